Source: an optimization exercise on an open RTL-to-GDS flow (aim: small area). Production flows keep margins and buffers that such runs may drop. The RTL was checked by simulation tests, not by an equivalence proof against the original design. Runs are listed by start time; runs that overlapped did not see each other's results, and the first one shown may already differ from the original design. Not every run is shown, and edits may drop behaviour that the tests do not exercise. Power is estimated from default activity; no workload was simulated.

==> design/flow/run.sh <==
#!/bin/bash
# synth_recipe.tcl (not shown) runs the flow's synth.tcl, then flattens the netlist and writes it again
# the make line also repeats each setting of config.mk as NAME=value (left out here)
make -C /OpenROAD-flow-scripts/flow DESIGN_CONFIG=/design/flow/config.mk WORK_HOME=/design/flow/orfs CLKGATE_MAP_FILE= SYNTH_SCRIPT=/design/flow/synth_recipe.tcl finish
==> design/flow/config.mk <==
export PLATFORM = sky130hd
export DESIGN_NAME = reg_file_2r1w
export DESIGN_NICKNAME = reg_file_2r1w
export VERILOG_FILES = /design/flow/design.v
export SDC_FILE = /design/flow/constraint.sdc
export NUM_CORES = 4
export LEC_CHECK = 0
export CAP_MARGIN = 20
export CORE_MARGIN = 2
export CORE_UTILIZATION = 30
export PLACE_DENSITY = 0.45
export SETUP_SLACK_MARGIN = 0.5
export SLEW_MARGIN = 20
==> design/flow/design.v <==
module reg_file_2r1w #(
  parameter int N      = 32,
  parameter int ADDR_W = 5
) (
  input  logic              clk,
  input  logic              rst,
  input  logic [ADDR_W-1:0] rd_addr0,
  input  logic [ADDR_W-1:0] rd_addr1,
  output logic [N-1:0]      rd_data0,
  output logic [N-1:0]      rd_data1,
  input  logic              wr_ena,
  input  logic [ADDR_W-1:0] wr_addr,
  input  logic [N-1:0]      wr_data
);
  localparam int NREG = 2 ** ADDR_W;
  logic [N-1:0] regs_q [NREG];
  logic [N-1:0] regs_d [NREG];
  logic         wr_act;
  logic         byp0;
  logic         byp1;
  always_comb begin
    wr_act = wr_ena && (wr_addr != '0) && !rst;
    for (int i = 0; i < NREG; i++) begin
      regs_d[i] = regs_q[i];
    end
    regs_d[0] = '0;
    if (wr_act) begin
      regs_d[wr_addr] = wr_data;
    end
  end
  always_ff @(posedge clk) begin
    if (rst) begin
      for (int i = 0; i < NREG; i++) begin
        regs_q[i] <= '0;
      end
    end else begin
      for (int i = 0; i < NREG; i++) begin
        regs_q[i] <= regs_d[i];
      end
    end
  end
  always_comb begin
    byp0 = wr_act && (wr_addr == rd_addr0);
    byp1 = wr_act && (wr_addr == rd_addr1);
    rd_data0 = '0;
    if (rd_addr0 != '0) begin
      rd_data0 = byp0 ? wr_data : regs_q[rd_addr0];
    end
    rd_data1 = '0;
    if (rd_addr1 != '0) begin
      rd_data1 = byp1 ? wr_data : regs_q[rd_addr1];
    end
  end
endmodule
==> design/flow/constraint.sdc <==
create_clock -name core_clock -period 6.0 [get_ports {clk}]
set_input_delay 1.2000 -clock core_clock [delete_from_list [all_inputs] [get_ports {clk}]]
set_output_delay 1.2000 -clock core_clock [all_outputs]
set_load 0.01 [all_outputs]
==> results.json, run 1 <==
{
  "syn_inst": 6624,
  "cts_tree": "done",
  "viasPerCell": 6.752,
  "maxCapViolations": 0,
  "ys_ff_latch": 992,
  "drive_gt1_share_pct": 13.00,
  "dieArea_um2": 166200,
  "cp.required_ns": 4.80,
  "finalSetupViolations": 0,
  "powerDensity_nw_per_um2": 271.8,
  "place.gp.congestion": 1.053,
  "antenna_found_initial": 48,
  "grt_max_degree": 191,
  "status": "no timing/DRC/antenna violations",
  "peakVddDrop_uv": 311.5,
  "biggestRegsByFlops": "regs_q: 992 flops",
  "syn_area_um2": 48900,
  "synth_comb_area_leader": "compound AO/OA/AOI/OAI gates",
  "die_y_um": 407.7,
  "crit_path_max_incr_delay_ns": 0.98,
  "regMostFlops": "regs_q",
  "crit_fanout": 14,
  "rr_worst_depth": 2,
  "hold_viol_final": 0,
  "path_cells": "buf_2, or2_4, nor2_4, a221o_1, nor4_1, a21oi_1, clkdlybuf4s50_1",
  "relSlewSlack_pct": 11.37,
  "muxShareOfSynthArea_pct": 3.247,
  "synthMostInstantiatedCell": "nand2_1",
  "clk_pin_slew_ns": 0.07,
  "ant_nets": 0,
  "seq_area_frac_synth_pct": 40.61,
  "dp.cells": 8694,
  "synth_area_leader_cell": "dfxtp_1",
  "first_global_vias": 53350,
  "yosysTopAreaCellShare_pct": 40.61,
  "final_cell_area_um2": 59590,
  "hpwlAfterDp_mm": 256.2,
  "cts_root_buf": "clkbuf_16",
  "synth_nets": 6674,
  "synth_compound_area_share_pct": 26.04,
  "gr-total-overflow": 0,
  "largest_reg_flops": 992,
  "yosysWarningCount": 3,
  "final_cells": 8971,
  "totalWireLength_mm": 399.7,
  "hold_path.class": "flip-flop to flip-flop",
  "arrival_ns": 4.45,
  "portBuffers": 113,
  "fin_crit_sh_pct": 94.18,
  "ys.flop_type": "dfxtp_1",
  "grt_pass1_wl_mm": 516.0,
  "fin_setup_tns_ns": 0,
  "synth_common_cells": "2142 x nand2_1, 1058 x a21oi_1, 992 x dfxtp_1, 566 x a22oi_1, 455 x clkbuf_1",
  "critPathKind": "primary input to output pin",
  "yosys-top-cells-area": "dfxtp_1 41%, nand2_1 16%, a21oi_1 11%, a22oi_1 8.7%, clkbuf_1 3.5%",
  "syn_to_final_growth_pct": 21.86,
  "synth_edf_count": 0,
  "worst_pin_slew_ns": 1.322,
  "ys_types": 81,
  "dr.pass1.iters": 7,
  "skew_ns": 0,
  "period_minus_slack_ns": 5.651,
  "cts_buffer_depth": 3,
  "syn_avg_cell_area_um2": 7.382,
  "synth_xor_area_share_pct": 0.1791,
  "ios": 114,
  "hold_depth": 2,
  "cp_num_buf_inv": 2,
  "die_w_um": 407.7,
  "fmax_ghz": 0.1770,
  "wire_per_inst_um": 44.55,
  "route.detailed.drc": 0,
  "cts_sinks": 992,
  "yosys.area_share.simple_pct": 23.87,
  "crit_family": "simple AND/OR/NAND/NOR gates",
  "p_leak_uw": 0.01945,
  "cts_buffers": 118,
  "drtIter0Drc": 12400,
  "synthAdderAreaFrac_pct": 0,
  "initial_core_util_pct": 30.11,
  "cts_max_level": 3,
  "crit_path_end_kind": "output pin",
  "track_usage_pct": 45.87,
  "critPathSlowestCell": "nor2_4",
  "nets": 6712,
  "rsz0062_at_grt": "false",
  "async_reset_ff_share_pct": 0,
  "rows": 148,
  "insertion_delay_ns": 0.78,
  "path_depth": 7,
  "drv_slew": 0,
  "core_um2": 162400,
  "vias": 60570,
  "start_kind": "primary input",
  "postPlaceCellArea_um2": 54800
}
-- layout by cell type (no fill, tap or decap), types with 9 or more instances in the layout --
cell             count
nand3_1             67
a221oi_1            50
nand2_1           2115
a32o_1              10
nand2_2             27
a22oi_1            565
a32oi_1             17
mux2_2              19
a22o_1             116
nor3_1              67
and4_1              10
nand2b_1            16
inv_1                9
nor2_1              91
o22a_1              10
nor2b_1             13
a2111oi_0            9
dfxtp_1            992
clkbuf_1            24
nand3b_1             9
bufinv_16           23
clkinv_2            16
o21ai_0             30
nor2_4              89
diode_2             34
a211oi_1            18
nor4_1              37
mux2i_1            125
buf_12              72
clkdlybuf4s50_1    101
clkbuf_8            25
clkbuf_16          120
a21oi_1           1057
a31oi_1             34
nand4_1             96
o32ai_1             15
and3_1              46
o22ai_1             14
buf_4              412
-- final cells by class --
| type | instances | area, µm² |
|---|---|---|
| well taps | 2175 | 2721 |
| multi-input cells | 4950 | 26930 |
| diodes | 34 | 85.08 |
| clock buffers | 169 | 3437 |
| flip-flops and latches | 992 | 19860 |
| fillers | 17070 | 102800 |
| repair buffers | 591 | 5602 |
| clock inverters | 51 | 915.9 |
| inverters | 9 | 33.78 |
-- power breakdown --
part | switching, µW | internal [µW]
clock | 3320 | 4970
sequential | 36.3 | 6610
combinational | 995 | 263
-- stage by stage --
stage / total power [µW] / hold WS (ns) / utilization, % / setup slack, ns
final: 16200 / 0.4681 / 36.69 / 0.3489
after global routing: 16380 / 0.4842 / 36.65 / 0.4412
after CTS: 16090 / 0.4637 / 36.58 / 0.5045
after detailed placement: 7948 / 0.4501 / 33.74 / 0.1124
after global placement: 7946 / 0.4429 / 33.73 / 0.001088
after floorplan: 7261 / 0.4363 / - / 2.005
-- routing by layer --
metal  share of wire, %  up-vias  global-route usage, %  routed length, µm
li1                   -    23410                      -                  -
met1                 38    29770                  58.92             152700
met2                 39     5778                  62.39             156300
met3                 14     1583                  17.33              57110
met4                8.3       25                  32.36              33130
met5               0.11        -                 0.5172                422
-- cells by family (layout without fill, tap and decap cells) --
logic type | Yosys count | in the layout
AND/OR/NAND/NOR | 2779 | 2779
XOR/XNOR | 10 | 10
AO/OA/AOI/OAI | 2010 | 2010
other | 0 | 34
flip-flops | 992 | 992
multiplexers | 151 | 151
buffers and inverters | 682 | 820
-- worst paths after layout --
kind	from	endpoint	slack, ns
hold reg to reg	regs_q[11][24]$_SDFFE_PP0P_	regs_q[11][24]$_SDFFE_PP0P_	0.47
hold / removal	regs_q[11][24]$_SDFFE_PP0P_	regs_q[11][24]$_SDFFE_PP0P_	0.47
setup / recovery	rd_addr1[0]	rd_data1[24]	0.35
setup reg to reg	regs_q[23][26]$_SDFFE_PP0P_	regs_q[23][26]$_SDFFE_PP0P_	5.09
-- worst reg2reg max path: stages, from the launching register on --
cell and delay (ns):
dfxtp_1 0.56, nand2_1 0.09, a21oi_1 0.17
-- repair_timing --
action                     in CTS  in global routing
hold buffers                    0                  0
setup buffers                  18                  4
pin swaps                       7                  4
gates resized for setup        13                 11
setup endpoints to repair      43                 23
==> run 2: changes to the inputs <==
==> design/flow/design.v (replaced) <==
module rf_aoi222 (
  input  logic a1, b1, a2, b2, a3, b3,
  output logic y_n
);
  assign y_n = !((a1 && b1) || (a2 && b2) || (a3 && b3));
endmodule
module rf_aoi22 (
  input  logic a1, b1, a2, b2,
  output logic y_n
);
  assign y_n = !((a1 && b1) || (a2 && b2));
endmodule
module rf_rd_bit (
  input  logic [31:0] sel,
  input  logic [31:0] d,
  output logic        y
);
  logic [10:0] p_n;
  for (genvar g = 0; g < 10; g++) begin : g_aoi
    rf_aoi222 u_aoi (
      .a1(sel[3*g]),   .b1(d[3*g]),
      .a2(sel[3*g+1]), .b2(d[3*g+1]),
      .a3(sel[3*g+2]), .b3(d[3*g+2]),
      .y_n(p_n[g]));
  end
  rf_aoi22 u_aoi_last (.a1(sel[30]), .b1(d[30]), .a2(sel[31]), .b2(d[31]), .y_n(p_n[10]));
  assign y = !(&p_n);
endmodule
module rf_rd_dec (
  input  logic [4:0]  rd_addr,
  input  logic [4:0]  wr_addr,
  input  logic        wr_act,
  input  logic [31:1] wact,
  output logic [31:0] sel
);
  always_comb begin
    sel[0] = wr_act && (wr_addr == rd_addr) && (rd_addr != '0);
    for (int i = 1; i < 32; i++) begin
      sel[i] = (rd_addr == 5'(i)) && !wact[i];
    end
  end
endmodule
module reg_file_2r1w #(
  parameter int N      = 32,
  parameter int ADDR_W = 5
) (
  input  logic              clk,
  input  logic              rst,
  input  logic [ADDR_W-1:0] rd_addr0,
  input  logic [ADDR_W-1:0] rd_addr1,
  output logic [N-1:0]      rd_data0,
  output logic [N-1:0]      rd_data1,
  input  logic              wr_ena,
  input  logic [ADDR_W-1:0] wr_addr,
  input  logic [N-1:0]      wr_data
);
  localparam int NREG = 2 ** ADDR_W;
  logic [N-1:0]    regs_q [1:NREG-1];
  logic [NREG-1:1] wr_en;
  logic [N-1:0]    wr_val;
  logic            wr_act;
  logic [NREG-1:1] wact;
  logic [NREG-1:0] sel0;
  logic [NREG-1:0] sel1;
  always_comb begin
    wr_act = wr_ena && !rst;
    wr_val = rst ? '0 : wr_data;
    for (int i = 1; i < NREG; i++) begin
      wr_en[i] = rst || (wr_ena && (wr_addr == ADDR_W'(i)));
      wact[i]  = wr_act && (wr_addr == ADDR_W'(i));
    end
  end
  always_ff @(posedge clk) begin
    for (int i = 1; i < NREG; i++) begin
      if (wr_en[i]) regs_q[i] <= wr_val;
    end
  end
  rf_rd_dec u_dec0 (.rd_addr(rd_addr0), .wr_addr(wr_addr), .wr_act(wr_act), .wact(wact), .sel(sel0));
  rf_rd_dec u_dec1 (.rd_addr(rd_addr1), .wr_addr(wr_addr), .wr_act(wr_act), .wact(wact), .sel(sel1));
  for (genvar b = 0; b < N; b++) begin : g_bit
    logic [NREG-1:0] col;
    always_comb begin
      col[0] = wr_data[b];
      for (int i = 1; i < NREG; i++) col[i] = regs_q[i][b];
    end
    rf_rd_bit u_rd0 (.sel(sel0), .d(col), .y(rd_data0[b]));
    rf_rd_bit u_rd1 (.sel(sel1), .d(col), .y(rd_data1[b]));
  end
endmodule
==> design/flow/flow/run.sh (new file) <==
#!/bin/bash
# Own layout flow: the standard ORFS flow (standard.sh, unchanged synthesis) with
#  * port buffers of the smallest plain buffer instead of the default delay-cell buffers;
#  * clock tree synthesis without dummy loads.
# Each tool's full output is kept in ORFS's own logs under orfs/logs; make's output goes to
# flow_make.log here.
set -euo pipefail
export BUFFER_PORTS_ARGS="-buffer_cell sky130_fd_sc_hd__buf_1"
export CTS_ARGS="-sink_clustering_enable -repair_clock_nets -dont_use_dummy_load -buf_list {sky130_fd_sc_hd__clkbuf_4 sky130_fd_sc_hd__clkbuf_8}"
bash standard.sh finish > flow_make.log 2>&1
==> design/flow/standard.sh (new file) <==
#!/bin/bash
# synth_recipe.tcl (not shown) runs the flow's synth.tcl, then flattens the netlist and writes it again
# the make line also repeats each setting of config.mk as NAME=value (left out here)
make -C /OpenROAD-flow-scripts/flow DESIGN_CONFIG=/design/flow/config.mk WORK_HOME=/design/flow/orfs CLKGATE_MAP_FILE= SYNTH_SCRIPT=/design/flow/synth_recipe.tcl "${@:-finish}"
--- a/design/flow/config.mk
+++ b/design/flow/config.mk
@@ -9,5 +9,7 @@
 export CORE_MARGIN = 2
-export CORE_UTILIZATION = 30
-export PLACE_DENSITY = 0.45
-export SETUP_SLACK_MARGIN = 0.5
+export CORE_UTILIZATION = 55
+export CTS_BUF_LIST = sky130_fd_sc_hd__clkbuf_4 sky130_fd_sc_hd__clkbuf_8
+export PLACE_DENSITY = 0.65
+export SETUP_SLACK_MARGIN = 0.3
 export SLEW_MARGIN = 20
+export SYNTH_HIERARCHICAL = 1
removed: design/flow/run.sh
==> results.json, run 2 <==
{
  "power_frac_seq_pct": 59.1,
  "grtUsageMet1_pct": 53.35,
  "nets": 2667,
  "vias": 30960,
  "ios": 114,
  "wire_per_inst_um": 43.55,
  "worst_pin_slew_ns": 1.207,
  "layout_commonest_cell": "edfxtp_1",
  "rows": 99,
  "place.gp.congestion": 0.9876,
  "cts_sinks": 992,
  "ant_nets": 0,
  "start_kind": "primary input",
  "arrival_ns": 4.53,
  "route.detailed.drc": 0,
  "gr-total-overflow": 0,
  "power.switching_fraction_pct": 24.81,
  "cts_resized": 0,
  "power_frac_clock_pct": 32.2,
  "relSlewSlack_pct": 19.29,
  "synth_edf_count": 992,
  "core_um2": 72710,
  "antenna_found_initial": 9,
  "crit_top_cell": "buf_4",
  "synthMostInstantiatedCell": "edfxtp_1",
  "grt_pass1_wl_mm": 215.7,
  "startpoint": "wr_addr[1]",
  "initial_core_util_pct": 55.29,
  "period_minus_slack_ns": 5.728,
  "finalSetupViolations": 0,
  "critPathKind": "primary input to output pin",
  "rsz0062_at_grt": "true",
  "ys_ff_latch": 992,
  "ys_types": 33,
  "regMostFlops": "regs_q",
  "syn_to_final_growth_pct": 14.55,
  "peakVddDrop_uv": 225.4,
  "dieArea_um2": 75280,
  "p_int_uw": 10970,
  "fin_setup_tns_ns": 0,
  "cts_buffer_depth": 3,
  "combPwrFrac_pct": 8.6,
  "powerDensity_nw_per_um2": 316.8,
  "yosysWarningCount": 9,
  "fmax_ghz": 0.1746,
  "hold_path.class": "primary input to flip-flop",
  "ys.flop_type": "edfxtp_1",
  "crit_fanout": 32,
  "async_reset_ff_share_pct": 0,
  "drv_slew": 0,
  "hpwlAfterDp_mm": 89.11,
  "track_usage_pct": 41.17,
  "dr.pass1.iters": 11,
  "cts_max_level": 4,
  "met3_usage_pct": 11.69,
  "fin_crit_sh_pct": 95.47,
  "crit_path_end_kind": "output pin",
  "drtIter0Drc": 8661,
  "maxCapViolations": 0,
  "cts_root_buf": "clkbuf_8",
  "regArea_um2": 29790,
  "nFillCells": 5117,
  "largest_reg_flops": 992,
  "multiInputGateArea_um2": 11020,
  "critPathSlowestCell": "a222oi_1",
  "viasPerCell": 8.651,
  "first_global_vias": 30040,
  "drive_gt1_share_pct": 19.96,
  "met2_usage_pct": 59.74,
  "grt_max_degree": 38,
  "synth_area_leader_cell": "edfxtp_1",
  "cts_tree": "done",
  "final_cell_mix": "992 x edfxtp_1, 640 x a222oi_1, 159 x clkbuf_8, 144 x buf_4, 129 x nand4_1",
  "status": "no timing/DRC/antenna violations",
  "cts_hold_buf": 0,
  "seq_area_frac_synth_pct": 74.09,
  "timing.hold.ws_ns": 0.8690,
  "syn_avg_cell_area_um2": 18.18,
  "yosysTopAreaCellShare_pct": 74.09,
  "cp.required_ns": 4.80,
  "portBuffers": 113,
  "yosys-top-cells-area": "edfxtp_1 74%, a222oi_1 16%, nand4_1 2.0%, a22oi_2 2.0%, or3_1 1.0%",
  "cts_setup_buffers": 0,
  "totalWireLength_mm": 155.9,
  "cts_buffers": 159,
  "die_y_um": 274.4,
  "hold_viol_final": 0,
  "crit_path_max_incr_delay_ns": 0.69,
  "top_usage_layer": "met2",
  "crit_path_end": "rd_data1[10]",
  "syn_area_um2": 40200,
  "p_leak_uw": 0.01454,
  "clk_pin_slew_ns": 0.05,
  "switching_power_uw": 3619,
  "synth_nets": 2261,
  "syn_inst": 2211,
  "synth_common_cells": "992 x edfxtp_1, 640 x a222oi_1, 129 x nand4_1, 68 x nand3_1",
  "biggestRegsByFlops": "regs_q: 992 flops",
  "path_cells": "buf_1, buf_4, nand2b_1, buf_4, nor3_1, nor3_2, buf_4, a222oi_1, nand4_1, or3_1, buf_1",
  "die_w_um": 274.4
}
[run 2: changes by cell type after synthesis, sizes merged, moves of 48 or more]
| cell | before | now |
|---|---|---|
| a221oi | 51 | 0 |
| or3 | 6 | 66 |
| a222oi | 8 | 640 |
| clkbuf | 461 | 11 |
| and3 | 48 | 0 |
| dfxtp | 992 | 0 |
| a21oi | 1058 | 0 |
| nor2 | 182 | 13 |
| edfxtp | 0 | 992 |
| nand2 | 2143 | 11 |
| mux2i | 126 | 0 |
| a22oi | 566 | 64 |
| a22o | 116 | 0 |
| buf | 212 | 20 |
[run 2: worst max-delay path: cells and delay by family]
family | cells | cell delay, ns
compound gates | 1 | 0.69
buf+inv | 5 | 0.95
simple gates | 5 | 1.61
[run 2: final cells by class]
type	count	share of cell area (%)
sequential	992	64.68
multi-input combinational	1188	23.92
clock buffer	159	4.752
timing repair buffer	276	4.010
tap	959	2.605
antenna	5	0.02717
[run 2: metrics by stage]
stage                     instance area [µm²]  cells  total power (µW)  setup WS (ns)  utilization, %
after CTS                               45920   3572             14510         0.3521           63.16
after global placement                  43600   3406              9873         0.3890           59.96
after floorplan                         40210   2211              9229        -0.2191               -
after detailed placement                43730   3413              9941         0.3579           60.15
after global routing                    46050   3577             14930         0.3009           63.33
final                                   46050   3579             14590         0.2716           63.34
[run 2: power groups by stage]
stage | Sequential (µW) | Clock [µW] | Combinational, µW
floorplan | 8660 | 0 | 571
global placement | 8700 | 0 | 1170
detailed placement | 8750 | 0 | 1200
CTS | 8610 | 4710 | 1200
global route | 8680 | 4990 | 1270
finish | 8630 | 4700 | 1260
[run 2: worst min-delay path by stage]
stage	start	endpoint	slack [ns]	depth (start not counted)
after global routing	wr_data[10]	regs_q[3][10]$_DFFE_PP_	0.84	2
after global placement	wr_data[6]	regs_q[4][6]$_DFFE_PP_	1.65	2
after detailed placement	wr_data[6]	regs_q[3][6]$_DFFE_PP_	1.66	2
after CTS	wr_data[10]	regs_q[3][10]$_DFFE_PP_	0.80	2
after floorplan	wr_data[29]	regs_q[10][29]$_DFFE_PP_	1.74	1
final	wr_data[10]	regs_q[4][10]$_DFFE_PP_	0.87	2
[run 2: per-layer routing]
layer  routed length, µm  up-vias
met2               66860     3539
met4               13230        8
li1                    -    11700
met3               26290      706
met1               49400    15010
met5                  78        -
[run 2: cells by family after synthesis]
logic type             after synthesis  share of synthesized area (%)
AO/OA/AOI/OAI                      739                          18.59
buffers and inverters               31                         0.4450
XOR/XNOR                             8                         0.1743
flip-flops                         992                          74.09
AND/OR/NAND/NOR                    441                          6.694
[run 2: per-module statistics from Yosys (local to each module, per instance)]
| module | cell area [µm²] | copies in the design | cells |
|---|---|---|---|
| rf_rd_dec | 411.6 | 2 | 60 |
| rf_aoi222 | 10.01 | 640 | 1 |
| rf_aoi22 | 12.51 | 64 | 1 |
| rf_rd_bit | 23.77 | 64 | 4 |
| reg_file_2r1w | 30650 | 1 | 1131 |
==> run 3: changes to the inputs <==
==> design/flow/flow/run.sh (replaced) <==
#!/bin/bash
# Own layout flow: the standard ORFS flow (standard.sh, unchanged synthesis) with
#  * port buffers of the smallest plain buffer instead of the default delay-cell buffers;
#  * clock tree synthesis without dummy loads and with somewhat larger sink clusters;
#  * power recovery after global routing, which downsizes gates off the critical paths.
# Each tool's full output is kept in ORFS's own logs under orfs/logs; make's output goes to
# flow_make.log here.
set -euo pipefail
export BUFFER_PORTS_ARGS="-buffer_cell sky130_fd_sc_hd__buf_1"
export CTS_ARGS="-sink_clustering_enable -repair_clock_nets -dont_use_dummy_load -sink_clustering_size 16 -sink_clustering_max_diameter 45 -buf_list {sky130_fd_sc_hd__clkbuf_4 sky130_fd_sc_hd__clkbuf_8}"
export RECOVER_POWER=100
bash standard.sh finish > flow_make.log 2>&1
==> results.json, run 3 <==
{
  "status": "complete, but fails checks",
  "violations": "max-capacitance violations, max-slew violations",
  "start_kind": "primary input",
  "cts_tree": "done",
  "cts_sinks": 992,
  "p_leak_uw": 0.01383,
  "drv_slew": 1457,
  "rows": 99,
  "relSlewSlack_pct": -141.4,
  "syn_to_final_growth_pct": 11.39,
  "path_depth": 10,
  "yosys-top-cells-area": "edfxtp_1 74%, a222oi_1 16%, nand4_1 2.0%, a22oi_2 2.0%, or3_1 1.0%",
  "place.gp.congestion": 0.9876,
  "fin_crit_sh_pct": 97.69,
  "cp.required_ns": 4.80,
  "crit_path_max_incr_delay_ns": 0.72,
  "hold_viol_final": 0,
  "synth_edf_count": 992,
  "gr-total-overflow": 0,
  "syn_area_um2": 40200,
  "synth_area_leader_cell": "edfxtp_1",
  "vias": 30660,
  "min_to": "regs_q[3][6]$_DFFE_PP_",
  "crit_family": "simple AND/OR/NAND/NOR gates",
  "synthAdderAreaFrac_pct": 0,
  "yosysTopAreaCellShare_pct": 74.09,
  "syn_inst": 2211,
  "grtUsageMet1_pct": 53.15,
  "clk_pin_slew_ns": 0.06,
  "ios": 114,
  "ys.flop_type": "edfxtp_1",
  "hold_depth": 2,
  "drtIter0Drc": 8707,
  "portBuffers": 113,
  "final_cell_area_um2": 44780,
  "final_cell_mix": "992 x edfxtp_1, 640 x a222oi_1, 129 x nand4_1, 111 x buf_1, 110 x clkbuf_8",
  "syn_avg_cell_area_um2": 18.18,
  "startpoint": "wr_addr[3]",
  "seq_area_frac_synth_pct": 74.09,
  "nets": 2617,
  "synth_compound_area_share_pct": 18.59,
  "maxCapViolations": 51,
  "grt_pass1_wl_mm": 214.3,
  "cts_buffer_depth": 3,
  "yosysWarningCount": 9,
  "cts_buffers": 110,
  "path_cells": "clkbuf_1, nand3b_1, buf_4, nor3_1, nor3_2, buf_2, a222oi_1, nand4_1, or3_1, buf_1",
  "antenna_found_initial": 4,
  "drive_gt1_share_pct": 14.46,
  "grt_max_degree": 38,
  "yosys.area_share.simple_pct": 6.694,
  "period_minus_slack_ns": 5.861,
  "nFillCells": 5290,
  "cts_max_level": 3,
  "layout_commonest_cell": "edfxtp_1",
  "final_core_util_pct": 61.59,
  "crit_path_end_kind": "output pin",
  "route.detailed.drc": 0,
  "powerDensity_nw_per_um2": 304.9,
  "dieArea_um2": 75280,
  "synth_comb_area_leader": "compound AO/OA/AOI/OAI gates",
  "ant_nets": 0,
  "ys_ff_latch": 992,
  "critPathKind": "primary input to output pin",
  "hold_path.class": "primary input to flip-flop",
  "biggestRegsByFlops": "regs_q: 992 flops",
  "crit_fanout": 32,
  "peakVddDrop_uv": 232.6,
  "critPathSlowestCell": "a222oi_1",
  "async_reset_ff_share_pct": 0,
  "largest_reg_flops": 992,
  "ys_types": 33,
  "met3_usage_pct": 10.37,
  "finalSetupViolations": 0,
  "cts_root_buf": "clkbuf_8",
  "wire_per_inst_um": 43.90,
  "synth_xor_area_share_pct": 0.1743,
  "die_w_um": 274.4,
  "rsz0062_at_grt": "false",
  "worst_pin_slew_ns": 3.620,
  "synthMostInstantiatedCell": "edfxtp_1",
  "synth_nets": 2261,
  "fmax_ghz": 0.1706,
  "regMostFlops": "regs_q",
  "viasPerCell": 8.696,
  "hpwlAfterDp_mm": 89.11,
  "top_usage_layer": "met2",
  "die_y_um": 274.4,
  "muxShareOfSynthArea_pct": 0,
  "arrival_ns": 4.66,
  "cp_num_buf_inv": 4,
  "met2_usage_pct": 59.61,
  "min-delay-start": "wr_data[6]",
  "initial_core_util_pct": 55.29,
  "totalWireLength_mm": 154.8,
  "track_usage_pct": 40.74,
  "dr.pass1.iters": 13,
  "postPlaceCellArea_um2": 43730,
  "core_um2": 72710,
  "first_global_vias": 29560,
  "synth_common_cells": "992 x edfxtp_1, 640 x a222oi_1, 129 x nand4_1, 68 x nand3_1"
}
==> run 3: cells by family (layout without fill, tap and decap cells) <==
logic type	Yosys count	after routing
DFF	992	992
AOI/OAI and AO/OA	739	739
and+or+nand+nor	441	441
buffers and inverters	31	385
xor gates and xnor gates	8	8
other	0	2
==> run 3: per-module statistics from Yosys (local to each module, per instance) <==
| module | times used | cells inside |
|---|---|---|
| reg_file_2r1w | 1 | 1131 |
| rf_rd_dec | 2 | 60 |
| rf_rd_bit | 64 | 4 |
| rf_aoi22 | 64 | 1 |
| rf_aoi222 | 640 | 1 |
==> run 3: metrics by stage <==
| stage | hold WS [ns] | cells | power, µW | setup WS (ns) | TNS, ns |
|---|---|---|---|---|---|
| 2_1_floorplan | 1.739 | 2211 | 9229 | -0.2191 | -14.02 |
| 3_3_place_gp | 1.645 | 3406 | 9873 | 0.3890 | 0 |
| 3_5_place_dp | 1.664 | 3413 | 9941 | 0.3579 | 0 |
| 4_1_cts | 0.8526 | 3523 | 13600 | 0.3514 | 0 |
| 5_1_grt | 0.8965 | 3525 | 13970 | 0.1542 | 0 |
| 6_report | 0.8918 | 3526 | 13660 | 0.1385 | 0 |
==> run 3: cell type report <==
class / instances / area [µm²] / share of cell area, %
timing repair buffer: 275 / 1582 / 3.531
tap: 959 / 1200 / 2.679
clock buffer: 110 / 1514 / 3.381
sequential: 992 / 29790 / 66.52
multi-input combinational: 1188 / 10700 / 23.88
antenna: 2 / 5.005 / 0.01118
==> run 3: routing by layer <==
layer	part of all wire (%)	vias up	wire [µm]
met4	8.8	2	13650
met2	43	3354	66470
met1	32	15020	49160
met3	16	695	25490
li1	-	11590	-
met5	0.0058	-	9
==> run 3: worst max-delay path by stage <==
stage / to
6_report: rd_data1[10]
4_1_cts: rd_data0[4]
2_1_floorplan: rd_data0[0]
3_3_place_gp: rd_data1[3]
5_1_grt: rd_data1[10]
3_5_place_dp: rd_data0[4]
==> run 3: repair_timing <==
item | 4_1_cts | 5_1_grt
setup endpoints to repair | 0 | 16
gates resized for setup | 0 | 4
setup buffers | 0 | 0
hold buffers | 0 | 0
==> run 3: where the power goes <==
part           internal [µW]  total (µW)  switching (µW)
Combinational            299        1210             916
Clock                   1610        3800            2190
Sequential              8330        8640             315
Total                  10200       13700            3420
==> run 4: changes to the inputs <==
==> design/flow/flow/run.sh (replaced) <==
#!/bin/bash
# Own layout flow: the standard ORFS flow (standard.sh, unchanged synthesis) with
#  * port buffers of the smallest plain buffer instead of the default delay-cell buffers;
#  * clock tree synthesis without dummy loads and with somewhat larger sink clusters.
# Each tool's full output is kept in ORFS's own logs under orfs/logs; make's output goes to
# flow_make.log here.
set -euo pipefail
export BUFFER_PORTS_ARGS="-buffer_cell sky130_fd_sc_hd__buf_1"
export CTS_ARGS="-sink_clustering_enable -repair_clock_nets -dont_use_dummy_load -sink_clustering_size 16 -sink_clustering_max_diameter 45 -buf_list {sky130_fd_sc_hd__clkbuf_4 sky130_fd_sc_hd__clkbuf_8}"
bash standard.sh finish > flow_make.log 2>&1
==> results.json, run 4 <==
{
  "dieArea_um2": 75280,
  "p_int_uw": 10240,
  "rsz0062_at_grt": "false",
  "nets": 2617,
  "syn_area_um2": 40200,
  "yosysWarningCount": 9,
  "arrival_ns": 4.51,
  "route.detailed.drc": 0,
  "cts_root_buf": "clkbuf_8",
  "worst_pin_slew_ns": 1.202,
  "synth_area_leader_cell": "edfxtp_1",
  "wire_per_inst_um": 44.00,
  "synth_common_cells": "992 x edfxtp_1, 640 x a222oi_1, 129 x nand4_1, 68 x nand3_1",
  "power_frac_seq_pct": 63.0,
  "gr-total-overflow": 0,
  "fmax_ghz": 0.1750,
  "synth_nets": 2261,
  "power_frac_clock_pct": 27.8,
  "cts_buffers": 110,
  "hold_depth": 2,
  "crit_path_end_kind": "output pin",
  "rows": 99,
  "final_cell_area_um2": 45360,
  "dr.pass1.iters": 13,
  "dp.cells": 3413,
  "postPlaceCellArea_um2": 43730,
  "cts_tree": "done",
  "biggestRegsByFlops": "regs_q: 992 flops",
  "track_usage_pct": 40.74,
  "power.switching_fraction_pct": 25.13,
  "largest_reg_flops": 992,
  "seq_area_frac_synth_pct": 74.09,
  "crit_fanout": 32,
  "vias": 30720,
  "portBuffers": 113,
  "cp.required_ns": 4.80,
  "fin_setup_tns_ns": 0,
  "drive_gt1_share_pct": 18.40,
  "regMostFlops": "regs_q",
  "powerDensity_nw_per_um2": 301.7,
  "cts_buffer_depth": 3,
  "ys.flop_type": "edfxtp_1",
  "cts_sinks": 992,
  "syn_to_final_growth_pct": 12.82,
  "ant_nets": 0,
  "syn_avg_cell_area_um2": 18.18,
  "hold_path.class": "primary input to flip-flop",
  "async_reset_ff_share_pct": 0,
  "switching_power_uw": 3438,
  "clk_pin_slew_ns": 0.06,
  "cts_max_level": 3,
  "viasPerCell": 8.712,
  "initial_core_util_pct": 55.29,
  "p_leak_uw": 0.01417,
  "yosys-top-cells-area": "edfxtp_1 74%, a222oi_1 16%, nand4_1 2.0%, a22oi_2 2.0%, or3_1 1.0%",
  "place.gp.congestion": 0.9876,
  "ys_ff_latch": 992,
  "start_kind": "primary input",
  "hold_viol_final": 0,
  "cts_setup_buffers": 0,
  "critPathKind": "primary input to output pin",
  "peakVddDrop_uv": 234.2,
  "drv_slew": 0,
  "layout_commonest_cell": "edfxtp_1",
  "synth_edf_count": 992,
  "core_um2": 72710,
  "syn_inst": 2211,
  "antenna_found_initial": 4,
  "hpwlAfterDp_mm": 89.11,
  "min_to": "regs_q[3][6]$_DFFE_PP_",
  "ys_types": 33,
  "relSlewSlack_pct": 19.60,
  "totalWireLength_mm": 155.2,
  "cts_hold_buf": 0,
  "synthMostInstantiatedCell": "edfxtp_1",
  "period_minus_slack_ns": 5.714,
  "final_cells": 3526,
  "multiInputGateArea_um2": 11020,
  "drtIter0Drc": 8904,
  "grt_max_degree": 38,
  "final_cell_mix": "992 x edfxtp_1, 640 x a222oi_1, 144 x buf_4, 129 x nand4_1, 112 x buf_1",
  "regArea_um2": 29790,
  "grt_pass1_wl_mm": 214.3,
  "first_global_vias": 29560,
  "combPwrFrac_pct": 9.2,
  "final_core_util_pct": 62.38,
  "maxCapViolations": 0,
  "finalSetupViolations": 0,
  "fin_crit_sh_pct": 95.23,
  "min-delay-start": "wr_data[6]",
  "die_w_um": 274.4,
  "status": "no timing/DRC/antenna violations",
  "ios": 114,
  "die_y_um": 274.4,
  "nFillCells": 5195,
  "yosysTopAreaCellShare_pct": 74.09
}
==> run 4: cell counts after synthesis <==
Identical to the previous run, type by type.
==> run 4: per-stage QoR <==
step	setup WS (ns)	hold slack, ns	power (µW)
floorplan	-0.2191	1.739	9229
global placement	0.3890	1.645	9873
detailed placement	0.3579	1.664	9941
CTS	0.3514	0.8526	13600
global route	0.3021	0.8867	13990
finish	0.2864	0.9029	13680
==> run 4: critical path, stage by stage <==
cell	delay, ns
clkbuf_4	0.14
or3b_1	0.53
buf_4	0.23
nor3_1	0.35
nor3_2	0.12
buf_12	0.19
a222oi_1	0.56
nand4_1	0.49
or3_1	0.49
buf_1	0.14
==> run 4: power groups by stage <==
stage	clock network (µW)	logic, µW	registers, µW
2_1_floorplan	0	571	8660
3_3_place_gp	0	1170	8700
3_5_place_dp	0	1200	8750
4_1_cts	3800	1200	8600
5_1_grt	4050	1270	8660
6_report	3810	1260	8610
==> run 4: cell type report <==
type	count	share of cell area, %
diodes	2	0.01103
clock buffers	110	3.338
repair buffers	275	4.036
well taps	959	2.645
flip-flops and latches	992	65.68
multi-input cells	1188	24.29
==> run 4: logic make-up after synthesis <==
| logic type | Yosys count | synth area share [%] |
|---|---|---|
| buffers and inverters | 31 | 0.4450 |
| AND/OR/NAND/NOR | 441 | 6.694 |
| AO/OA/AOI/OAI | 739 | 18.59 |
| flip-flops | 992 | 74.09 |
| XOR/XNOR | 8 | 0.1743 |
==> run 4: per-module statistics from Yosys, one instance, submodules excluded <==
module | area (µm²) | cells inside | copies in the design | flip-flops and latches
rf_aoi222 | 10.01 | 1 | 640 | 0
rf_rd_bit | 23.77 | 4 | 64 | 0
rf_rd_dec | 411.6 | 60 | 2 | 0
reg_file_2r1w | 30650 | 1131 | 1 | 992
rf_aoi22 | 12.51 | 1 | 64 | 0
==> run 4: timing repair <==
action | in CTS | in global routing
endpoints found under the setup margin | 0 | 16
hold endpoints to repair | 0 | 0
gates resized for setup | 0 | 4
==> run 4: how the worst max path moves through the flow <==
stage,startpoint,endpoint,slack (ns),depth (start not counted)
finish,rst,rd_data1[3],0.29,10
global placement,rst,rd_data1[3],0.39,8
global route,wr_addr[3],rd_data0[25],0.30,10
floorplan,wr_addr[0],rd_data0[0],-0.22,7
detailed placement,rst,rd_data0[4],0.36,9
CTS,rst,rd_data0[4],0.35,9
==> run 4: routing by layer <==
metal  track usage, %  vias up  part of all wire, %
li1                 -    11590                    -
met1            53.15    14960                   32
met2            59.61     3467                   43
met3            10.37      705                   16
met4            29.72        6                  9.1
met5                0        -                0.039
==> run 5: changes to the inputs <==
==> design/flow/flow/run.sh (replaced) <==
#!/bin/bash
# Own layout flow: the standard ORFS flow (standard.sh, unchanged synthesis) with
#  * port buffers of the smallest plain buffer instead of the default delay-cell buffers;
#  * clock tree synthesis without dummy loads, built from small clock buffers.
# Each tool's full output is kept in ORFS's own logs under orfs/logs; make's output goes to
# flow_make.log here.
set -euo pipefail
export BUFFER_PORTS_ARGS="-buffer_cell sky130_fd_sc_hd__buf_1"
export CTS_ARGS="-sink_clustering_enable -repair_clock_nets -dont_use_dummy_load -sink_clustering_size 10 -sink_clustering_max_diameter 35 -buf_list {sky130_fd_sc_hd__clkbuf_4}"
bash standard.sh finish > flow_make.log 2>&1
--- a/design/flow/config.mk
+++ b/design/flow/config.mk
@@ -10,3 +10,3 @@
 export CORE_UTILIZATION = 55
-export CTS_BUF_LIST = sky130_fd_sc_hd__clkbuf_4 sky130_fd_sc_hd__clkbuf_8
+export CTS_BUF_LIST = sky130_fd_sc_hd__clkbuf_4
 export PLACE_DENSITY = 0.65
==> results.json, run 5 <==
{
  "status": "no timing/DRC/antenna violations",
  "start_kind": "primary input",
  "muxShareOfSynthArea_pct": 0,
  "hold_viol_final": 0,
  "drtIter0Drc": 8633,
  "synth_nets": 2261,
  "rows": 99,
  "portBuffers": 113,
  "hold_depth": 2,
  "fmax_ghz": 0.1736,
  "met3_usage_pct": 11.88,
  "dr.pass1.iters": 13,
  "p_leak_uw": 0.01409,
  "final_core_util_pct": 61.87,
  "synth_xor_area_share_pct": 0.1743,
  "crit_family": "simple AND/OR/NAND/NOR gates",
  "largest_reg_flops": 992,
  "peakVddDrop_uv": 212.9,
  "cts_max_level": 4,
  "period_minus_slack_ns": 5.759,
  "synthMostInstantiatedCell": "edfxtp_1",
  "wire_per_inst_um": 43.56,
  "synth_area_leader_cell": "edfxtp_1",
  "crit_path_max_incr_delay_ns": 0.55,
  "synthAdderAreaFrac_pct": 0,
  "syn_area_um2": 40200,
  "hpwlAfterDp_mm": 89.11,
  "yosys.area_share.simple_pct": 6.694,
  "cp_num_buf_inv": 4,
  "async_reset_ff_share_pct": 0,
  "powerDensity_nw_per_um2": 292.8,
  "totalWireLength_mm": 155.4,
  "yosysTopAreaCellShare_pct": 74.09,
  "syn_avg_cell_area_um2": 18.18,
  "critPathKind": "primary input to output pin",
  "worst_pin_slew_ns": 1.187,
  "cts_setup_buffers": 0,
  "ys.flop_type": "edfxtp_1",
  "crit_fanout": 32,
  "viasPerCell": 8.706,
  "drv_slew": 0,
  "synth_comb_area_leader": "compound AO/OA/AOI/OAI gates",
  "grt_max_degree": 38,
  "antenna_found_initial": 9,
  "syn_to_final_growth_pct": 11.89,
  "ios": 114,
  "synth_edf_count": 992,
  "hold_path.class": "primary input to flip-flop",
  "finalSetupViolations": 0,
  "clk_pin_slew_ns": 0.10,
  "met2_usage_pct": 59.92,
  "cts_tree": "done",
  "ys_types": 33,
  "path_cells": "clkbuf_4, or3b_1, buf_4, nor3_1, nor3_2, buf_12, a222oi_1, nand4_1, or3_1, buf_1",
  "maxCapViolations": 0,
  "arrival_ns": 4.56,
  "yosys-top-cells-area": "edfxtp_1 74%, a222oi_1 16%, nand4_1 2.0%, a22oi_2 2.0%, or3_1 1.0%",
  "cts_buffers": 150,
  "crit_path_end_kind": "output pin",
  "layout_commonest_cell": "edfxtp_1",
  "die_y_um": 274.4,
  "seq_area_frac_synth_pct": 74.09,
  "relSlewSlack_pct": 20.62,
  "core_um2": 72710,
  "initial_core_util_pct": 55.29,
  "syn_inst": 2211,
  "cp.required_ns": 4.80,
  "nets": 2657,
  "cts_hold_buf": 0,
  "grtUsageMet1_pct": 52.62,
  "rsz0062_at_grt": "true",
  "die_w_um": 274.4,
  "first_global_vias": 29910,
  "cts_resized": 0,
  "cts_root_buf": "clkbuf_4",
  "route.detailed.drc": 0,
  "biggestRegsByFlops": "regs_q: 992 flops",
  "ant_nets": 0,
  "cts_sinks": 992,
  "cts_buffer_depth": 3,
  "track_usage_pct": 40.96,
  "synth_compound_area_share_pct": 18.59,
  "dieArea_um2": 75280,
  "fin_crit_sh_pct": 95.99,
  "vias": 31060,
  "grt_pass1_wl_mm": 214.8,
  "final_cell_mix": "992 x edfxtp_1, 640 x a222oi_1, 151 x clkbuf_4, 144 x buf_4, 129 x nand4_1",
  "synth_common_cells": "992 x edfxtp_1, 640 x a222oi_1, 129 x nand4_1, 68 x nand3_1",
  "power_uw": 13170,
  "yosysWarningCount": 9,
  "critPathSlowestCell": "or3b_1",
  "gr-total-overflow": 0,
  "top_usage_layer": "met2",
  "regMostFlops": "regs_q",
  "ys_ff_latch": 992,
  "drive_gt1_share_pct": 19.69,
  "place.gp.congestion": 0.9876,
  "path_depth": 10
}
## run 5: cells by family (layout without fill, tap and decap cells)
kind of cell | count (synthesis) | count (layout)
xor gates and xnor gates | 8 | 8
DFF | 992 | 992
other | 0 | 4
and+or+nand+nor | 441 | 441
buffers and inverters | 31 | 425
AOI/OAI and AO/OA | 739 | 739
## run 5: Yosys stat by module (local to each module, per instance)
module         flops+latches  cells  cell area [µm²]  times used
rf_aoi22                   0      1            12.51          64
rf_rd_dec                  0     60            411.6           2
rf_rd_bit                  0      4            23.77          64
reg_file_2r1w            992   1131            30650           1
rf_aoi222                  0      1            10.01         640
## run 5: layer usage
| layer | part of all wire [%] | wire length, µm |
|---|---|---|
| met4 | 8.7 | 13500 |
| met2 | 43 | 66390 |
| met1 | 32 | 49060 |
| met5 | 0.035 | 54 |
| met3 | 17 | 26410 |
## run 5: where the power goes
part	leakage, µW	internal, µW	total, µW	switching [µW]
combinational	0.00381	332	1260	927
clock	0.000690	1140	3310	2160
sequential	0.00959	8290	8610	314
## run 5: cell type report
type                            count  area [µm²]
Clock buffer                      150        1126
Sequential cell                   992       29790
Antenna cell                        4       10.01
Fill cell                        5304       27730
Timing Repair Buffer              275        1832
Multi-Input combinational cell   1188       11030
Tap cell                          959        1200
## run 5: path summary, 6_finish.rpt
path	from	end	slack [ns]
setup / recovery	rst	rd_data0[3]	0.24
hold / removal	wr_data[6]	regs_q[3][6]$_DFFE_PP_	0.64
## run 5: through the flow
step / std cells / hold slack, ns / instance area, µm² / TNS, ns / setup WS (ns)
6_report: 3568 / 0.6401 / 44990 / 0 / 0.2408
4_1_cts: 3563 / 0.5643 / 44860 / 0 / 0.3521
3_5_place_dp: 3413 / 1.664 / 43730 / 0 / 0.3579
2_1_floorplan: 2211 / 1.739 / 40210 / -14.02 / -0.2191
3_3_place_gp: 3406 / 1.645 / 43600 / 0 / 0.3890
5_1_grt: 3567 / 0.5765 / 44980 / 0 / 0.2855
==> run 6: changes to the inputs <==
--- a/design/flow/design.v
+++ b/design/flow/design.v
@@ -6,7 +6,37 @@
 endmodule
-module rf_aoi22 (
-  input  logic a1, b1, a2, b2,
-  output logic y_n
+module rf_ao221 (
+  input  logic a1, b1, a2, b2, c1,
+  output logic y
 );
-  assign y_n = !((a1 && b1) || (a2 && b2));
+  assign y = (a1 && b1) || (a2 && b2) || c1;
+endmodule
+module rf_nand4 (
+  input  logic a, b, c, d,
+  output logic y
+);
+  assign y = !(a && b && c && d);
+endmodule
+module rf_nand2 (
+  input  logic a, b,
+  output logic y
+);
+  assign y = !(a && b);
+endmodule
+module rf_or3 (
+  input  logic a, b, c,
+  output logic y
+);
+  assign y = a || b || c;
+endmodule
+module rf_or2 (
+  input  logic a, b,
+  output logic y
+);
+  assign y = a || b;
+endmodule
+module rf_and3 (
+  input  logic a, b, c,
+  output logic y
+);
+  assign y = a && b && c;
 endmodule
@@ -17,3 +47,4 @@
 );
-  logic [10:0] p_n;
+  logic [9:0] p_n;
+  logic       q0, q1, q2, r;
   for (genvar g = 0; g < 10; g++) begin : g_aoi
@@ -25,4 +56,7 @@
   end
-  rf_aoi22 u_aoi_last (.a1(sel[30]), .b1(d[30]), .a2(sel[31]), .b2(d[31]), .y_n(p_n[10]));
-  assign y = !(&p_n);
+  rf_nand4 u_q0 (.a(p_n[0]), .b(p_n[1]), .c(p_n[2]), .d(p_n[3]), .y(q0));
+  rf_nand4 u_q1 (.a(p_n[4]), .b(p_n[5]), .c(p_n[6]), .d(p_n[7]), .y(q1));
+  rf_nand2 u_q2 (.a(p_n[8]), .b(p_n[9]), .y(q2));
+  rf_ao221 u_r  (.a1(sel[30]), .b1(d[30]), .a2(sel[31]), .b2(d[31]), .c1(q2), .y(r));
+  rf_or3   u_y  (.a(q0), .b(q1), .c(r), .y(y));
 endmodule
@@ -32,10 +66,14 @@
   input  logic        wr_act,
-  input  logic [31:1] wact,
+  input  logic [31:1] nwact,
   output logic [31:0] sel
 );
+  logic [3:0] hi;
+  logic [7:0] lo;
   always_comb begin
+    for (int j = 0; j < 4; j++) hi[j] = (rd_addr[4:3] == 2'(j));
+    for (int k = 0; k < 8; k++) lo[k] = (rd_addr[2:0] == 3'(k));
     sel[0] = wr_act && (wr_addr == rd_addr) && (rd_addr != '0);
-    for (int i = 1; i < 32; i++) begin
-      sel[i] = (rd_addr == 5'(i)) && !wact[i];
-    end
+  end
+  for (genvar i = 1; i < 32; i++) begin : g_sel
+    rf_and3 u_sel (.a(hi[i / 8]), .b(lo[i % 8]), .c(nwact[i]), .y(sel[i]));
   end
@@ -58,2 +96,3 @@
   logic [N-1:0]    regs_q [1:NREG-1];
+  logic [NREG-1:1] wr_dec;
   logic [NREG-1:1] wr_en;
@@ -61,3 +100,3 @@
   logic            wr_act;
-  logic [NREG-1:1] wact;
+  logic [NREG-1:1] nwact;
   logic [NREG-1:0] sel0;
@@ -68,5 +107,8 @@
     for (int i = 1; i < NREG; i++) begin
-      wr_en[i] = rst || (wr_ena && (wr_addr == ADDR_W'(i)));
-      wact[i]  = wr_act && (wr_addr == ADDR_W'(i));
+      wr_dec[i] = wr_ena && (wr_addr == ADDR_W'(i));
+      nwact[i]  = !(wr_act && (wr_addr == ADDR_W'(i)));
     end
+  end
+  for (genvar i = 1; i < NREG; i++) begin : g_wen
+    rf_or2 u_wen (.a(rst), .b(wr_dec[i]), .y(wr_en[i]));
   end
@@ -77,4 +119,4 @@
   end
-  rf_rd_dec u_dec0 (.rd_addr(rd_addr0), .wr_addr(wr_addr), .wr_act(wr_act), .wact(wact), .sel(sel0));
-  rf_rd_dec u_dec1 (.rd_addr(rd_addr1), .wr_addr(wr_addr), .wr_act(wr_act), .wact(wact), .sel(sel1));
+  rf_rd_dec u_dec0 (.rd_addr(rd_addr0), .wr_addr(wr_addr), .wr_act(wr_act), .nwact(nwact), .sel(sel0));
+  rf_rd_dec u_dec1 (.rd_addr(rd_addr1), .wr_addr(wr_addr), .wr_act(wr_act), .nwact(nwact), .sel(sel1));
   for (genvar b = 0; b < N; b++) begin : g_bit
==> design/flow/flow/run.sh (replaced) <==
#!/bin/bash
# Own layout flow: the standard ORFS flow (standard.sh, unchanged synthesis) with
#  * port buffers of the smallest plain buffer instead of the default delay-cell buffers;
#  * clock tree synthesis without dummy loads and with somewhat larger sink clusters.
# Each tool's full output is kept in ORFS's own logs under orfs/logs; make's output goes to
# flow_make.log here.
set -euo pipefail
export BUFFER_PORTS_ARGS="-buffer_cell sky130_fd_sc_hd__buf_1"
export CTS_ARGS="-sink_clustering_enable -repair_clock_nets -dont_use_dummy_load -sink_clustering_size 16 -sink_clustering_max_diameter 45 -buf_list {sky130_fd_sc_hd__clkbuf_4 sky130_fd_sc_hd__clkbuf_8}"
bash standard.sh finish > flow_make.log 2>&1
--- a/design/flow/config.mk
+++ b/design/flow/config.mk
@@ -10,3 +10,3 @@
 export CORE_UTILIZATION = 55
-export CTS_BUF_LIST = sky130_fd_sc_hd__clkbuf_4
+export CTS_BUF_LIST = sky130_fd_sc_hd__clkbuf_4 sky130_fd_sc_hd__clkbuf_8
 export PLACE_DENSITY = 0.65
==> results.json, run 6 <==
{
  "syn_inst": 2243,
  "period_minus_slack_ns": 5.699,
  "powerDensity_nw_per_um2": 306.7,
  "final_core_util_pct": 61.51,
  "seq_area_frac_synth_pct": 74.12,
  "peakVddDrop_uv": 237.2,
  "drive_gt1_share_pct": 14.42,
  "syn_area_um2": 40190,
  "cts_buffer_depth": 3,
  "critPathKind": "primary input to output pin",
  "hold_viol_final": 0,
  "drtIter0Drc": 9053,
  "die_w_um": 274.3,
  "cts_buffers": 111,
  "yosysWarningCount": 9,
  "ant_nets": 0,
  "hold_depth": 2,
  "maxCapViolations": 0,
  "relSlewSlack_pct": 14.11,
  "worst_pin_slew_ns": 1.288,
  "crit_top_cell": "buf_1",
  "first_global_vias": 30800,
  "crit_path_end_kind": "output pin",
  "finalSetupViolations": 0,
  "min-delay-start": "wr_data[22]",
  "async_reset_ff_share_pct": 0,
  "crit_family": "simple AND/OR/NAND/NOR gates",
  "yosys.area_share.simple_pct": 7.552,
  "timing.final.ws_setup_ns": 0.3012,
  "regMostFlops": "regs_q",
  "p_leak_uw": 0.01476,
  "synth_xor_area_share_pct": 0.2926,
  "cts_hold_buf": 0,
  "die_y_um": 274.3,
  "status": "no timing/DRC/antenna violations",
  "synth_compound_area_share_pct": 17.59,
  "cts_root_buf": "clkbuf_8",
  "ys.flop_type": "edfxtp_1",
  "biggestRegsByFlops": "regs_q: 992 flops",
  "route.detailed.drc": 0,
  "min_to": "regs_q[1][22]$_DFFE_PP_",
  "syn_avg_cell_area_um2": 17.92,
  "antenna_found_initial": 12,
  "muxShareOfSynthArea_pct": 0,
  "crit_path_max_incr_delay_ns": 0.67,
  "crit_fanout": 26,
  "yosys-top-cells-area": "edfxtp_1 74%, a222oi_1 16%, nand4_1 2.1%, a221o_1 1.6%, and3_1 1.0%",
  "place.gp.congestion": 0.9356,
  "final_cell_mix": "992 x edfxtp_1, 640 x a222oi_1, 147 x buf_4, 133 x nand4_1, 111 x clkbuf_8",
  "synth_nets": 2293,
  "timing.hold.ws_ns": 0.9643,
  "cp_num_buf_inv": 3,
  "drv_slew": 0,
  "fin_setup_tns_ns": 0,
  "hold_path.class": "primary input to flip-flop",
  "cp.required_ns": 4.80,
  "dr.pass1.iters": 13,
  "syn_to_final_growth_pct": 11.27,
  "grt_max_degree": 43,
  "clk_pin_slew_ns": 0.08,
  "fin_crit_sh_pct": 94.98,
  "synth_common_cells": "992 x edfxtp_1, 640 x a222oi_1, 133 x nand4_1, 94 x nand2_1",
  "yosysTopAreaCellShare_pct": 74.12,
  "arrival_ns": 4.50,
  "final_cell_area_um2": 44720,
  "fmax_ghz": 0.1755,
  "largest_reg_flops": 992,
  "path_cells": "buf_1, buf_4, and4b_1, nand2_1, and3_2, a222oi_1, nand4_1, or3_1, buf_1",
  "ys_types": 35,
  "totalWireLength_mm": 162.0,
  "post-place-ws_ns": 0.2450,
  "layout_commonest_cell": "edfxtp_1",
  "synth_comb_area_leader": "compound AO/OA/AOI/OAI gates",
  "rows": 99,
  "synth_area_leader_cell": "edfxtp_1",
  "track_usage_pct": 42.47,
  "dieArea_um2": 75250,
  "cts_sinks": 992,
  "synthAdderAreaFrac_pct": 0,
  "postPlaceCellArea_um2": 43060,
  "synthMostInstantiatedCell": "edfxtp_1",
  "ys_ff_latch": 992,
  "grt_pass1_wl_mm": 222.2,
  "critPathSlowestCell": "a222oi_1",
  "rsz0062_at_grt": "false",
  "portBuffers": 113,
  "vias": 31540,
  "cts_max_level": 3,
  "gr-total-overflow": 0,
  "ios": 114,
  "cts_tree": "done",
  "viasPerCell": 8.847,
  "core_um2": 72710,
  "synth_edf_count": 992,
  "hpwlAfterDp_mm": 95.89,
  "start_kind": "primary input",
  "wire_per_inst_um": 45.44,
  "nets": 2652,
  "initial_core_util_pct": 55.28
}
run 6: worst max-delay path by stage:
stage	startpoint	slack, ns	to	cells past startpoint
finish	wr_addr[2]	0.30	rd_data0[28]	9
CTS	wr_addr[1]	0.30	rd_data1[15]	10
global placement	wr_addr[2]	0.33	rd_data0[28]	9
detailed placement	wr_addr[0]	0.25	rd_data0[15]	9
floorplan	wr_addr[0]	1.55	rd_data0[0]	9
global route	wr_addr[2]	0.34	rd_data1[28]	10
run 6: per-layer routing:
layer	up-vias	routed length, µm	global-route usage (%)
met3	875	28580	16.85
met1	15330	49930	51.60
met2	3662	70730	63.56
met4	4	12700	27.00
met5	-	63	0
li1	11670	-	-
run 6: area by class of cell:
| cell class | count | area (µm²) |
|---|---|---|
| sequential | 992 | 29790 |
| fill | 5333 | 27990 |
| multi-input combinational | 1226 | 10460 |
| timing repair buffer | 271 | 1734 |
| clock buffer | 111 | 1528 |
| tap | 959 | 1200 |
| antenna | 6 | 15.01 |
run 6: modules after synthesis, one instance, submodules excluded, a selection:
module,flops+latches,cells,times used,area (µm²)
rf_aoi222,0,1,640,10.01
rf_nand2,0,1,64,3.754
rf_or2,0,1,31,6.256
reg_file_2r1w,992,1142,1,30720
rf_nand4,0,1,128,6.256
rf_rd_dec,0,24,2,201.4
rf_and3,0,1,62,6.256
rf_or3,0,1,64,6.256
rf_ao221,0,1,64,10.01
run 6: timing repair:
item / CTS / global route
setup buffers: 0 / 0
pin swaps: 0 / 3
gates resized for setup: 2 / 8
endpoints found under the setup margin: 2 / 16
run 6: metrics by stage:
stage,total power (µW),std cells
CTS,13590,3559
floorplan,9215,2243
global placement,9845,3445
finish,13710,3565
detailed placement,9911,3448
global route,13980,3562
run 6: power breakdown:
group	switching, µW	internal (µW)	total (µW)
registers	310	8300	8610
clock network	2220	1630	3850
logic	926	328	1250
total	3460	10300	13700
run 6: cells by family after synthesis:
kind of cell,Yosys count
compound gates,706
xor+xnor,10
buf+inv,25
flops,992
simple gates,510
==> run 7: changes to the inputs <==
--- a/design/flow/design.v
+++ b/design/flow/design.v
@@ -30,7 +30,7 @@
 endmodule
-module rf_or2 (
-  input  logic a, b,
+module rf_ao21 (
+  input  logic a1, a2, b1,
   output logic y
 );
-  assign y = a || b;
+  assign y = (a1 && a2) || b1;
 endmodule
@@ -96,3 +96,5 @@
   logic [N-1:0]    regs_q [1:NREG-1];
-  logic [NREG-1:1] wr_dec;
+  logic [3:0]      whi;
+  logic [3:0]      ahi;
+  logic [7:0]      wlo;
   logic [NREG-1:1] wr_en;
@@ -106,9 +108,11 @@
     wr_val = rst ? '0 : wr_data;
-    for (int i = 1; i < NREG; i++) begin
-      wr_dec[i] = wr_ena && (wr_addr == ADDR_W'(i));
-      nwact[i]  = !(wr_act && (wr_addr == ADDR_W'(i)));
+    for (int j = 0; j < 4; j++) begin
+      whi[j] = wr_ena && (wr_addr[4:3] == 2'(j));
+      ahi[j] = wr_act && (wr_addr[4:3] == 2'(j));
     end
+    for (int k = 0; k < 8; k++) wlo[k] = (wr_addr[2:0] == 3'(k));
   end
   for (genvar i = 1; i < NREG; i++) begin : g_wen
-    rf_or2 u_wen (.a(rst), .b(wr_dec[i]), .y(wr_en[i]));
+    rf_ao21  u_wen (.a1(whi[i / 8]), .a2(wlo[i % 8]), .b1(rst), .y(wr_en[i]));
+    rf_nand2 u_act (.a(ahi[i / 8]), .b(wlo[i % 8]), .y(nwact[i]));
   end
==> design/flow/flow/run.sh (replaced) <==
#!/bin/bash
# Own layout flow: the standard ORFS flow (standard.sh, unchanged synthesis) with
#  * port buffers of the smallest plain buffer instead of the default delay-cell buffers;
#  * clock tree synthesis without dummy loads, built from small clock buffers.
# Each tool's full output is kept in ORFS's own logs under orfs/logs; make's output goes to
# flow_make.log here.
set -euo pipefail
export BUFFER_PORTS_ARGS="-buffer_cell sky130_fd_sc_hd__buf_1"
export CTS_ARGS="-sink_clustering_enable -repair_clock_nets -dont_use_dummy_load -sink_clustering_size 10 -sink_clustering_max_diameter 35 -buf_list {sky130_fd_sc_hd__clkbuf_4}"
bash standard.sh finish > flow_make.log 2>&1
--- a/design/flow/config.mk
+++ b/design/flow/config.mk
@@ -10,3 +10,3 @@
 export CORE_UTILIZATION = 55
-export CTS_BUF_LIST = sky130_fd_sc_hd__clkbuf_4 sky130_fd_sc_hd__clkbuf_8
+export CTS_BUF_LIST = sky130_fd_sc_hd__clkbuf_4
 export PLACE_DENSITY = 0.65
==> results.json, run 7 <==
{
  "antenna_found_initial": 6,
  "cp.required_ns": 4.80,
  "hpwlAfterDp_mm": 82.82,
  "rsz0062_at_grt": "false",
  "regArea_um2": 29790,
  "synth_edf_count": 992,
  "dieArea_um2": 74520,
  "ant_nets": 0,
  "critPathKind": "primary input to output pin",
  "portBuffers": 113,
  "route.detailed.drc": 0,
  "fin_crit_sh_pct": 94.56,
  "cts_buffers": 144,
  "maxCapViolations": 0,
  "switching_power_uw": 3324,
  "layout_commonest_cell": "edfxtp_1",
  "place.gp.congestion": 0.9280,
  "yosys.area_share.simple_pct": 6.272,
  "async_reset_ff_share_pct": 0,
  "arrival_ns": 4.47,
  "power_frac_clock_pct": 24.9,
  "grt_pass1_wl_mm": 207.2,
  "drv_slew": 0,
  "regMostFlops": "regs_q",
  "syn_inst": 2176,
  "grt_max_degree": 34,
  "fin_setup_tns_ns": 0,
  "yosysWarningCount": 9,
  "ys.flop_type": "edfxtp_1",
  "biggestRegsByFlops": "regs_q: 992 flops",
  "largest_reg_flops": 992,
  "powerDensity_nw_per_um2": 299.8,
  "synthMostInstantiatedCell": "edfxtp_1",
  "muxShareOfSynthArea_pct": 0,
  "core_um2": 71610,
  "peakVddDrop_uv": 176.6,
  "vias": 30110,
  "cts_hold_buf": 0,
  "syn_area_um2": 39800,
  "clk_pin_slew_ns": 0.10,
  "synth_common_cells": "992 x edfxtp_1, 640 x a222oi_1, 130 x nand4_1, 99 x nand2_1, 66 x and3_1",
  "viasPerCell": 8.714,
  "drive_gt1_share_pct": 12.97,
  "period_minus_slack_ns": 5.673,
  "first_global_vias": 29400,
  "synth_nets": 2226,
  "finalSetupViolations": 0,
  "p_leak_uw": 0.01423,
  "seq_area_frac_synth_pct": 74.85,
  "cts_resized": 0,
  "dr.pass1.iters": 13,
  "cts_tree": "done",
  "rows": 98,
  "ys_ff_latch": 992,
  "ios": 114,
  "hold_path.class": "primary input to flip-flop",
  "worst_pin_slew_ns": 1.254,
  "cts_setup_buffers": 0,
  "die_y_um": 273.0,
  "power_frac_seq_pct": 65.9,
  "totalWireLength_mm": 150.4,
  "cts_sinks": 992,
  "relSlewSlack_pct": 16.43,
  "synth_comb_area_leader": "compound AO/OA/AOI/OAI gates",
  "synth_compound_area_share_pct": 18.36,
  "syn_avg_cell_area_um2": 18.29,
  "cts_buffer_depth": 3,
  "final_cells": 3455,
  "crit_path_end_kind": "output pin",
  "drtIter0Drc": 8004,
  "track_usage_pct": 39.60,
  "final_cell_mix": "992 x edfxtp_1, 640 x a222oi_1, 145 x clkbuf_4, 130 x nand4_1, 110 x buf_1",
  "initial_core_util_pct": 55.57,
  "synth_xor_area_share_pct": 0.2955,
  "status": "no timing/DRC/antenna violations",
  "fmax_ghz": 0.1763,
  "yosys-top-cells-area": "edfxtp_1 75%, a222oi_1 16%, nand4_1 2.0%, a221o_1 1.6%, and3_1 1.0%",
  "hold_viol_final": 0,
  "cts_max_level": 4,
  "synth_area_leader_cell": "edfxtp_1",
  "syn_to_final_growth_pct": 9.168,
  "crit_fanout": 19,
  "dp.cells": 3303,
  "p_int_uw": 9702,
  "synthAdderAreaFrac_pct": 0,
  "start_kind": "primary input",
  "yosysTopAreaCellShare_pct": 74.85,
  "combPwrFrac_pct": 9.1,
  "cts_root_buf": "clkbuf_4",
  "power.switching_fraction_pct": 25.52,
  "nets": 2550,
  "timing.hold.ws_ns": 0.7304,
  "ys_types": 24,
  "die_w_um": 273.0,
  "nFillCells": 5367,
  "wire_per_inst_um": 43.54,
  "multiInputGateArea_um2": 10270,
  "gr-total-overflow": 0
}
[run 7: area by class of cell]
class                      instances  area share (%)
antenna                            7         0.04032
clock buffer                     144           2.488
multi-input combinational       1175           23.63
sequential                       992           68.57
tap                              950           2.736
timing repair buffer             187           2.537
[run 7: layer usage]
| layer | share of wire (%) | wire length, µm | track usage, % |
|---|---|---|---|
| met5 | 0.074 | 112 | 0.7702 |
| met4 | 8.4 | 12620 | 30.04 |
| met2 | 45 | 66980 | 59.22 |
| met3 | 15 | 23020 | 12.84 |
| met1 | 32 | 47720 | 48.08 |
[run 7: worst paths after layout]
path	slack, ns	end	depth (start not counted)	from
min	0.73	regs_q[2][21]$_DFFE_PP_	2	wr_data[21]
max	0.33	rd_data1[9]	8	rd_addr1[1]
[run 7: per-stage QoR]
| stage | utilization [%] | total power, µW | instance area [µm²] | setup slack, ns |
|---|---|---|---|---|
| finish | 60.67 | 13030 | 43440 | 0.3265 |
| global route | 60.65 | 13360 | 43430 | 0.3144 |
| CTS | 60.44 | 12970 | 43280 | 0.5195 |
| detailed placement | 58.93 | 9865 | 42200 | 0.5268 |
| global placement | 58.66 | 9790 | 42010 | 0.5340 |
| floorplan | - | 9199 | 39800 | 1.473 |
[run 7: critical path, stage by stage]
cell and delay [ns]:
buf_1 0.30, nor3_2 0.54, a211oi_4 0.31, buf_4 0.32, a222oi_1 0.46, nand4_1 0.58
or3_1 0.59, buf_1 0.15
[run 7: cell families after synthesis]
logic type	count (synthesis)
buffers and inverters	9
XOR/XNOR	10
AO/OA/AOI/OAI	737
flip-flops	992
AND/OR/NAND/NOR	428
[run 7: power by group through the flow]
stage	Sequential, µW	Clock (µW)	Combinational, µW
6_report	8590	3240	1190
5_1_grt	8640	3520	1210
4_1_cts	8570	3260	1140
3_5_place_dp	8730	0	1130
3_3_place_gp	8680	0	1110
2_1_floorplan	8640	0	560
[run 7: per-module statistics from Yosys (local to each module, per instance), a selection]
module,flip-flops and latches,cells,cell area (µm²),copies in the design
rf_ao221,0,1,10.01,64
rf_nand2,0,1,3.754,95
rf_rd_dec,0,24,201.4,2
rf_or3,0,1,6.256,64
reg_file_2r1w,992,1044,30170,1
rf_nand4,0,1,6.256,128
rf_and3,0,1,6.256,62
==> run 8: changes to the inputs <==
--- a/design/flow/design.v
+++ b/design/flow/design.v
@@ -35,2 +35,8 @@
   assign y = (a1 && a2) || b1;
+endmodule
+module rf_and2 (
+  input  logic a, b,
+  output logic y
+);
+  assign y = a && b;
 endmodule
@@ -102,2 +108,3 @@
   logic            wr_act;
+  logic            nrst;
   logic [NREG-1:1] nwact;
@@ -107,3 +114,3 @@
     wr_act = wr_ena && !rst;
-    wr_val = rst ? '0 : wr_data;
+    nrst   = !rst;
     for (int j = 0; j < 4; j++) begin
@@ -113,2 +120,5 @@
     for (int k = 0; k < 8; k++) wlo[k] = (wr_addr[2:0] == 3'(k));
+  end
+  for (genvar b = 0; b < N; b++) begin : g_wval
+    rf_and2 u_wval (.a(wr_data[b]), .b(nrst), .y(wr_val[b]));
   end
==> results.json, run 8 <==
{
  "status": "no timing/DRC/antenna violations",
  "peakVddDrop_uv": 204.7,
  "die_w_um": 272.9,
  "critPathSlowestCell": "a222oi_1",
  "fin_crit_sh_pct": 95.69,
  "ant_nets": 0,
  "drtIter0Drc": 7907,
  "hold_path.class": "primary input to flip-flop",
  "syn_inst": 2174,
  "ios": 114,
  "track_usage_pct": 39.04,
  "power_uw": 13060,
  "cts_sinks": 992,
  "yosysWarningCount": 9,
  "grt_max_degree": 33,
  "hold_viol_final": 0,
  "critPathKind": "primary input to output pin",
  "cts_max_level": 4,
  "cts_root_buf": "clkbuf_4",
  "syn_to_final_growth_pct": 8.186,
  "crit_fanout": 32,
  "first_global_vias": 29450,
  "crit_path_max_incr_delay_ns": 0.64,
  "biggestRegsByFlops": "regs_q: 992 flops",
  "ys_types": 26,
  "arrival_ns": 4.54,
  "grt_pass1_wl_mm": 204.7,
  "synth_nets": 2224,
  "syn_avg_cell_area_um2": 18.29,
  "hpwlAfterDp_mm": 79.72,
  "yosys-top-cells-area": "edfxtp_1 75%, a222oi_1 16%, nand4_1 2.0%, a221o_1 1.6%, and3_1 1.0%",
  "crit_top_cell": "buf_1",
  "regMostFlops": "regs_q",
  "powerDensity_nw_per_um2": 303.4,
  "fin_setup_tns_ns": 0,
  "core_um2": 71490,
  "vias": 30190,
  "synth_edf_count": 992,
  "relSlewSlack_pct": 16.84,
  "layout_commonest_cell": "edfxtp_1",
  "p_leak_uw": 0.01396,
  "worst_pin_slew_ns": 1.247,
  "crit_path_end_kind": "output pin",
  "place.gp.congestion": 0.9261,
  "ys.flop_type": "edfxtp_1",
  "nets": 2530,
  "route.detailed.drc": 0,
  "rsz0062_at_grt": "false",
  "path_cells": "buf_1, and4bb_1, nand2_1, and3_2, a222oi_1, nand4_1, or3_1, buf_1",
  "period_minus_slack_ns": 5.741,
  "final_core_util_pct": 60.19,
  "start_kind": "primary input",
  "cts_buffer_depth": 3,
  "wire_per_inst_um": 43.17,
  "drv_slew": 0,
  "dr.pass1.iters": 11,
  "synth_common_cells": "992 x edfxtp_1, 640 x a222oi_1, 130 x nand4_1, 99 x nand2_1, 65 x and3_1",
  "post-place-ws_ns": 0.5164,
  "clk_pin_slew_ns": 0.11,
  "cts_tree": "done",
  "rows": 98,
  "gr-total-overflow": 0,
  "ys_ff_latch": 992,
  "cp.required_ns": 4.80,
  "largest_reg_flops": 992,
  "async_reset_ff_share_pct": 0,
  "initial_core_util_pct": 55.64,
  "finalSetupViolations": 0,
  "die_y_um": 272.9,
  "antenna_found_initial": 11,
  "seq_area_frac_synth_pct": 74.90,
  "viasPerCell": 8.801,
  "cts_hold_buf": 0,
  "portBuffers": 113,
  "totalWireLength_mm": 148.1,
  "drive_gt1_share_pct": 13.08,
  "syn_area_um2": 39770,
  "timing.final.ws_setup_ns": 0.2588,
  "maxCapViolations": 0,
  "fmax_ghz": 0.1742,
  "yosysTopAreaCellShare_pct": 74.90,
  "final_cell_mix": "992 x edfxtp_1, 640 x a222oi_1, 148 x clkbuf_4, 130 x nand4_1, 111 x buf_1",
  "synth_area_leader_cell": "edfxtp_1",
  "synthMostInstantiatedCell": "edfxtp_1",
  "dieArea_um2": 74480,
  "cts_buffers": 148
}
==> run 8: cell count changes after synthesis, sizes merged <==
cell / before / now
nor2b: 36 / 5
and2b: 1 / 0
and2: 2 / 34
buf: 9 / 6
inv: 0 / 1
==> run 8: Yosys stat by module (local to each module, per instance), excerpt <==
| module | copies in the design | cells | flip-flops and latches | area, µm² |
|---|---|---|---|---|
| rf_ao21 | 31 | 1 | 0 | 7.507 |
| rf_nand2 | 95 | 1 | 0 | 3.754 |
| rf_aoi222 | 640 | 1 | 0 | 10.01 |
| reg_file_2r1w | 1 | 1010 | 992 | 29940 |
| rf_nand4 | 128 | 1 | 0 | 6.256 |
| rf_rd_dec | 2 | 24 | 0 | 201.4 |
| rf_ao221 | 64 | 1 | 0 | 10.01 |
| rf_or3 | 64 | 1 | 0 | 6.256 |
| rf_and3 | 62 | 1 | 0 | 6.256 |
| rf_and2 | 32 | 1 | 0 | 6.256 |
==> run 8: path summary, 6_finish.rpt <==
kind	startpoint	end	slack, ns	depth (start not counted)
max	wr_addr[3]	rd_data0[30]	0.26	8
min	wr_data[3]	regs_q[25][3]$_DFFE_PP_	0.87	2
==> run 8: critical path: cells and delay by family <==
family | cells | cell delay, ns
AO/OA/AOI/OAI | 1 | 0.64
buffers and inverters | 2 | 0.50
AND/OR/NAND/NOR | 5 | 2.16
==> run 8: layout make-up <==
| cell class | instances | area (µm²) |
|---|---|---|
| Sequential cell | 992 | 29790 |
| Tap cell | 950 | 1189 |
| Clock buffer | 148 | 1111 |
| Antenna cell | 2 | 5.005 |
| Fill cell | 5332 | 28460 |
| Multi-Input combinational cell | 1175 | 10100 |
| Timing Repair Buffer | 162 | 827.0 |
| Inverter | 1 | 3.754 |
==> run 8: power breakdown <==
part / switching (µW) / internal [µW] / leakage [µW]
sequential: 296 / 8290 / 0.00959
combinational: 886 / 296 / 0.00368
clock: 2160 / 1130 / 0.000681
==> run 8: layer usage <==
metal / GRT usage (%) / part of all wire (%) / up-vias / routed length, µm
met4: 21.96 / 6.4 / 6 / 9412
met2: 57.79 / 43 / 3276 / 64190
li1: - / - / 11420 / -
met3: 12.56 / 17 / 668 / 25190
met1: 51.32 / 33 / 14820 / 49230
met5: 0 / 0.031 / - / 46
==> run 8: cells by family (layout without fill, tap and decap cells) <==
kind of cell / count (synthesis) / after routing / synth area share [%]
DFF: 992 / 992 / 74.90
AOI/OAI and AO/OA: 737 / 737 / 18.37
and+or+nand+nor: 428 / 428 / 6.263
xor gates and xnor gates: 10 / 10 / 0.2957
buffers and inverters: 7 / 311 / 0.1793
other: 0 / 2 / 0
==> run 8: metrics by stage <==
step	cells	cell area, µm²	hold slack (ns)
after floorplan	2174	39770	1.767
after global routing	3429	43030	0.8731
after CTS	3427	42940	1.010
final	3430	43030	0.8669
after global placement	3279	41810	1.892
after detailed placement	3279	41830	1.891
==> run 8: repair_timing <==
| action | 4_1_cts | 5_1_grt |
|---|---|---|
| setup endpoints to repair | 0 | 7 |
| setup buffers | 0 | 0 |
| resized for setup | 0 | 3 |
==> run 9: changes to the inputs <==
--- a/design/flow/config.mk
+++ b/design/flow/config.mk
@@ -7,3 +7,3 @@
 export LEC_CHECK = 0
-export CAP_MARGIN = 20
+export CAP_MARGIN = 10
 export CORE_MARGIN = 2
@@ -13,3 +13,3 @@
 export SETUP_SLACK_MARGIN = 0.3
-export SLEW_MARGIN = 20
+export SLEW_MARGIN = 10
 export SYNTH_HIERARCHICAL = 1
==> results.json, run 9 <==
{
  "post-place-ws_ns": 0.5256,
  "crit_fanout": 32,
  "antenna_found_initial": 12,
  "p_leak_uw": 0.01394,
  "cts_root_buf": "clkbuf_4",
  "die_y_um": 272.9,
  "cts_tree": "done",
  "cp.required_ns": 4.80,
  "drt-met1-wl_mm": 48.97,
  "biggestRegsByFlops": "regs_q: 992 flops",
  "worst_pin_slew_ns": 1.361,
  "period_minus_slack_ns": 5.638,
  "cts_buffer_depth": 3,
  "synthMostInstantiatedCell": "edfxtp_1",
  "synth_area_leader_cell": "edfxtp_1",
  "relSlewSlack_pct": 9.234,
  "met3_length_mm": 25.74,
  "ys_ff_latch": 992,
  "timing.final.ws_setup_ns": 0.3616,
  "startpoint": "rd_addr1[0]",
  "hpwlAfterDp_mm": 79.67,
  "syn_inst": 2174,
  "crit_path_end_kind": "output pin",
  "final_core_util_pct": 60.12,
  "ys_types": 26,
  "track_usage_pct": 39.15,
  "wl_met2_mm": 64.28,
  "async_reset_ff_share_pct": 0,
  "crit_family": "simple AND/OR/NAND/NOR gates",
  "wire_per_inst_um": 43.08,
  "portBuffers": 113,
  "routed.top_layer": "met5",
  "critPathKind": "primary input to output pin",
  "path_depth": 7,
  "first_global_vias": 29540,
  "regMostFlops": "regs_q",
  "totalWireLength_mm": 148.2,
  "cts_sinks": 992,
  "hold_viol_final": 0,
  "finalSetupViolations": 0,
  "final_cell_mix": "992 x edfxtp_1, 640 x a222oi_1, 151 x clkbuf_4, 130 x nand4_1, 111 x buf_1",
  "syn_avg_cell_area_um2": 18.29,
  "grt_pass1_wl_mm": 205.5,
  "viasPerCell": 8.799,
  "yosys-top-cells-area": "edfxtp_1 75%, a222oi_1 16%, nand4_1 2.0%, a221o_1 1.6%, and3_1 1.0%",
  "syn_to_final_growth_pct": 8.053,
  "cts_buffers": 151,
  "gr-total-overflow": 0,
  "initial_core_util_pct": 55.64,
  "nFillCells": 5317,
  "arrival_ns": 4.44,
  "synth_common_cells": "992 x edfxtp_1, 640 x a222oi_1, 130 x nand4_1, 99 x nand2_1, 65 x and3_1",
  "crit_path_max_incr_delay_ns": 1.09,
  "synth_edf_count": 992,
  "min-delay-start": "wr_data[15]",
  "cts_hold_buf": 0,
  "layout_commonest_cell": "edfxtp_1",
  "ios": 114,
  "cts_max_level": 4,
  "ant_nets": 0,
  "rows": 98,
  "route.detailed.drc": 0,
  "status": "no timing/DRC/antenna violations",
  "rsz0062_at_grt": "false",
  "seq_area_frac_synth_pct": 74.90,
  "fin_crit_sh_pct": 93.97,
  "start_kind": "primary input",
  "core_um2": 71490,
  "cp_num_buf_inv": 2,
  "peakVddDrop_uv": 199.7,
  "powerDensity_nw_per_um2": 304.6,
  "drtIter0Drc": 7804,
  "clk_pin_slew_ns": 0.09,
  "synth_nets": 2224,
  "critPathSlowestCell": "and3_2",
  "maxCapViolations": 0,
  "nets": 2532,
  "crit_top_cell": "buf_1",
  "yosysWarningCount": 9,
  "place.gp.congestion": 0.9261,
  "die_w_um": 272.9,
  "hold_depth": 2,
  "vias": 30280,
  "dr.pass1.iters": 13,
  "yosysTopAreaCellShare_pct": 74.90,
  "syn_area_um2": 39770,
  "largest_reg_flops": 992,
  "grt_max_degree": 33,
  "drv_slew": 0,
  "fin_setup_tns_ns": 0,
  "path_cells": "buf_1, nor3b_1, and3_2, a222oi_1, nand4_1, or3_1, buf_1",
  "dieArea_um2": 74480,
  "ys.flop_type": "edfxtp_1",
  "fmax_ghz": 0.1774,
  "drive_gt1_share_pct": 12.10,
  "hold_path.class": "primary input to flip-flop"
}
## run 9: final timing paths
check | end | slack, ns
hold / removal | regs_q[7][15]$_DFFE_PP_ | 1.09
setup / recovery | rd_data1[30] | 0.36
## run 9: cell type report
type / count / area, µm² / area share, %
tap: 950 / 1189 / 2.766
multi-input combinational: 1175 / 10030 / 23.35
clock buffer: 151 / 1134 / 2.638
antenna: 11 / 27.53 / 0.06405
sequential: 992 / 29790 / 69.31
timing repair buffer: 161 / 799.5 / 1.860
inverter: 1 / 3.754 / 0.008734
## run 9: cell families after synthesis
group                  share of synthesized area, %
flip-flops                                    74.90
AO/OA/AOI/OAI                                 18.37
AND/OR/NAND/NOR                               6.263
XOR/XNOR                                     0.2957
buffers and inverters                        0.1793
## run 9: timing repair
action	4_1_cts	5_1_grt
gates resized for setup	0	2
endpoints found under the setup margin	0	8
setup buffers	0	0
## run 9: per-module statistics from Yosys, one instance, submodules excluded, excerpt
module         cells inside  flops+latches  cell area, µm²
reg_file_2r1w          1010            992           29940
rf_rd_dec                24              0           201.4
rf_ao221                  1              0           10.01
rf_aoi222                 1              0           10.01
rf_ao21                   1              0           7.507
rf_and2                   1              0           6.256
rf_and3                   1              0           6.256
rf_nand4                  1              0           6.256
rf_or3                    1              0           6.256
rf_nand2                  1              0           3.754
## run 9: metrics by stage
step / total power (µW) / instance area [µm²] / instances / hold slack, ns
after floorplan: 9195 / 39770 / 2174 / 1.767
after global placement: 9783 / 41810 / 3279 / 1.892
after detailed placement: 9846 / 41810 / 3279 / 1.888
after CTS: 13010 / 42950 / 3430 / 1.038
after global routing: 13430 / 42960 / 3434 / 1.106
final: 13090 / 42980 / 3441 / 1.090
## run 9: report_power, final
| group | switching, µW | total [µW] | internal, µW | leakage (µW) |
|---|---|---|---|---|
| clock network | 2170 | 3320 | 1150 | 0.000695 |
| logic | 888 | 1180 | 290 | 0.00365 |
| registers | 295 | 8590 | 8300 | 0.00959 |
## run 9: per-layer routing
metal,GRT usage [%],up-vias
li1,-,11430
met1,51.53,14930
met2,57.63,3260
met3,12.74,657
met4,22.30,4
met5,0,-

## what the ideal ports hide
No port has a modelled driver above. Below, the same layouts with a new extraction and two added sets of constraints.
Step 1, drivers: a clkbuf_16 drives clk and a buf_2 each remaining input, both assumed.
Step 2 times the ports against the registers' clock, not the clock port: input delays grow and output delays shrink by t, the midpoint of the rising clock arrivals with the driver on.
Three values: no drivers, after step 1, after step 2; two values: the first two.
run | t, ns | slack for setup (ns) | worst setup path after step 2
run 1 | 0.893 | 0.349 / 0.178 / 0.178 | input to output
run 2 | 0.822 | 0.272 / 0.249 / 0.249 | input to output
run 3 | 0.783 | 0.139 / 0.111 / 0.111 | input to register
run 4 | 0.778 | 0.286 / 0.261 / 0.261 | input to output
run 5 | 1.037 | 0.241 / 0.215 / 0.215 | input to output
run 6 | 0.778 | 0.301 / 0.272 / 0.272 | input to output
run 7 | 1.039 | 0.327 / 0.295 / 0.295 | input to output
run 8 | 1.073 | 0.259 / 0.234 / 0.234 | input to output
run 9 | 1.079 | 0.362 / 0.331 / 0.331 | input to output
For run 1, which loses most, drivers alone change the setup slack by -0.171 ns; drivers and shift together by -0.171 ns.
